Context: an optimization exercise on an open-source flow, tuned for small area, a short achievable clock period and few clock cycles per item. The choices shown serve that exercise and are no tape-out recipe.
RTL that was checked went through simulation tests only; none was proved equivalent to the original.
Runs are listed by start time; runs that overlapped did not see each other's results, and the first one shown may already differ from the original design.
Not every run is shown, and edits may drop behaviour that the tests do not exercise.
No functional check of the RTL was part of run 3.

<file path="flow/config.mk">
export PLATFORM = sky130hd
export DESIGN_NAME = rect_polar_converter_top
export DESIGN_NICKNAME = rect_polar_converter_top
export VERILOG_FILES = /design/flow/design.v
export SDC_FILE = /design/flow/constraint.sdc
export NUM_CORES = 4
export LEC_CHECK = 0
export CAP_MARGIN = 20
export CORE_MARGIN = 2
export CORE_UTILIZATION = 40
export SLEW_MARGIN = 20
</file>
<file path="flow/constraint.sdc">
create_clock -name core_clock -period 7.5 [get_ports {clk}]
set_input_delay 1.5000 -clock core_clock [delete_from_list [all_inputs] [get_ports {clk}]]
set_output_delay 1.5000 -clock core_clock [all_outputs]
set_load 0.01 [all_outputs]
</file>
<file path="flow/design.v">
`timescale 1ns / 1ps
package rpc_pkg;
	localparam int GUARD_BITS = 16;
	localparam int XW = 33;
	localparam int ZW = 32;
	function automatic logic [31:0] turn_atan(input int i);
		case (i)
			0: turn_atan = 32'h20000000;
			1: turn_atan = 32'h12E4051E;
			2: turn_atan = 32'h09FB385B;
			3: turn_atan = 32'h051111D4;
			4: turn_atan = 32'h028B0D43;
			5: turn_atan = 32'h0145D7E1;
			6: turn_atan = 32'h00A2F61E;
			7: turn_atan = 32'h00517C55;
			8: turn_atan = 32'h0028BE53;
			9: turn_atan = 32'h00145F2F;
			10: turn_atan = 32'h000A2F98;
			11: turn_atan = 32'h000517CC;
			12: turn_atan = 32'h00028BE6;
			13: turn_atan = 32'h000145F3;
			14: turn_atan = 32'h0000A2FA;
			15: turn_atan = 32'h0000517D;
			default: turn_atan = 32'h00000000;
		endcase
	endfunction
endpackage
`timescale 1ns / 1ps
module rpc_cordic_stage #(
	parameter int SHIFT = 0,
	parameter logic [31:0] ATAN = 32'h20000000
) (
	input  logic                             clk,
	input  logic                             en,
	input  logic                             mode_in,
	input  logic signed [rpc_pkg::XW-1:0]    x_in,
	input  logic signed [rpc_pkg::XW-1:0]    y_in,
	input  logic        [rpc_pkg::ZW-1:0]    z_in,
	output logic                             mode_out,
	output logic signed [rpc_pkg::XW-1:0]    x_out,
	output logic signed [rpc_pkg::XW-1:0]    y_out,
	output logic        [rpc_pkg::ZW-1:0]    z_out
);
	localparam int XW = rpc_pkg::XW;
	localparam int ZW = rpc_pkg::ZW;
	localparam logic [ZW-1:0] ATAN_P = ATAN;
	localparam logic [ZW-1:0] ATAN_N = -ATAN;
	logic ccw;
	logic signed [XW-1:0] dx;
	logic signed [XW-1:0] dy;
	logic [XW:0] x_sum;
	logic [XW:0] y_sum;
	logic [ZW-1:0] z_nx;
	always_comb begin
		ccw = mode_in ? !z_in[ZW-1] : y_in[XW-1];
		dx = y_in >>> SHIFT;
		dy = x_in >>> SHIFT;
		x_sum = {x_in, 1'b1} + {dx ^ {XW{ccw}}, ccw};
		y_sum = {y_in, 1'b1} + {dy ^ {XW{!ccw}}, !ccw};
		z_nx = z_in + (ccw ? ATAN_N : ATAN_P);
	end
	always_ff @(posedge clk) begin
		if (en) begin
			mode_out <= mode_in;
			x_out <= x_sum[XW:1];
			y_out <= y_sum[XW:1];
			z_out <= z_nx;
		end
	end
endmodule
module rpc_gain_csa (
	input  logic [15:0] a,
	input  logic        f,
	output logic [32:0] s_hi,
	output logic [32:0] c_hi,
	output logic        cin
);
	logic w1;
	logic w2;
	logic w3;
	logic w4;
	logic w5;
	logic w6;
	logic w7;
	logic w8;
	logic w9;
	logic w10;
	logic w11;
	logic w12;
	logic w13;
	logic w14;
	logic w15;
	logic w16;
	logic w17;
	logic w18;
	logic w19;
	logic w20;
	logic w21;
	logic w22;
	logic w23;
	logic w24;
	logic w25;
	logic w26;
	logic w27;
	logic w28;
	logic w29;
	logic w30;
	logic w31;
	logic w32;
	logic w33;
	logic w34;
	logic w35;
	logic w36;
	logic w37;
	logic w38;
	logic w39;
	logic w40;
	logic w41;
	logic w42;
	logic w43;
	logic w44;
	logic w45;
	logic w46;
	logic w47;
	logic w48;
	logic w49;
	logic w50;
	logic w51;
	logic w52;
	logic w53;
	logic w54;
	logic w55;
	logic w56;
	logic w57;
	logic w58;
	logic w59;
	logic w60;
	logic w61;
	logic w62;
	logic w63;
	logic w64;
	logic w65;
	logic w66;
	logic w67;
	logic w68;
	logic w69;
	logic w70;
	logic w71;
	logic w72;
	logic w73;
	logic w74;
	logic w75;
	logic w76;
	logic w77;
	logic w78;
	logic w79;
	logic w80;
	logic w81;
	logic w82;
	logic w83;
	logic w84;
	logic w85;
	logic w86;
	logic w87;
	logic w88;
	logic w89;
	logic w90;
	logic w91;
	logic w92;
	logic w93;
	logic w94;
	logic w95;
	logic w96;
	logic w97;
	logic w98;
	logic w99;
	logic w100;
	logic w101;
	logic w102;
	logic w103;
	logic w104;
	logic w105;
	logic w106;
	logic w107;
	logic w108;
	logic w109;
	logic w110;
	logic w111;
	logic w112;
	logic w113;
	logic w114;
	logic w115;
	logic w116;
	logic w117;
	logic w118;
	logic w119;
	logic w120;
	logic w121;
	logic w122;
	logic w123;
	logic w124;
	logic w125;
	logic w126;
	logic w127;
	logic w128;
	logic w129;
	logic w130;
	logic w131;
	logic w132;
	logic w133;
	logic w134;
	logic w135;
	logic w136;
	logic w137;
	logic w138;
	logic w139;
	logic w140;
	logic w141;
	logic w142;
	logic w143;
	logic w144;
	logic w145;
	logic w146;
	logic w147;
	logic w148;
	logic w149;
	logic w150;
	logic w151;
	logic w152;
	logic w153;
	logic w154;
	logic w155;
	logic w156;
	logic w157;
	logic w158;
	logic w159;
	logic w160;
	logic w161;
	logic w162;
	logic w163;
	logic w164;
	logic w165;
	logic w166;
	logic w167;
	logic w168;
	logic w169;
	logic w170;
	logic w171;
	logic w172;
	logic w173;
	logic w174;
	logic w175;
	logic w176;
	logic w177;
	logic w178;
	logic w179;
	logic w180;
	logic w181;
	logic w182;
	logic w183;
	logic w184;
	logic w185;
	logic w186;
	logic w187;
	logic w188;
	logic w189;
	logic w190;
	logic w191;
	logic w192;
	logic w193;
	logic w194;
	logic w195;
	logic w196;
	logic w197;
	logic w198;
	logic w199;
	logic w200;
	logic w201;
	logic w202;
	logic w203;
	logic w204;
	logic w205;
	logic w206;
	logic w207;
	logic w208;
	logic w209;
	logic w210;
	logic w211;
	logic w212;
	logic w213;
	logic w214;
	logic w215;
	logic w216;
	logic w217;
	logic w218;
	logic w219;
	logic w220;
	logic w221;
	logic w222;
	logic w223;
	logic w224;
	logic w225;
	logic w226;
	logic w227;
	logic w228;
	logic w229;
	logic w230;
	logic w231;
	logic w232;
	logic w233;
	logic w234;
	logic w235;
	logic w236;
	logic w237;
	logic w238;
	logic w239;
	logic w240;
	logic w241;
	logic w242;
	logic w243;
	logic w244;
	logic w245;
	logic w246;
	logic w247;
	logic w248;
	logic w249;
	logic w250;
	logic w251;
	logic w252;
	logic w253;
	logic w254;
	logic w255;
	logic w256;
	logic w257;
	logic w258;
	logic w259;
	logic w260;
	logic w261;
	logic w262;
	logic w263;
	logic w264;
	logic w265;
	logic w266;
	logic w267;
	logic w268;
	logic w269;
	logic w270;
	logic w271;
	logic w272;
	logic w273;
	logic w274;
	logic w275;
	logic w276;
	logic w277;
	logic w278;
	logic w279;
	logic w280;
	logic [13:0] lo_s;
	logic [13:0] lo_c;
	logic [14:0] lo_sum;
	assign w1 = (a[15] ^ f) ^ ~(a[12] ^ f);
	assign w2 = (a[15] ^ f) & ~(a[12] ^ f);
	assign w3 = ~(a[13] ^ f) ^ ~(a[10] ^ f);
	assign w4 = ~(a[13] ^ f) & ~(a[10] ^ f);
	assign w5 = ~(a[14] ^ f) ^ ~(a[11] ^ f) ^ (a[7] ^ f);
	assign w6 = (~(a[14] ^ f) & ~(a[11] ^ f)) | (~(a[14] ^ f) & (a[7] ^ f)) | (~(a[11] ^ f) & (a[7] ^ f));
	assign w7 = (a[15] ^ f) ^ ~(a[12] ^ f) ^ (a[8] ^ f);
	assign w8 = ((a[15] ^ f) & ~(a[12] ^ f)) | ((a[15] ^ f) & (a[8] ^ f)) | (~(a[12] ^ f) & (a[8] ^ f));
	assign w9 = ~(a[13] ^ f) ^ (a[9] ^ f);
	assign w10 = ~(a[13] ^ f) & (a[9] ^ f);
	assign w11 = ~(a[14] ^ f) ^ (a[10] ^ f) ^ (a[8] ^ f);
	assign w12 = (~(a[14] ^ f) & (a[10] ^ f)) | (~(a[14] ^ f) & (a[8] ^ f)) | ((a[10] ^ f) & (a[8] ^ f));
	assign w13 = (a[15] ^ f) ^ (a[11] ^ f) ^ (a[9] ^ f);
	assign w14 = ((a[15] ^ f) & (a[11] ^ f)) | ((a[15] ^ f) & (a[9] ^ f)) | ((a[11] ^ f) & (a[9] ^ f));
	assign w15 = (a[12] ^ f) ^ (a[10] ^ f);
	assign w16 = (a[12] ^ f) & (a[10] ^ f);
	assign w17 = (a[13] ^ f) ^ (a[11] ^ f) ^ ~(a[9] ^ f);
	assign w18 = ((a[13] ^ f) & (a[11] ^ f)) | ((a[13] ^ f) & ~(a[9] ^ f)) | ((a[11] ^ f) & ~(a[9] ^ f));
	assign w19 = (a[14] ^ f) ^ (a[12] ^ f) ^ ~(a[10] ^ f);
	assign w20 = ((a[14] ^ f) & (a[12] ^ f)) | ((a[14] ^ f) & ~(a[10] ^ f)) | ((a[12] ^ f) & ~(a[10] ^ f));
	assign w21 = ~(a[15] ^ f) ^ (a[13] ^ f) ^ ~(a[11] ^ f);
	assign w22 = (~(a[15] ^ f) & (a[13] ^ f)) | (~(a[15] ^ f) & ~(a[11] ^ f)) | ((a[13] ^ f) & ~(a[11] ^ f));
	assign w23 = (a[14] ^ f) ^ ~(a[12] ^ f) ^ ~(a[9] ^ f);
	assign w24 = ((a[14] ^ f) & ~(a[12] ^ f)) | ((a[14] ^ f) & ~(a[9] ^ f)) | (~(a[12] ^ f) & ~(a[9] ^ f));
	assign w25 = ~(a[15] ^ f) ^ ~(a[13] ^ f) ^ ~(a[10] ^ f);
	assign w26 = (~(a[15] ^ f) & ~(a[13] ^ f)) | (~(a[15] ^ f) & ~(a[10] ^ f)) | (~(a[13] ^ f) & ~(a[10] ^ f));
	assign w27 = ~(a[14] ^ f) ^ ~(a[11] ^ f);
	assign w28 = ~(a[14] ^ f) & ~(a[11] ^ f);
	assign w29 = (a[10] ^ f) ^ ~(a[6] ^ f);
	assign w30 = (a[10] ^ f) & ~(a[6] ^ f);
	assign w31 = (a[11] ^ f) ^ ~(a[7] ^ f);
	assign w32 = (a[11] ^ f) & ~(a[7] ^ f);
	assign w33 = (a[12] ^ f) ^ ~(a[8] ^ f);
	assign w34 = (a[12] ^ f) & ~(a[8] ^ f);
	assign w35 = (a[13] ^ f) ^ ~(a[9] ^ f) ^ ~(a[6] ^ f);
	assign w36 = ((a[13] ^ f) & ~(a[9] ^ f)) | ((a[13] ^ f) & ~(a[6] ^ f)) | (~(a[9] ^ f) & ~(a[6] ^ f));
	assign w37 = (a[14] ^ f) ^ ~(a[10] ^ f) ^ ~(a[7] ^ f);
	assign w38 = ((a[14] ^ f) & ~(a[10] ^ f)) | ((a[14] ^ f) & ~(a[7] ^ f)) | (~(a[10] ^ f) & ~(a[7] ^ f));
	assign w39 = ~(a[4] ^ f) ^ (a[0] ^ f);
	assign w40 = ~(a[4] ^ f) & (a[0] ^ f);
	assign w41 = ~(a[15] ^ f) ^ ~(a[11] ^ f) ^ ~(a[8] ^ f);
	assign w42 = (~(a[15] ^ f) & ~(a[11] ^ f)) | (~(a[15] ^ f) & ~(a[8] ^ f)) | (~(a[11] ^ f) & ~(a[8] ^ f));
	assign w43 = ~(a[5] ^ f) ^ (a[1] ^ f) ^ 1'b1;
	assign w44 = (~(a[5] ^ f) & (a[1] ^ f)) | (~(a[5] ^ f) & 1'b1) | ((a[1] ^ f) & 1'b1);
	assign w45 = ~(a[12] ^ f) ^ ~(a[9] ^ f) ^ ~(a[6] ^ f);
	assign w46 = (~(a[12] ^ f) & ~(a[9] ^ f)) | (~(a[12] ^ f) & ~(a[6] ^ f)) | (~(a[9] ^ f) & ~(a[6] ^ f));
	assign w47 = (a[2] ^ f) ^ (a[0] ^ f) ^ ~f;
	assign w48 = ((a[2] ^ f) & (a[0] ^ f)) | ((a[2] ^ f) & ~f) | ((a[0] ^ f) & ~f);
	assign w49 = ~(a[13] ^ f) ^ ~(a[10] ^ f) ^ ~(a[7] ^ f);
	assign w50 = (~(a[13] ^ f) & ~(a[10] ^ f)) | (~(a[13] ^ f) & ~(a[7] ^ f)) | (~(a[10] ^ f) & ~(a[7] ^ f));
	assign w51 = (a[3] ^ f) ^ (a[1] ^ f) ^ ~f;
	assign w52 = ((a[3] ^ f) & (a[1] ^ f)) | ((a[3] ^ f) & ~f) | ((a[1] ^ f) & ~f);
	assign w53 = ~(a[14] ^ f) ^ ~(a[11] ^ f) ^ ~(a[8] ^ f);
	assign w54 = (~(a[14] ^ f) & ~(a[11] ^ f)) | (~(a[14] ^ f) & ~(a[8] ^ f)) | (~(a[11] ^ f) & ~(a[8] ^ f));
	assign w55 = (a[4] ^ f) ^ (a[2] ^ f) ^ ~(a[0] ^ f);
	assign w56 = ((a[4] ^ f) & (a[2] ^ f)) | ((a[4] ^ f) & ~(a[0] ^ f)) | ((a[2] ^ f) & ~(a[0] ^ f));
	assign w57 = w1 ^ ~(a[9] ^ f) ^ (a[5] ^ f);
	assign w58 = (w1 & ~(a[9] ^ f)) | (w1 & (a[5] ^ f)) | (~(a[9] ^ f) & (a[5] ^ f));
	assign w59 = (a[3] ^ f) ^ ~(a[1] ^ f) ^ 1'b1;
	assign w60 = ((a[3] ^ f) & ~(a[1] ^ f)) | ((a[3] ^ f) & 1'b1) | (~(a[1] ^ f) & 1'b1);
	assign w61 = w2 ^ w3 ^ (a[6] ^ f);
	assign w62 = (w2 & w3) | (w2 & (a[6] ^ f)) | (w3 & (a[6] ^ f));
	assign w63 = (a[4] ^ f) ^ ~(a[2] ^ f) ^ 1'b1;
	assign w64 = ((a[4] ^ f) & ~(a[2] ^ f)) | ((a[4] ^ f) & 1'b1) | (~(a[2] ^ f) & 1'b1);
	assign w65 = w4 ^ w5 ^ (a[5] ^ f);
	assign w66 = (w4 & w5) | (w4 & (a[5] ^ f)) | (w5 & (a[5] ^ f));
	assign w67 = ~(a[3] ^ f) ^ ~(a[0] ^ f) ^ f;
	assign w68 = (~(a[3] ^ f) & ~(a[0] ^ f)) | (~(a[3] ^ f) & f) | (~(a[0] ^ f) & f);
	assign w69 = w6 ^ w7 ^ (a[6] ^ f);
	assign w70 = (w6 & w7) | (w6 & (a[6] ^ f)) | (w7 & (a[6] ^ f));
	assign w71 = ~(a[4] ^ f) ^ ~(a[1] ^ f) ^ ~f;
	assign w72 = (~(a[4] ^ f) & ~(a[1] ^ f)) | (~(a[4] ^ f) & ~f) | (~(a[1] ^ f) & ~f);
	assign w73 = w8 ^ w9 ^ (a[7] ^ f);
	assign w74 = (w8 & w9) | (w8 & (a[7] ^ f)) | (w9 & (a[7] ^ f));
	assign w75 = ~(a[5] ^ f) ^ ~(a[2] ^ f) ^ 1'b1;
	assign w76 = (~(a[5] ^ f) & ~(a[2] ^ f)) | (~(a[5] ^ f) & 1'b1) | (~(a[2] ^ f) & 1'b1);
	assign w77 = w10 ^ w11 ^ ~(a[6] ^ f);
	assign w78 = (w10 & w11) | (w10 & ~(a[6] ^ f)) | (w11 & ~(a[6] ^ f));
	assign w79 = ~(a[3] ^ f) ^ ~(a[0] ^ f) ^ f;
	assign w80 = (~(a[3] ^ f) & ~(a[0] ^ f)) | (~(a[3] ^ f) & f) | (~(a[0] ^ f) & f);
	assign w81 = w12 ^ w13 ^ ~(a[7] ^ f);
	assign w82 = (w12 & w13) | (w12 & ~(a[7] ^ f)) | (w13 & ~(a[7] ^ f));
	assign w83 = ~(a[4] ^ f) ^ ~(a[1] ^ f) ^ ~f;
	assign w84 = (~(a[4] ^ f) & ~(a[1] ^ f)) | (~(a[4] ^ f) & ~f) | (~(a[1] ^ f) & ~f);
	assign w85 = w14 ^ w15 ^ ~(a[8] ^ f);
	assign w86 = (w14 & w15) | (w14 & ~(a[8] ^ f)) | (w15 & ~(a[8] ^ f));
	assign w87 = ~(a[5] ^ f) ^ ~(a[2] ^ f) ^ 1'b1;
	assign w88 = (~(a[5] ^ f) & ~(a[2] ^ f)) | (~(a[5] ^ f) & 1'b1) | (~(a[2] ^ f) & 1'b1);
	assign w89 = w16 ^ w17 ^ ~(a[6] ^ f);
	assign w90 = (w16 & w17) | (w16 & ~(a[6] ^ f)) | (w17 & ~(a[6] ^ f));
	assign w91 = ~(a[3] ^ f) ^ (a[0] ^ f) ^ ~f;
	assign w92 = (~(a[3] ^ f) & (a[0] ^ f)) | (~(a[3] ^ f) & ~f) | ((a[0] ^ f) & ~f);
	assign w93 = w18 ^ w19 ^ ~(a[7] ^ f);
	assign w94 = (w18 & w19) | (w18 & ~(a[7] ^ f)) | (w19 & ~(a[7] ^ f));
	assign w95 = ~(a[4] ^ f) ^ (a[1] ^ f) ^ ~f;
	assign w96 = (~(a[4] ^ f) & (a[1] ^ f)) | (~(a[4] ^ f) & ~f) | ((a[1] ^ f) & ~f);
	assign w97 = w20 ^ w21 ^ ~(a[8] ^ f);
	assign w98 = (w20 & w21) | (w20 & ~(a[8] ^ f)) | (w21 & ~(a[8] ^ f));
	assign w99 = ~(a[5] ^ f) ^ (a[2] ^ f) ^ (a[0] ^ f);
	assign w100 = (~(a[5] ^ f) & (a[2] ^ f)) | (~(a[5] ^ f) & (a[0] ^ f)) | ((a[2] ^ f) & (a[0] ^ f));
	assign w101 = w22 ^ w23 ^ ~(a[6] ^ f);
	assign w102 = (w22 & w23) | (w22 & ~(a[6] ^ f)) | (w23 & ~(a[6] ^ f));
	assign w103 = (a[3] ^ f) ^ (a[1] ^ f) ^ ~f;
	assign w104 = ((a[3] ^ f) & (a[1] ^ f)) | ((a[3] ^ f) & ~f) | ((a[1] ^ f) & ~f);
	assign w105 = w24 ^ w25 ^ ~(a[7] ^ f);
	assign w106 = (w24 & w25) | (w24 & ~(a[7] ^ f)) | (w25 & ~(a[7] ^ f));
	assign w107 = (a[4] ^ f) ^ (a[2] ^ f) ^ f;
	assign w108 = ((a[4] ^ f) & (a[2] ^ f)) | ((a[4] ^ f) & f) | ((a[2] ^ f) & f);
	assign w109 = w26 ^ w27 ^ ~(a[8] ^ f);
	assign w110 = (w26 & w27) | (w26 & ~(a[8] ^ f)) | (w27 & ~(a[8] ^ f));
	assign w111 = (a[5] ^ f) ^ (a[3] ^ f) ^ 1'b1;
	assign w112 = ((a[5] ^ f) & (a[3] ^ f)) | ((a[5] ^ f) & 1'b1) | ((a[3] ^ f) & 1'b1);
	assign w113 = w28 ^ (a[15] ^ f) ^ ~(a[12] ^ f);
	assign w114 = (w28 & (a[15] ^ f)) | (w28 & ~(a[12] ^ f)) | ((a[15] ^ f) & ~(a[12] ^ f));
	assign w115 = ~(a[9] ^ f) ^ (a[6] ^ f) ^ (a[4] ^ f);
	assign w116 = (~(a[9] ^ f) & (a[6] ^ f)) | (~(a[9] ^ f) & (a[4] ^ f)) | ((a[6] ^ f) & (a[4] ^ f));
	assign w117 = ~(a[13] ^ f) ^ ~(a[10] ^ f) ^ (a[7] ^ f);
	assign w118 = (~(a[13] ^ f) & ~(a[10] ^ f)) | (~(a[13] ^ f) & (a[7] ^ f)) | (~(a[10] ^ f) & (a[7] ^ f));
	assign w119 = (a[5] ^ f) ^ 1'b1;
	assign w120 = (a[5] ^ f) & 1'b1;
	assign w121 = ~(a[14] ^ f) ^ ~(a[11] ^ f) ^ (a[8] ^ f);
	assign w122 = (~(a[14] ^ f) & ~(a[11] ^ f)) | (~(a[14] ^ f) & (a[8] ^ f)) | (~(a[11] ^ f) & (a[8] ^ f));
	assign w123 = (a[6] ^ f) ^ 1'b1;
	assign w124 = (a[6] ^ f) & 1'b1;
	assign w125 = (a[15] ^ f) ^ ~(a[12] ^ f) ^ (a[9] ^ f);
	assign w126 = ((a[15] ^ f) & ~(a[12] ^ f)) | ((a[15] ^ f) & (a[9] ^ f)) | (~(a[12] ^ f) & (a[9] ^ f));
	assign w127 = ~(a[13] ^ f) ^ (a[10] ^ f);
	assign w128 = ~(a[13] ^ f) & (a[10] ^ f);
	assign w129 = ~(a[14] ^ f) ^ (a[11] ^ f);
	assign w130 = ~(a[14] ^ f) & (a[11] ^ f);
	assign w131 = (a[7] ^ f) ^ ~(a[3] ^ f);
	assign w132 = (a[7] ^ f) & ~(a[3] ^ f);
	assign w133 = (a[8] ^ f) ^ ~(a[4] ^ f);
	assign w134 = (a[8] ^ f) & ~(a[4] ^ f);
	assign w135 = (a[9] ^ f) ^ ~(a[5] ^ f);
	assign w136 = (a[9] ^ f) & ~(a[5] ^ f);
	assign w137 = w29 ^ ~(a[3] ^ f) ^ ~(a[0] ^ f);
	assign w138 = (w29 & ~(a[3] ^ f)) | (w29 & ~(a[0] ^ f)) | (~(a[3] ^ f) & ~(a[0] ^ f));
	assign w139 = w30 ^ w31 ^ ~(a[4] ^ f);
	assign w140 = (w30 & w31) | (w30 & ~(a[4] ^ f)) | (w31 & ~(a[4] ^ f));
	assign w141 = w32 ^ w33 ^ ~(a[5] ^ f);
	assign w142 = (w32 & w33) | (w32 & ~(a[5] ^ f)) | (w33 & ~(a[5] ^ f));
	assign w143 = w34 ^ w35 ^ ~(a[3] ^ f);
	assign w144 = (w34 & w35) | (w34 & ~(a[3] ^ f)) | (w35 & ~(a[3] ^ f));
	assign w145 = w36 ^ w37 ^ w39;
	assign w146 = (w36 & w37) | (w36 & w39) | (w37 & w39);
	assign w147 = w38 ^ w40 ^ w41;
	assign w148 = (w38 & w40) | (w38 & w41) | (w40 & w41);
	assign w149 = w42 ^ w44 ^ w45;
	assign w150 = (w42 & w44) | (w42 & w45) | (w44 & w45);
	assign w151 = w46 ^ w48 ^ w49;
	assign w152 = (w46 & w48) | (w46 & w49) | (w48 & w49);
	assign w153 = w50 ^ w52 ^ w53;
	assign w154 = (w50 & w52) | (w50 & w53) | (w52 & w53);
	assign w155 = w54 ^ w56 ^ w57;
	assign w156 = (w54 & w56) | (w54 & w57) | (w56 & w57);
	assign w157 = w58 ^ w60 ^ w61;
	assign w158 = (w58 & w60) | (w58 & w61) | (w60 & w61);
	assign w159 = w62 ^ w64 ^ w65;
	assign w160 = (w62 & w64) | (w62 & w65) | (w64 & w65);
	assign w161 = w66 ^ w68 ^ w69;
	assign w162 = (w66 & w68) | (w66 & w69) | (w68 & w69);
	assign w163 = w70 ^ w72 ^ w73;
	assign w164 = (w70 & w72) | (w70 & w73) | (w72 & w73);
	assign w165 = w74 ^ w76 ^ w77;
	assign w166 = (w74 & w76) | (w74 & w77) | (w76 & w77);
	assign w167 = w78 ^ w80 ^ w81;
	assign w168 = (w78 & w80) | (w78 & w81) | (w80 & w81);
	assign w169 = w82 ^ w84 ^ w85;
	assign w170 = (w82 & w84) | (w82 & w85) | (w84 & w85);
	assign w171 = w86 ^ w88 ^ w89;
	assign w172 = (w86 & w88) | (w86 & w89) | (w88 & w89);
	assign w173 = w90 ^ w92 ^ w93;
	assign w174 = (w90 & w92) | (w90 & w93) | (w92 & w93);
	assign w175 = w94 ^ w96 ^ w97;
	assign w176 = (w94 & w96) | (w94 & w97) | (w96 & w97);
	assign w177 = w98 ^ w100 ^ w101;
	assign w178 = (w98 & w100) | (w98 & w101) | (w100 & w101);
	assign w179 = w102 ^ w104 ^ w105;
	assign w180 = (w102 & w104) | (w102 & w105) | (w104 & w105);
	assign w181 = w106 ^ w108 ^ w109;
	assign w182 = (w106 & w108) | (w106 & w109) | (w108 & w109);
	assign w183 = w110 ^ w112 ^ w113;
	assign w184 = (w110 & w112) | (w110 & w113) | (w112 & w113);
	assign w185 = w114 ^ w116 ^ w117;
	assign w186 = (w114 & w116) | (w114 & w117) | (w116 & w117);
	assign w187 = w118 ^ w120 ^ w121;
	assign w188 = (w118 & w120) | (w118 & w121) | (w120 & w121);
	assign w189 = w122 ^ w124 ^ w125;
	assign w190 = (w122 & w124) | (w122 & w125) | (w124 & w125);
	assign w191 = w126 ^ w127 ^ (a[8] ^ f);
	assign w192 = (w126 & w127) | (w126 & (a[8] ^ f)) | (w127 & (a[8] ^ f));
	assign w193 = w128 ^ w129 ^ (a[9] ^ f);
	assign w194 = (w128 & w129) | (w128 & (a[9] ^ f)) | (w129 & (a[9] ^ f));
	assign w195 = w130 ^ (a[15] ^ f) ^ (a[12] ^ f);
	assign w196 = (w130 & (a[15] ^ f)) | (w130 & (a[12] ^ f)) | ((a[15] ^ f) & (a[12] ^ f));
	assign w197 = (a[13] ^ f) ^ (a[11] ^ f);
	assign w198 = (a[13] ^ f) & (a[11] ^ f);
	assign w199 = (a[14] ^ f) ^ (a[12] ^ f);
	assign w200 = (a[14] ^ f) & (a[12] ^ f);
	assign w201 = (a[4] ^ f) ^ ~(a[0] ^ f);
	assign w202 = (a[4] ^ f) & ~(a[0] ^ f);
	assign w203 = (a[5] ^ f) ^ ~(a[1] ^ f);
	assign w204 = (a[5] ^ f) & ~(a[1] ^ f);
	assign w205 = (a[6] ^ f) ^ ~(a[2] ^ f);
	assign w206 = (a[6] ^ f) & ~(a[2] ^ f);
	assign w207 = w131 ^ ~(a[0] ^ f) ^ ~f;
	assign w208 = (w131 & ~(a[0] ^ f)) | (w131 & ~f) | (~(a[0] ^ f) & ~f);
	assign w209 = w132 ^ w133 ^ ~(a[1] ^ f);
	assign w210 = (w132 & w133) | (w132 & ~(a[1] ^ f)) | (w133 & ~(a[1] ^ f));
	assign w211 = w134 ^ w135 ^ ~(a[2] ^ f);
	assign w212 = (w134 & w135) | (w134 & ~(a[2] ^ f)) | (w135 & ~(a[2] ^ f));
	assign w213 = w136 ^ w137 ^ ~f;
	assign w214 = (w136 & w137) | (w136 & ~f) | (w137 & ~f);
	assign w215 = w138 ^ w139 ^ ~(a[1] ^ f);
	assign w216 = (w138 & w139) | (w138 & ~(a[1] ^ f)) | (w139 & ~(a[1] ^ f));
	assign w217 = w140 ^ w141 ^ ~(a[2] ^ f);
	assign w218 = (w140 & w141) | (w140 & ~(a[2] ^ f)) | (w141 & ~(a[2] ^ f));
	assign w219 = w142 ^ w143 ^ 1'b1;
	assign w220 = (w142 & w143) | (w142 & 1'b1) | (w143 & 1'b1);
	assign w221 = w144 ^ w145 ^ f;
	assign w222 = (w144 & w145) | (w144 & f) | (w145 & f);
	assign w223 = w146 ^ w147 ^ w43;
	assign w224 = (w146 & w147) | (w146 & w43) | (w147 & w43);
	assign w225 = w148 ^ w149 ^ w47;
	assign w226 = (w148 & w149) | (w148 & w47) | (w149 & w47);
	assign w227 = w150 ^ w151 ^ w51;
	assign w228 = (w150 & w151) | (w150 & w51) | (w151 & w51);
	assign w229 = w152 ^ w153 ^ w55;
	assign w230 = (w152 & w153) | (w152 & w55) | (w153 & w55);
	assign w231 = w154 ^ w155 ^ w59;
	assign w232 = (w154 & w155) | (w154 & w59) | (w155 & w59);
	assign w233 = w156 ^ w157 ^ w63;
	assign w234 = (w156 & w157) | (w156 & w63) | (w157 & w63);
	assign w235 = w158 ^ w159 ^ w67;
	assign w236 = (w158 & w159) | (w158 & w67) | (w159 & w67);
	assign w237 = w160 ^ w161 ^ w71;
	assign w238 = (w160 & w161) | (w160 & w71) | (w161 & w71);
	assign w239 = w162 ^ w163 ^ w75;
	assign w240 = (w162 & w163) | (w162 & w75) | (w163 & w75);
	assign w241 = w164 ^ w165 ^ w79;
	assign w242 = (w164 & w165) | (w164 & w79) | (w165 & w79);
	assign w243 = w166 ^ w167 ^ w83;
	assign w244 = (w166 & w167) | (w166 & w83) | (w167 & w83);
	assign w245 = w168 ^ w169 ^ w87;
	assign w246 = (w168 & w169) | (w168 & w87) | (w169 & w87);
	assign w247 = w170 ^ w171 ^ w91;
	assign w248 = (w170 & w171) | (w170 & w91) | (w171 & w91);
	assign w249 = w172 ^ w173 ^ w95;
	assign w250 = (w172 & w173) | (w172 & w95) | (w173 & w95);
	assign w251 = w174 ^ w175 ^ w99;
	assign w252 = (w174 & w175) | (w174 & w99) | (w175 & w99);
	assign w253 = w176 ^ w177 ^ w103;
	assign w254 = (w176 & w177) | (w176 & w103) | (w177 & w103);
	assign w255 = w178 ^ w179 ^ w107;
	assign w256 = (w178 & w179) | (w178 & w107) | (w179 & w107);
	assign w257 = w180 ^ w181 ^ w111;
	assign w258 = (w180 & w181) | (w180 & w111) | (w181 & w111);
	assign w259 = w182 ^ w183 ^ w115;
	assign w260 = (w182 & w183) | (w182 & w115) | (w183 & w115);
	assign w261 = w184 ^ w185 ^ w119;
	assign w262 = (w184 & w185) | (w184 & w119) | (w185 & w119);
	assign w263 = w186 ^ w187 ^ w123;
	assign w264 = (w186 & w187) | (w186 & w123) | (w187 & w123);
	assign w265 = w188 ^ w189 ^ (a[7] ^ f);
	assign w266 = (w188 & w189) | (w188 & (a[7] ^ f)) | (w189 & (a[7] ^ f));
	assign w267 = w190 ^ w191 ^ 1'b1;
	assign w268 = (w190 & w191) | (w190 & 1'b1) | (w191 & 1'b1);
	assign w269 = w192 ^ w193 ^ 1'b1;
	assign w270 = (w192 & w193) | (w192 & 1'b1) | (w193 & 1'b1);
	assign w271 = w194 ^ w195 ^ (a[10] ^ f);
	assign w272 = (w194 & w195) | (w194 & (a[10] ^ f)) | (w195 & (a[10] ^ f));
	assign w273 = w196 ^ w197 ^ 1'b1;
	assign w274 = (w196 & w197) | (w196 & 1'b1) | (w197 & 1'b1);
	assign w275 = w198 ^ w199 ^ 1'b1;
	assign w276 = (w198 & w199) | (w198 & 1'b1) | (w199 & 1'b1);
	assign w277 = w200 ^ ~(a[15] ^ f) ^ (a[13] ^ f);
	assign w278 = (w200 & ~(a[15] ^ f)) | (w200 & (a[13] ^ f)) | (~(a[15] ^ f) & (a[13] ^ f));
	assign w279 = (a[14] ^ f) ^ 1'b1;
	assign w280 = (a[14] ^ f) & 1'b1;
	assign s_hi = {1'b1, 1'b1, w280, w278, w276, w274, w272, w270, w268, w266, w264, w262, w260, w258, w256, w254, w252, w250, w248, w246, w244, w242, w240, w238, w236, w234, w232, w230, w228, w226, w224, w222, w220};
	assign c_hi = {1'b0, 1'b0, ~(a[15] ^ f), w279, w277, w275, w273, w271, w269, w267, w265, w263, w261, w259, w257, w255, w253, w251, w249, w247, w245, w243, w241, w239, w237, w235, w233, w231, w229, w227, w225, w223, w221};
	assign lo_s = {w218, w216, w214, w212, w210, w208, w206, w204, w202, w201, (a[3] ^ f), (a[2] ^ f), (a[1] ^ f), (a[0] ^ f)};
	assign lo_c = {w219, w217, w215, w213, w211, w209, w207, w205, w203, ~f, 1'b0, 1'b0, 1'b0, 1'b0};
	assign lo_sum = {1'b0, lo_s} + {1'b0, lo_c};
	assign cin = lo_sum[14];
endmodule
`timescale 1ns / 1ps
module rect_polar_converter_top #(
	parameter int CORDIC_STAGES = 16,
	parameter int VALUE_WIDTH = 16
) (
	input  logic                         clk,
	input  logic                         arst_n,
	input  logic                         in_valid,
	output logic                         in_ready,
	input  logic                         mode,
	input  logic signed [VALUE_WIDTH-1:0] first_value,
	input  logic signed [VALUE_WIDTH-1:0] second_value,
	output logic                         out_valid,
	input  logic                         out_ready,
	output logic signed [VALUE_WIDTH:0]   first_result,
	output logic signed [VALUE_WIDTH-1:0] second_result
);
	localparam int W = VALUE_WIDTH;
	localparam int N = CORDIC_STAGES;
	localparam int XW = rpc_pkg::XW;
	localparam int ZW = rpc_pkg::ZW;
	localparam int G = rpc_pkg::GUARD_BITS;
	localparam int L = N + 2;
	localparam logic [ZW-1:0] Z_ZERO = 32'hB8F9ADE6;   
	localparam logic signed [W:0] MAG_HI = 17'sd46341;
	logic stall_q;
	logic adv;
	logic vq [0:L];
	assign adv = !stall_q;
	assign in_ready = adv;
	logic flip_in;
	logic m0;
	logic f0;
	logic [W-1:0] a0;
	logic [W-1:0] b0;
	always_comb begin
		flip_in = mode ? ((!second_value[W-1] && second_value[W-2] && (second_value[W-3:0] != '0))
		                  || (second_value[W-1] && !second_value[W-2]))
		               : first_value[W-1];
	end
	always_ff @(posedge clk) begin
		if (adv) begin
			m0 <= mode;
			f0 <= flip_in;
			a0 <= first_value;
			b0 <= second_value;
		end
	end
	logic [W-1:0] yb;
	logic fy;
	logic zero0;
	logic [ZW-1:0] z_init;
	logic [XW-1:0] sx_w, cx_w, sy_w, cy_w;
	logic cix_w, ciy_w;
	always_comb begin
		yb = m0 ? '0 : b0;
		fy = !m0 && f0;
		zero0 = (a0 == '0) && (b0 == '0);
		if (m0) begin
			z_init = {b0[W-1] ^ f0, b0[W-2:0], 16'd0};
		end else if (zero0) begin
			z_init = Z_ZERO;
		end else begin
			z_init = {f0, 15'd0, 16'h8000};
		end
	end
	rpc_gain_csa u_gx (.a(a0), .f(f0), .s_hi(sx_w), .c_hi(cx_w), .cin(cix_w));
	rpc_gain_csa u_gy (.a(yb), .f(fy), .s_hi(sy_w), .c_hi(cy_w), .cin(ciy_w));
	logic m1;
	logic [XW-1:0] sx1, cx1, sy1, cy1;
	logic cix1, ciy1;
	logic [ZW-1:0] z1;
	always_ff @(posedge clk) begin
		if (adv) begin
			m1 <= m0;
			sx1 <= sx_w;
			cx1 <= cx_w;
			cix1 <= cix_w;
			sy1 <= sy_w;
			cy1 <= cy_w;
			ciy1 <= ciy_w;
			z1 <= z_init;
		end
	end
	logic [XW:0] x_add;
	logic [XW:0] y_add;
	always_comb begin
		x_add = {sx1, 1'b1} + {cx1, cix1};
		y_add = {sy1, 1'b1} + {cy1, ciy1};
	end
	logic rm [0:N];
	logic signed [XW-1:0] rx [0:N];
	logic signed [XW-1:0] ry [0:N];
	logic [ZW-1:0] rz [0:N];
	logic m2;
	logic signed [XW-1:0] x2;
	logic signed [XW-1:0] y2;
	logic [ZW-1:0] z2;
	always_ff @(posedge clk) begin
		if (adv) begin
			m2 <= m1;
			x2 <= x_add[XW:1];
			y2 <= y_add[XW:1];
			z2 <= z1;
		end
	end
	assign rm[0] = m2;
	assign rx[0] = x2;
	assign ry[0] = y2;
	assign rz[0] = z2;
	for (genvar k = 0; k < N; k++) begin : g_rot
		rpc_cordic_stage #(
			.SHIFT(k),
			.ATAN(rpc_pkg::turn_atan(k))
		) u_stage (
			.clk(clk),
			.en(adv),
			.mode_in(rm[k]),
			.x_in(rx[k]),
			.y_in(ry[k]),
			.z_in(rz[k]),
			.mode_out(rm[k+1]),
			.x_out(rx[k+1]),
			.y_out(ry[k+1]),
			.z_out(rz[k+1])
		);
	end
	always_ff @(posedge clk or negedge arst_n) begin
		if (!arst_n) begin
			for (int i = 0; i <= L; i++) begin
				vq[i] <= 1'b0;
			end
		end else if (adv) begin
			vq[0] <= in_valid;
			for (int i = 1; i <= L; i++) begin
				vq[i] <= vq[i-1];
			end
		end
	end
	logic [XW-1:0] ux_full;
	logic [XW-1:0] uy_full;
	logic signed [W:0] ux;
	logic signed [W:0] uy;
	logic signed [W:0] res_first;
	logic signed [W-1:0] res_second;
	always_comb begin
		ux_full = rx[N] + XW'(1 << (G - 1));
		uy_full = ry[N] + XW'(1 << (G - 1));
		ux = $signed(ux_full[XW-1:G]);
		uy = $signed(uy_full[XW-1:G]);
		res_first = (ux > MAG_HI) ? MAG_HI : ux;
		if (rm[N]) begin
			res_second = (uy > 17'sd32767) ? 16'sd32767
			           : (uy < -17'sd32768) ? -16'sd32768 : uy[W-1:0];
		end else begin
			res_second = rz[N][ZW-1:ZW-W];
		end
	end
	logic push;
	logic pop;
	logic hv, sv;
	logic hv_nx, sv_nx;
	logic signed [W:0] h_first, s_first;
	logic signed [W-1:0] h_second, s_second;
	always_comb begin
		push = adv && vq[L];
		pop = hv && out_ready;
		if (pop || !hv) begin
			hv_nx = sv || push;
			sv_nx = sv && push;
		end else begin
			hv_nx = 1'b1;
			sv_nx = sv || push;
		end
	end
	always_ff @(posedge clk or negedge arst_n) begin
		if (!arst_n) begin
			hv <= 1'b0;
			sv <= 1'b0;
			stall_q <= 1'b0;
		end else begin
			hv <= hv_nx;
			sv <= sv_nx;
			stall_q <= hv_nx && sv_nx;
		end
	end
	always_ff @(posedge clk) begin
		if (pop || !hv) begin
			if (sv) begin
				h_first <= s_first;
				h_second <= s_second;
			end else begin
				h_first <= res_first;
				h_second <= res_second;
			end
		end
		if (push && (sv || (hv && !pop))) begin
			s_first <= res_first;
			s_second <= res_second;
		end
	end
	assign out_valid = hv;
	assign first_result = h_first;
	assign second_result = h_second;
endmodule
</file>
<file path="flow/run.sh">
#!/bin/bash
# synth_recipe.tcl (not shown) runs the flow's synth.tcl, then flattens the netlist and writes it again
# the make line also repeats each setting of config.mk as NAME=value (left out here)
make -C /OpenROAD-flow-scripts/flow DESIGN_CONFIG=/design/flow/config.mk WORK_HOME=/design/flow/orfs CLKGATE_MAP_FILE= SYNTH_SCRIPT=/design/flow/synth_recipe.tcl finish
</file>
==> results of run 1 <==
registers in the layout (all words and copies together), names as in the netlist, 18 cells and up:
register / cells
g_rot.u_stage.x_out: 513
g_rot.u_stage.y_out: 512
g_rot.u_stage.z_out: 465
x2: 33
y2: 33
cx1: 31
cy1: 31
sx1: 31
sy1: 31
vq: 19
z1: 18
z2: 18
cell usage in the layout (no fill, tap or decap), types with 237 or more instances in the layout:
cell      count
edfxtp_1   1836
xnor2_1    1765
xor2_1      483
nor2_1      836
nand2_1     717
a21o_1      667
nand2b_1    246
nand3_1     298
o21a_1      237
inv_1       664
a21oi_1    1175
o21ai_0     607
nor3_1      274
ha_1       1585
final timing paths:
kind | endpoint | slack (ps) | cells past startpoint
worst max-delay path | g_rot[4].u_stage.z_out[31] | 2210 | 14
worst min-delay path | g_rot[0].u_stage.z_out[26] | 420 | 0
worst max register to register | g_rot[4].u_stage.z_out[31] | 2210 | 14
worst min register to register | g_rot[0].u_stage.z_out[26] | 420 | 0
max in group asynchronous | sv | 6640 | 1
min in group asynchronous | stall_q | 540 | 1
layer usage:
layer | wire (um) | part of all wire | track usage | vias to the layer above
met4 | 15550 | 0.043 | 0.07539 | 2
met5 | 13 | 0.000036 | 0 | -
met2 | 182700 | 0.51 | 0.3528 | 1765
met1 | 151500 | 0.42 | 0.2264 | 48900
met3 | 11080 | 0.031 | 0.01907 | 625
li1 | - | - | - | 52680
per-stage QoR:
| step | util | instance area [um2] | instances |
|---|---|---|---|
| finish | 0.4404 | 159500 | 19240 |
| global route | 0.4404 | 159500 | 19240 |
| CTS | 0.4404 | 159500 | 19240 |
| detailed placement | 0.4196 | 152000 | 18850 |
| global placement | 0.4196 | 152000 | 18850 |
| floorplan | - | 145400 | 14130 |
cell families (layout without fill, tap and decap cells):
| group | after synthesis | in the layout | synth area share |
|---|---|---|---|
| other | 0 | 2 | 0 |
| muxes | 70 | 70 | 0.005163 |
| and+or+nand+nor | 3263 | 3263 | 0.1105 |
| adders and majority gates | 1773 | 1773 | 0.1620 |
| AOI/OAI and AO/OA | 4010 | 4010 | 0.1804 |
| buffers and inverters | 903 | 1224 | 0.02346 |
| xor gates and xnor gates | 2249 | 2249 | 0.1355 |
| DFF | 1858 | 1858 | 0.3829 |
layout make-up:
type	instances	area, um2	share of cell area
Multi-Input combinational cell	11370	86390	0.5415
Sequential cell	1858	55680	0.3490
Tap cell	4794	5998	0.03760
Clock buffer	247	5733	0.03594
Inverter	686	2582	0.01619
Clock inverter	146	1790	0.01122
Timing Repair Buffer	145	1346	0.008439
Antenna cell	2	5.005	0.00003137
worst max-delay path: stages (launching register included):
cell,delay (ps)
edfxtp_1,590
and2_1,310
nor2_4,310
buf_4,580
ha_1,380
o21a_1,200
o21ai_0,300
a211o_1,210
a31oi_1,140
o211ai_1,260
nand4_1,180
a21oi_1,290
o21ai_1,140
mux2i_1,130
a2111oi_0,810
==> results list, run 1 <==
- Share of async-settable or async-resettable flops after synthesis: 0.01184
- Clk latency of the worst-skew pair: 910 ps
* Clock root buffer master: clkbuf_16
- In this run the worst path has a maximum fanout of between 40 and 50.
- Of the available clock period, the critical path in the final layout requires 0.7060.
* Vias per Instance: 5.403
- The number of nets handed over by synthesis was 15930.
- Count of unresolved DRC violations after routing: 0
* First drt pass iteration count: 8
- Setup violators final: 0
- Remaining number of nets flagged by the antenna check after routing: 0
- Type of the worst setup path: reg2reg
- Core region area: 0.3622 mm2
- Minimum period implied by the final worst setup slack: 5295 ps
- Post-synthesis cell count: 14130
- Based on the critical path, the design can be clocked at up to 188.9 MHz.
- Of the post-synthesis cell area, the dominant cell type holds 0.3792.
* Total number of vias: approximately 100k
- Worst Hold Slack: 416.8 ps
- In the final layout, the share of cells above drive strength 1 is 0.04375.
- The synthesized design contains around 1800 enable-type register cells.
- Total die area: 0.3684 mm2
* Final #Nets: 16080
- After detailed routing, the average wire length per cell comes to 18.75 um.
- Cell taking the most area after synthesis: edfxtp_1
- Sum of net half-perimeters after detailed placement: 286.7 mm
- Clock sinks: around 1900
- Syn Std Cell Area: 0.1454 mm2
- All-Layer GR Usage: 0.1912
* Setup repair after global routing missed its margin: false
- Data on the critical path is required at its endpoint by 8040 ps.
* Kind of path behind the tightest hold check: reg2reg
* CTS tree: done
- Global routing finished with a remaining overflow of 0.
- Status: complete, no violations
- The average instance in the mapped netlist occupies between 10 and 15 um2.
- The final number of max-transition violations was 0.
- Via count of the first global-routing pass: 100600
* Top cells by area in the synthesized netlist: edfxtp_1 (38%), ha_1 (14%), xnor2_1 (11%)
- The most used flip-flop cell after synthesis is edfxtp_1.
- OpenSTA, run right after detailed placement, puts the worst setup slack at 2112 ps.
- Die H: 606.9 um
- From synthesis to final layout, the design area changed by 9.715%.
- Worst slew pin tran: 1124 ps
* Hold path startpoint: z2[26]
* Final weighted congestion in routability-driven placement: 0.9250
* Buffers on Ports: a little over 70
- Measured along the x axis, the die boundary spans between 600 and 700 um.
* Initial drt markers: around 6400
- Hold buffer count at CTS: 0
- Post-layout worst setup margin: 2205 ps
- Gates resized during post-CTS repair numbered 0.
* Starting density of the core: 0.4014
* Number of rows created at floorplan: 221
- Skew final: just under 80 ps
- Kind of start point of the critical path: register
* Most common cell in the netlist: edfxtp_1
- Initial antenna violation count: 3
* Worst setup path startpoint: g_rot[3].u_stage.mode_out
- Setup Buffers After CTS: 0
- Final number of hold-violating endpoints: 0
- Summed over all failing endpoints, the final setup total negative slack is 0 ps.
- H-tree depth reported by CTS: 4
* Worst rel slew slack: 0.2503
- The final layout contains routed wiring with a total length of 360.8 mm.
- Most frequent cells after synthesis: edfxtp_1 (1836), xnor2_1 (1766), ha_1 (1585), a21oi_1 (1175), nor2_1 (842)
- After clock tree synthesis, the clock-pin slew on the worst setup and hold paths is 60 ps.
* Critical register-to-register path startpoint: g_rot[3].u_stage.mode_out
- between 70 and 80 I/O pins were placed.
* Num CTS Buffers: 218
- Max-cap violations in this run came to 0.
* Total of flip-flops plus latches after synthesis: 1858
- Post-synth cell types: 112
- Critical path endpoint category: register
- The clock passes through at most 4 buffers.
- Maximum number of pins on one net before global-route repair: 165
* CP arrival: 5840 ps
* Syn. warnings: 27
- Layout fillers: 34450
- Wire length of the first global-routing pass: 562.2 mm
- Sequential element share of the synthesized area: 0.3829
Testbench counts, summed over its fixed seeds: cycles 8,160, items 8,000.
Power of run 1 is left out: the tool's default activity adds up to more than one toggle a clock period on the data nets, which glitch-free logic cannot reach.
==> inputs of run 2 (changes only) <==
--- a/flow/config.mk
+++ b/flow/config.mk
@@ -8,4 +8,6 @@
 export CAP_MARGIN = 20
 export CORE_MARGIN = 2
 export CORE_UTILIZATION = 40
+export SETUP_SLACK_MARGIN = 4.5
 export SLEW_MARGIN = 20
+export TNS_END_PERCENT = 0
==> run 2 against run 1 <==
Effect of this change: worst setup slack better by 1300 ps; flip-flop and latch count unchanged; wire length grew 7.1%; critical path type unchanged; die area stayed put; largest cell class unchanged; register-to-register slack gained 1300 ps; critical path depth is 2 higher; sequential share of layout area shrank 1.5 points; via count grew 2.9%; first-iteration DRC count rose by 2.5%.
==> results list, run 2 <==
- Status: complete, no violations
* Period utilisation layout: 0.5386 (-0.1674)
* Clock root buffer master: clkbuf_16
- Setup repair after global routing missed its margin: true
- TritonCTS built the clock tree.
* Via count of the first global-routing pass: 103700 (+3.1%)
- Relative to the synthesized area, the layout overhead comes to 14.55%.
* Sum of net half-perimeters after detailed placement: 289.5 mm (+0.94%)
- Register with the most flip-flops: g_rot.u_stage.x_out
* Final #Nets: 16410 (+2.1%)
- Largest register FFs: 513 (unchanged)
- The final-layout worst hold slack was 397.5 ps (-19.32 ps).
- The final standard cell count with taps included and fillers excluded is 19600 (+1.8%).
- Type of the worst setup path: reg2reg
- Critical path endpoint category: register
- Total die area: 0.3684 mm2 (unchanged)
- The number of antenna-violating nets in the routed design was 0 (unchanged).
- Worst rel slew slack: 0.2926 (+0.04230)
* Vias per Instance: 5.458 (+1.0%)
- The boundary pin count is 72 (unchanged).
- Initial antenna violation count: 5 (+2)
- Initial drt markers: 6564 (+2.5%)
- The number of input and output port buffers inserted was 71 (unchanged).
* Required time reported for the critical path endpoint: 8210 ps (+170 ps)
- Post-synthesis cell count: 14130 (unchanged)
* Hold path startpoint: z2[21]
- The number of endpoints failing setup at the final stage came to 0 (unchanged).
- The clock network latency to the later pin of the worst-skew pair was 930 ps (+20 ps).
- The most numerous cell type found on the critical path is a21oi_1.
- The cell family contributing the most delay on the critical path is simple AND/OR/NAND/NOR gates.
- The distinct cell type count after synthesis came to 112 (unchanged).
* Post-synthesis net count: 15930 (unchanged)
* Total number of vias: 106900 (+2.9%)
- Clock sinks: 1858 (unchanged)
- Cell taking the most area after synthesis: edfxtp_1
- The fraction of synthesis flops using an asynchronous set or reset pin is 0.01184 (unchanged).
- Worst-path clk slew: 60 ps (about the same)
- The count of state elements after synthesis was 1858 (unchanged).
- Wire length of the first global-routing pass: 592.1 mm (+5.3%)
- The register area share after synthesis is 0.3829 (unchanged).
- Starting density of the core: 0.4014 (unchanged)
- The final number of max-transition violations was 0 (unchanged).
- The worst setup slack after placement was 2212 ps (+100.0 ps).
- Most frequent cells after synthesis: edfxtp_1 (1836), xnor2_1 (1766), ha_1 (1585), a21oi_1 (1175), nor2_1 (842)
- Number of rows created at floorplan: 221 (unchanged)
* Kind of start point of the critical path: register
- The number of synthesized flops with an enable pin came to 1836 (unchanged).
* Cell count after placement: 18860 (+0.058%)
- The detailed-routing iteration count for the pre-antenna-repair pass is 8 (unchanged).
* Die X: 606.9 um (unchanged)
- Kind of path behind the tightest hold check: reg2reg
- edfxtp_1 is the most common cell in the netlist.
- Buffering stage count on the worst path with inverters included: 3 (+2)
- The number of buffers created by CTS came to 222 (+1.8%).
- The smallest setup slack after layout came to 3461 ps (+1256 ps).
- The peak fanout along the critical path was 22 (-49%).
* Global route total overflow: 0 (unchanged)
* Longest individual stage delay on the worst path: 540 ps (-270 ps)
- Registers with the most flip-flops: g_rot.u_stage.x_out x513, g_rot.u_stage.y_out x512, g_rot.u_stage.z_out x465
- The setup skew after layout is 82.93 ps (+4.908 ps).
* Average cell area after synthesis: 10.29 um2 (unchanged)
- The area share of the largest cell type after synthesis was 0.3792 (unchanged).
* Max-Cap Viols: 0 (unchanged)
- For this design, the slowest cell found on the critical path is edfxtp_1.
* Minimum period implied by the final worst setup slack: 4039 ps (-1256 ps)
* Worst setup path startpoint: g_rot[8].u_stage.y_out[32]
- The maximum number of pins on one net before global-route repair is 181 (+9.7%).
- The overall routing resource usage came to 0.2035 (+0.01226).
* Achievable frequency: 247.6 MHz (+31%)
- By area the synthesized netlist is led by edfxtp_1 (38%), ha_1 (14%), xnor2_1 (11%).
- For this run, the leading register cell type out of synthesis is edfxtp_1.
- Most frequent standard cell in the layout excluding fill and tap cells: edfxtp_1
- Count of unresolved DRC violations after routing: 0 (unchanged)
* H-tree depth reported by CTS: 4 (unchanged)
- Longest Clk Path Bufs: 4 (unchanged)
- In this run the critical register-to-register path is launched from g_rot[8].u_stage.y_out[32].
- The post-synth design cell area came to 0.1454 mm2 (unchanged).
* Post-DR wirelength/cell: 19.73 um (+5.2%)
- The sum of routed wire length over all layers is 386.5 mm (+7.1%).
- Final weighted congestion in routability-driven placement: 0.9105 (-1.6%)
- The sum of negative setup slack was 0 ps (unchanged).
- The count of warnings emitted by yosys came to 27 (unchanged).
- Hold buffer count at CTS: 0 (unchanged)
- Worst slew pin tran: 1061 ps (-63.44 ps)
- The die extent in y is 606.9 um (unchanged).
- CP arrival: 4750 ps (-1090 ps)
* Final number of hold-violating endpoints: 0 (unchanged)
- Fraction of final layout cells sized beyond drive strength 1: 0.09119 (+0.04744)
- Commonest cells after routing, fill and taps aside: edfxtp_1 (1836), xnor2_1 (1748), ha_1 (1560), a21oi_1 (1131), nor2_1 (829)
- Crit-path cells: nand2b_1 -> nand2_4 -> buf_4 -> buf_12 -> xnor2_1 -> ha_1 -> and3_1 -> nand4_1 -> inv_1 -> o211ai_1 -> and2_1 -> o41ai_2 -> a21oi_1 -> o21bai_1 -> a21oi_1 -> xnor2_2
- Core region area: 0.3622 mm2 (unchanged)
==> run 2: area by class of cell <==
cell class | count | area, um2
antenna | 7 | 17.52
clock buffer | 252 | 5739
clock inverter | 160 | 1822
fill | 33810 | 195700
inverter | 686 | 2773
multi-input combinational | 11370 | 89240
sequential | 1858 | 55690
tap | 4794 | 5998
timing repair buffer | 467 | 5245
timing repair inverter | 5 | 42.54
==> run 2: worst register-to-register path, stage by stage (launching register included) <==
cell,delay [ps]
edfxtp_1,540
nand2b_1,210
nand2_4,130
buf_4,170
buf_12,190
xnor2_1,150
ha_1,380
and3_1,220
nand4_1,220
inv_1,120
o211ai_1,180
and2_1,260
o41ai_2,300
a21oi_1,160
o21bai_1,160
a21oi_1,120
xnor2_2,330
==> run 2: cells by family (layout without fill, tap and decap cells) <==
kind of cell | count (synthesis) | in the layout | synth area share
AOI/OAI and AO/OA | 4010 | 4010 | 0.1804
xor gates and xnor gates | 2249 | 2249 | 0.1355
adders and majority gates | 1773 | 1773 | 0.1620
buffers and inverters | 903 | 1570 | 0.02346
DFF | 1858 | 1858 | 0.3829
muxes | 70 | 70 | 0.005163
other | 0 | 7 | 0
and+or+nand+nor | 3263 | 3264 | 0.1105
==> run 2: what timing repair did <==
action                                  in CTS  in global routing
cloned                                      33                  6
endpoints found under the setup margin    3174               2098
gates resized for setup                    552                172
setup buffers                              193                 85
pin swaps                                  162                121
==> run 2: per-stage QoR <==
step	util	cell area [um2]
after floorplan	-	145400
after global placement	0.4198	152100
after detailed placement	0.4199	152100
after CTS	0.4551	164900
after global routing	0.4598	166600
final	0.4598	166600
==> run 2: per-layer routing <==
| layer | part of all wire | global-route usage |
|---|---|---|
| met2 | 0.50 | 0.3719 |
| met1 | 0.41 | 0.2384 |
| met3 | 0.035 | 0.02041 |
| met4 | 0.052 | 0.09452 |
| met5 | 0 | 0 |
==> run 2: path summary, 6_finish.rpt <==
| check | slack (ps) | cells past startpoint | to |
|---|---|---|---|
| max in group asynchronous | 5690 | 1 | stall_q |
| hold / removal | 400 | 0 | g_rot[0].u_stage.z_out[21] |
| hold reg to reg | 400 | 0 | g_rot[0].u_stage.z_out[21] |
| setup / recovery | 3460 | 16 | g_rot[9].u_stage.y_out[21] |
| min in group asynchronous | 1120 | 1 | vq[18] |
| setup reg to reg | 3460 | 16 | g_rot[9].u_stage.y_out[21] |
Power of run 2 is left out for the same reason.
==> inputs of run 3 (changes only) <==
--- a/flow/design.v
+++ b/flow/design.v
@@ -33,10 +33,14 @@
 	input  logic                             clk,
 	input  logic                             en,
 	input  logic                             mode_in,
+	input  logic                             ccw_in,
+	input  logic                             nccw_in,
 	input  logic signed [rpc_pkg::XW-1:0]    x_in,
 	input  logic signed [rpc_pkg::XW-1:0]    y_in,
 	input  logic        [rpc_pkg::ZW-1:0]    z_in,
 	output logic                             mode_out,
+	output logic                             ccw_out,
+	output logic                             nccw_out,
 	output logic signed [rpc_pkg::XW-1:0]    x_out,
 	output logic signed [rpc_pkg::XW-1:0]    y_out,
 	output logic        [rpc_pkg::ZW-1:0]    z_out
@@ -52,11 +56,11 @@
 	logic [XW:0] y_sum;
 	logic [ZW-1:0] z_nx;
 	always_comb begin
-		ccw = mode_in ? !z_in[ZW-1] : y_in[XW-1];
+		ccw = ccw_in;
 		dx = y_in >>> SHIFT;
 		dy = x_in >>> SHIFT;
 		x_sum = {x_in, 1'b1} + {dx ^ {XW{ccw}}, ccw};
-		y_sum = {y_in, 1'b1} + {dy ^ {XW{!ccw}}, !ccw};
+		y_sum = {y_in, 1'b1} + {dy ^ {XW{nccw_in}}, nccw_in};
 		z_nx = z_in + (ccw ? ATAN_N : ATAN_P);
 	end
 	always_ff @(posedge clk) begin
@@ -67,6 +71,20 @@
 			z_out <= z_nx;
 		end
 	end
+	always_ff @(posedge clk) begin
+		if (en) begin
+			ccw_out <= mode_in ? !z_nx[ZW-1] : y_sum[XW];
+		end else begin
+			ccw_out <= mode_out ? !z_out[ZW-1] : y_out[XW-1];
+		end
+	end
+	always_ff @(posedge clk) begin
+		if (en) begin
+			nccw_out <= mode_in ? z_nx[ZW-1] : !y_sum[XW];
+		end else begin
+			nccw_out <= mode_out ? z_out[ZW-1] : !y_out[XW-1];
+		end
+	end
 endmodule
 module rpc_gain_csa (
 	input  logic [15:0] a,
@@ -736,10 +754,14 @@
 		y_add = {sy1, 1'b1} + {cy1, ciy1};
 	end
 	logic rm [0:N];
+	logic rc [0:N];
+	logic rn [0:N];
 	logic signed [XW-1:0] rx [0:N];
 	logic signed [XW-1:0] ry [0:N];
 	logic [ZW-1:0] rz [0:N];
 	logic m2;
+	logic c2;
+	logic n2;
 	logic signed [XW-1:0] x2;
 	logic signed [XW-1:0] y2;
 	logic [ZW-1:0] z2;
@@ -751,7 +773,23 @@
 			z2 <= z1;
 		end
 	end
+	always_ff @(posedge clk) begin
+		if (adv) begin
+			c2 <= m1 ? !z1[ZW-1] : y_add[XW];
+		end else begin
+			c2 <= m2 ? !z2[ZW-1] : y2[XW-1];
+		end
+	end
+	always_ff @(posedge clk) begin
+		if (adv) begin
+			n2 <= m1 ? z1[ZW-1] : !y_add[XW];
+		end else begin
+			n2 <= m2 ? z2[ZW-1] : !y2[XW-1];
+		end
+	end
 	assign rm[0] = m2;
+	assign rc[0] = c2;
+	assign rn[0] = n2;
 	assign rx[0] = x2;
 	assign ry[0] = y2;
 	assign rz[0] = z2;
@@ -763,10 +801,14 @@
 			.clk(clk),
 			.en(adv),
 			.mode_in(rm[k]),
+			.ccw_in(rc[k]),
+			.nccw_in(rn[k]),
 			.x_in(rx[k]),
 			.y_in(ry[k]),
 			.z_in(rz[k]),
 			.mode_out(rm[k+1]),
+			.ccw_out(rc[k+1]),
+			.nccw_out(rn[k+1]),
 			.x_out(rx[k+1]),
 			.y_out(ry[k+1]),
 			.z_out(rz[k+1])
==> run 3 against run 2 <==
Effect of this change: worst setup slack improved by 250 ps; wire length fell by 4.6%; global-route usage fell by 0.91 points; synthesized area barely moved; core utilization fell by 0.82 points; register-to-register slack improved by 250 ps.
==> results list, run 3 <==
* Post-synth cell types: 110 (-1.8%)
- The number of synthesized flops with an enable pin is 1837 (+0.054%).
* Via count of the first global-routing pass: 100500 (-3.0%)
- The relative slew slack was 0.3066 (+0.01392).
- Worst-path clk slew: 60 ps (about the same)
- Clock sinks: 1891 (+1.8%)
- CP arrival: 4440 ps (-310 ps)
- The post-synthesis average cell area came to 10.37 um2 (+0.79%).
- Share of async-settable or async-resettable flops after synthesis: 0.01163 (-0.0002066)
* Critical register-to-register path endpoint: cy1[7]
- The library cell used most frequently in the layout, excluding fill and tap cells, is edfxtp_1.
- The gate count of the mapped netlist was 14020 (-0.74%).
- Critical-path top delay cell: fa_1
- Registers with the most flip-flops: g_rot.u_stage.x_out x513, g_rot.u_stage.y_out x513, g_rot.u_stage.z_out x465
- The core footprint was 0.3622 mm2 (unchanged).
- TritonCTS built the clock tree.
- The count of warnings emitted by yosys was 31 (+15%).
- The placed wire-length estimate after detailed placement was 284.6 mm (-1.7%).
* Minimum setup slack among reg-to-reg paths: 3710 ps (+250 ps)
* Count of unresolved DRC violations after routing: 0 (unchanged)
- Commonest cells after routing, fill and taps aside: edfxtp_1 (1837), ha_1 (1576), xor2_1 (1245), a21oi_1 (1231), xnor2_1 (1060)
- Type of the worst setup path: reg2reg
- Clk latency of the worst-skew pair: 920 ps (about the same)
- Initial antenna violation count: 6 (+1)
* Maximum fanout along the worst path: 25 (+14%)
- The most critical setup path has its endpoint at cy1[7].
- Final number of hold-violating endpoints: 0 (unchanged)
* Register cell area after layout: 0.05645 mm2 (+1.4%)
- Required time reported for the critical path endpoint: 8160 ps (-50 ps)
- Longest Clk Path Bufs: 4 (unchanged)
- Maximum number of pins on one net before global-route repair: 189 (+4.4%)
* Crit-path cells: buf_4 -> clkinvlp_4 -> and2_1 -> inv_2 -> fa_1 -> fa_1 -> inv_1 -> fa_1 -> inv_1 -> fa_1
- The run finished with no timing, DRC or antenna violations.
- Post-synthesis net count: 15830 (-0.67%)
- The sum of routed wire length over all layers came to 368.6 mm (-4.6%).
* Total number of vias: 104300 (-2.5%)
* Skew final: 70.65 ps (-12.28 ps)
- Final weighted congestion in routability-driven placement: 0.9113 (about the same)
* Worst slew pin tran: 1040 ps (-20.88 ps)
- Starting density of the core: 0.4016 (about the same)
* Remaining number of nets flagged by the antenna check after routing: 0 (unchanged)
- Final #Nets: 16150 (-1.6%)
* Sequential element share of the synthesized area: 0.3874 (+0.004459)
* Clock root buffer master: clkbuf_16
- The max-cap violation count is 0 (unchanged).
- The synthesized design spends more area on one cell type than any other, namely edfxtp_1.
* Critical path endpoint category: register
- Max-slew violation count: 0 (unchanged)
- The final-layout worst hold slack was 412.2 ps (+14.66 ps).
- The share of the core filled with cells came to 0.4516 (-0.008183).
* H-tree depth reported by CTS: 4 (unchanged)
- Kind of start point of the critical path: register
- The hold-fix buffer count after cts came to 0 (unchanged).
- Top cells by area in the synthesized netlist: edfxtp_1 (38%), ha_1 (14%), xor2_1 (7.6%)
- Most frequent cells after synthesis: edfxtp_1 (1837), ha_1 (1584), a21oi_1 (1274), xor2_1 (1255), xnor2_1 (1073)
- The detailed-routing iteration count for the pre-antenna-repair pass is 6 (-2).
- In this run the worst hold path is classified as reg2reg.
* Initial drt markers: 6396 (-2.6%)
- Top flip-flop cell by instance count after synthesis: edfxtp_1
- The die footprint was 0.3685 mm2 (about the same).
- The number of cell rows came to 221 (unchanged).
- Post-DR wirelength/cell: 19.07 um (-3.3%)
- The minimum clock period after layout was 3786 ps (-252.9 ps).
- Die X: 607.0 um (about the same)
- Setup repair after global routing missed its margin: true
* Most frequent CP cell: fa_1
* Setup violators final: 0 (unchanged)
* Worst setup path startpoint: m0
- The largest stage delay on the critical path is 520 ps (-20 ps).
* Syn Std Cell Area: 0.1455 mm2 (about the same)
- Register-to-Register Path Depth: 10 (-6)
- Total of flip-flops plus latches after synthesis: 1891 (+1.8%)
* Layout fillers: 33960 (+0.45%)
- Yosys instantiated no cell more often than edfxtp_1.
- Multi-input gate area: 0.08720 mm2 (-2.3%)
- Fraction of final layout cells sized beyond drive strength 1: 0.07599 (-0.01520)
- Critical register-to-register path startpoint: m0
* Achievable frequency: 264.1 MHz (+6.7%)
- Global route total overflow: 0 (unchanged)
- The first-pass GRT wire length was 567.7 mm (-4.1%).
- The area share of the largest cell type after synthesis came to 0.3792 (about the same).
- Top-Level Pins: 72 (unchanged)
- Buffers on Ports: 71 (unchanged)
* All-Layer GR Usage: 0.1944 (-0.009120)
- The routed via count divided by cell count was 5.395 (-1.2%).
- Num CTS Buffers: 214 (-3.6%)
* Setup TNS after final layout: 0 ps (unchanged)
* Die H: 607.0 um (about the same)
- The part of the cycle the worst path needs was 0.5049 (-0.03371).
* Area growth syn-to-layout: 12.47%
## run 3: cell types whose count changed after synthesis, sizes merged, moves of 28 or more
| cell | delta |
|---|---|
| dfxtp | +32 |
| xor2 | +772 |
| nand2b | -52 |
| o21ai | -40 |
| nand2 | -68 |
| xnor2 | -693 |
| and2 | -56 |
| a21oi | +101 |
| and3 | -28 |
| buf | +28 |
| o21bai | +64 |
## run 3: worst max-delay path: cells and delay by family, from the launching register on
kind	cells	cell delay (ps)
adders and majority gates	4	1910
DFF	1	320
buffers and inverters	5	930
and+or+nand+nor	1	340
## run 3: what timing repair did
| item | in CTS | in global routing |
|---|---|---|
| setup buffers | 159 | 23 |
| endpoints found under the setup margin | 1312 | 1236 |
| resized for setup | 384 | 110 |
| pin swaps | 89 | 39 |
| endpoints found under the hold margin | 0 | 0 |
| cloned | 13 | 1 |
## run 3: cell type report
class / instances / area share
Antenna cell: 4 / 0.00006118
Clock buffer: 254 / 0.03502
Clock inverter: 142 / 0.01141
Inverter: 688 / 0.01650
Multi-Input combinational cell: 11210 / 0.5330
Sequential cell: 1891 / 0.3450
Tap cell: 4794 / 0.03666
Timing Repair Buffer: 344 / 0.02220
Timing Repair inverter: 1 / 0.00004589
## run 3: worst min-delay path by stage
stage / startpoint / endpoint / slack, ps / cells past startpoint
3_3_place_gp: z2[20] / g_rot[0].u_stage.z_out[20] / 400 / 0
5_1_grt: z2[13] / g_rot[0].u_stage.z_out[13] / 410 / 0
6_report: z2[13] / g_rot[0].u_stage.z_out[13] / 410 / 0
2_1_floorplan: z2[13] / g_rot[0].u_stage.z_out[13] / 400 / 0
4_1_cts: z2[13] / g_rot[0].u_stage.z_out[13] / 410 / 0
3_5_place_dp: z2[23] / g_rot[0].u_stage.z_out[23] / 400 / 0
## run 3: kinds of logic (layout without fill, tap and decap cells)
family          count (synthesis)  in the layout  synth area share
other cells                     0              4                 0
flops                        1891           1891            0.3874
fa+ha+maj                    1774           1774            0.1620
xor+xnor                     2328           2328            0.1402
simple gates                 2968           2968           0.09877
buf+inv                       921           1429           0.02412
mux                            96             96          0.007053
compound gates               4043           4043            0.1805
## run 3: per-stage QoR
| stage | instance area [um2] | cells | worst slack [ps] |
|---|---|---|---|
| after floorplan | 145500 | 14020 | 1164 |
| after global placement | 151900 | 18730 | 2273 |
| after detailed placement | 152000 | 18730 | 2287 |
| after CTS | 163000 | 19300 | 3772 |
| after global routing | 163600 | 19330 | 3589 |
| final | 163600 | 19330 | 3714 |
## run 3: layer usage
metal	vias up	GRT usage	wire (um)
met3	552	0.01772	11170
met4	0	0.07372	14910
met5	-	0	0
li1	52460	-	-
met2	1716	0.3545	186300
met1	49540	0.2358	156200
Power of run 3 is left out for the same reason.
==> inputs of run 4 (changes only) <==
--- a/flow/design.v
+++ b/flow/design.v
@@ -34,13 +34,11 @@
 	input  logic                             en,
 	input  logic                             mode_in,
 	input  logic                             ccw_in,
-	input  logic                             nccw_in,
 	input  logic signed [rpc_pkg::XW-1:0]    x_in,
 	input  logic signed [rpc_pkg::XW-1:0]    y_in,
 	input  logic        [rpc_pkg::ZW-1:0]    z_in,
 	output logic                             mode_out,
 	output logic                             ccw_out,
-	output logic                             nccw_out,
 	output logic signed [rpc_pkg::XW-1:0]    x_out,
 	output logic signed [rpc_pkg::XW-1:0]    y_out,
 	output logic        [rpc_pkg::ZW-1:0]    z_out
@@ -60,7 +58,7 @@
 		dx = y_in >>> SHIFT;
 		dy = x_in >>> SHIFT;
 		x_sum = {x_in, 1'b1} + {dx ^ {XW{ccw}}, ccw};
-		y_sum = {y_in, 1'b1} + {dy ^ {XW{nccw_in}}, nccw_in};
+		y_sum = {y_in, 1'b1} + {dy ^ {XW{!ccw}}, !ccw};
 		z_nx = z_in + (ccw ? ATAN_N : ATAN_P);
 	end
 	always_ff @(posedge clk) begin
@@ -78,13 +76,6 @@
 			ccw_out <= mode_out ? !z_out[ZW-1] : y_out[XW-1];
 		end
 	end
-	always_ff @(posedge clk) begin
-		if (en) begin
-			nccw_out <= mode_in ? z_nx[ZW-1] : !y_sum[XW];
-		end else begin
-			nccw_out <= mode_out ? z_out[ZW-1] : !y_out[XW-1];
-		end
-	end
 endmodule
 module rpc_gain_csa (
 	input  logic [15:0] a,
@@ -755,13 +746,11 @@
 	end
 	logic rm [0:N];
 	logic rc [0:N];
-	logic rn [0:N];
 	logic signed [XW-1:0] rx [0:N];
 	logic signed [XW-1:0] ry [0:N];
 	logic [ZW-1:0] rz [0:N];
 	logic m2;
 	logic c2;
-	logic n2;
 	logic signed [XW-1:0] x2;
 	logic signed [XW-1:0] y2;
 	logic [ZW-1:0] z2;
@@ -780,16 +769,8 @@
 			c2 <= m2 ? !z2[ZW-1] : y2[XW-1];
 		end
 	end
-	always_ff @(posedge clk) begin
-		if (adv) begin
-			n2 <= m1 ? z1[ZW-1] : !y_add[XW];
-		end else begin
-			n2 <= m2 ? z2[ZW-1] : !y2[XW-1];
-		end
-	end
 	assign rm[0] = m2;
 	assign rc[0] = c2;
-	assign rn[0] = n2;
 	assign rx[0] = x2;
 	assign ry[0] = y2;
 	assign rz[0] = z2;
@@ -802,13 +783,11 @@
 			.en(adv),
 			.mode_in(rm[k]),
 			.ccw_in(rc[k]),
-			.nccw_in(rn[k]),
 			.x_in(rx[k]),
 			.y_in(ry[k]),
 			.z_in(rz[k]),
 			.mode_out(rm[k+1]),
 			.ccw_out(rc[k+1]),
-			.nccw_out(rn[k+1]),
 			.x_out(rx[k+1]),
 			.y_out(ry[k+1]),
 			.z_out(rz[k+1])
--- a/flow/config.mk
+++ b/flow/config.mk
@@ -8,6 +8,7 @@
 export CAP_MARGIN = 20
 export CORE_MARGIN = 2
 export CORE_UTILIZATION = 40
+export CTS_BUF_LIST = sky130_fd_sc_hd__clkbuf_8
 export SETUP_SLACK_MARGIN = 4.5
 export SLEW_MARGIN = 20
 export TNS_END_PERCENT = 0
==> run 4 against run 3 <==
Effect of this change: still clean; worst setup slack worse by 56 ps; synthesized cell count down 0.70%; via count down 0.35%; final area down 1.5%.
==> results list, run 4 <==
* Worst slew pin tran: 1035 ps (-5.576 ps)
- Total of flip-flops plus latches after synthesis: 1875 (-0.85%)
- Count of unresolved DRC violations after routing: 0 (unchanged)
- Final #Nets: 16140 (-0.099%)
- Layout fillers: 33910 (-0.16%)
* End point of the most critical hold path: g_rot[0].u_stage.z_out[27]
- The count of warnings emitted by yosys is 29 (-6.5%).
* Kind of start point of the critical path: register
* Setup TNS after final layout: 0 ps (unchanged)
- Cell depth of the worst hold path: 0 (unchanged)
* Clock root buffer master: clkbuf_8
* Clk latency of the worst-skew pair: 1100 ps (+180 ps)
- The startpoint identified for the worst hold timing path is z2[27].
* Top cells by area in the synthesized netlist: edfxtp_1 (38%), ha_1 (14%), xnor2_1 (9.0%)
- Minimum setup slack among reg-to-reg paths: 3660 ps (-60 ps)
- Total die area: 0.3670 mm2 (-0.42%)
* Total number of vias: 103900 (-0.35%)
- The routed wire length per instance came to 18.92 um (-0.77%).
- The routability congestion estimate was 0.9100 (-0.14%).
- The tightest min-delay check is of the reg2reg type.
* Minimum period implied by the final worst setup slack: 3843 ps (+56.27 ps)
- Final number of hold-violating endpoints: 0 (unchanged)
* Setup repair after global routing missed its margin: true
* Maximum number of pins on one net before global-route repair: 179 (-5.3%)
- The register area share after synthesis was 0.3868 (-0.0005615).
- CTS tree: done
* Sum of net half-perimeters after detailed placement: 278.0 mm (-2.3%)
- The detailed-routing iteration count for the pre-antenna-repair pass is 6 (unchanged).
- Required time reported for the critical path endpoint: 8320 ps (+160 ps)
- Critical path endpoint category: register
- Top-Level Pins: 72 (unchanged)
- The largest registers in the layout are g_rot.u_stage.x_out x513, g_rot.u_stage.y_out x513, g_rot.u_stage.z_out x465.
* Type of the worst setup path: reg2reg
- The first-pass GRT wire length came to 566.5 mm (-0.21%).
- Critical register-to-register path startpoint: f0
* Top flip-flop cell by instance count after synthesis: edfxtp_1
- The number of input and output port buffers inserted came to 71 (unchanged).
* Max-slew violation count: 0 (unchanged)
- The run finished with no timing, DRC or antenna violations.
- The violation count after the first detailed-routing iteration was 7306 (+14%).
- Critical register-to-register path endpoint: cy1[9]
* Hold buffer count at CTS: 0 (unchanged)
- Synth top area share: 0.3808 (+0.001615)
* Post-synthesis net count: 15730 (-0.62%)
- The chip width was 605.8 um (-0.21%).
- Cell taking the most area after synthesis: edfxtp_1
- The deepest clock path buffer count was 4 (unchanged).
- Skew final: 77.05 ps (+6.392 ps)
- Fraction of final layout cells sized beyond drive strength 1: 0.07378 (-0.002204)
- Setup violators final: 0 (unchanged)
- All-Layer GR Usage: 0.1939 (-0.0004737)
* Num CTS Buffers: 335 (+57%)
- The cell count of the worst reg-to-reg path came to 11 (+1).
- The routed via count divided by cell count is 5.364 (-0.58%).
- The gate count of the mapped netlist was 13920 (-0.70%).
* H-tree depth reported by CTS: 5 (+1)
- Share of async-settable or async-resettable flops after synthesis: 0.01173 (+0.00009928)
* Most frequent standard cell in the layout excluding fill and tap cells: edfxtp_1
- Achievable frequency: 260.2 MHz (-1.5%)
- The remaining global-route overflow came to 0 (unchanged).
- Commonest cells after routing, fill and taps aside: edfxtp_1 (1837), ha_1 (1581), xnor2_1 (1478), a21oi_1 (1221), xor2_1 (832)
- The max-cap violation count is 0 (unchanged).
- The via count of the first global-routing pass came to 99990 (-0.50%).
- Number of rows created at floorplan: 220 (-0.45%)
- The die extent in y was 605.8 um (-0.21%).
- The most common cell in the synthesized netlist is edfxtp_1.
- The endpoint arrival time on the critical path is 4660 ps (+220 ps).
- The clock-pin slew on the worst setup and hold paths was 60 ps (about the same).
* Area growth syn-to-layout: 11.28%
- Worst rel slew slack: 0.3103 (+0.003717)
* Starting density of the core: 0.4026 (+0.001037)
- The number of antenna-violating nets in the routed design was 0 (unchanged).
* Initial antenna violation count: 9 (+3)
- In the synthesized netlist, the cells that appear most often are edfxtp_1 (1837), ha_1 (1584), xnor2_1 (1492), a21oi_1 (1242), xor2_1 (840).
* Post-synth cell types: 112 (+1.8%)
- The peak fanout along the critical path was 10 (-60%).
- The part of the cycle the worst path needs came to 0.5124 (+0.007503).
- The number of synthesized flops with an enable pin came to 1837 (unchanged).
- The post-synth design cell area is 0.1448 mm2 (-0.42%).
* Clock sinks: 1875 (-0.85%)
- The sum of routed wire length over all layers was 366.6 mm (-0.54%).
- Core region area: 0.3598 mm2 (-0.68%)
* Average cell area after synthesis: 10.40 um2 (+0.28%)
[run 4: stage by stage]
step | area (um2) | hold slack (ps) | setup WS, ps | utilization | cells
after detailed placement | 151200 | 404.5 | 2633 | 0.4204 | 18580
after floorplan | 144900 | 400.3 | 923.8 | - | 13920
after global placement | 151200 | 401.6 | 2697 | 0.4203 | 18580
final | 161200 | 414.1 | 3657 | 0.4480 | 19370
after CTS | 160200 | 414.2 | 3683 | 0.4453 | 19330
after global routing | 161200 | 406.5 | 3542 | 0.4480 | 19370
[run 4: per-layer routing]
metal / GRT usage / part of all wire / vias to the layer above
met5: 0 / 0.00019 / -
met4: 0.07545 / 0.040 / 8
met3: 0.02119 / 0.041 / 625
met2: 0.3322 / 0.47 / 2108
met1: 0.2502 / 0.44 / 48850
li1: - / - / 52310
[run 4: cells by family (layout without fill, tap and decap cells)]
group	count (synthesis)	after routing	share of synthesized area
adders and majority gates	1774	1774	0.1627
muxes	81	81	0.005995
xor gates and xnor gates	2333	2333	0.1411
AOI/OAI and AO/OA	4047	4048	0.1813
other	0	2	0
and+or+nand+nor	2895	2895	0.09803
buffers and inverters	918	1591	0.02408
DFF	1875	1875	0.3868
[run 4: how the worst max path moves through the flow]
stage                                   from                          to  depth (start not counted)
global placement    g_rot[5].u_stage.ccw_out  g_rot[6].u_stage.y_out[28]                         14
finish                                    f0                      cy1[9]                         11
CTS                 g_rot[8].u_stage.ccw_out    g_rot[9].u_stage.ccw_out                         13
global route        g_rot[1].u_stage.ccw_out  g_rot[2].u_stage.y_out[31]                         13
floorplan                            stall_q                  s_first[0]                          5
detailed placement  g_rot[5].u_stage.ccw_out  g_rot[6].u_stage.y_out[28]                         14
[run 4: what timing repair did]
item,in CTS,in global routing
setup buffers,132,41
gates resized for setup,185,116
pin swaps,23,34
gates cloned,8,3
endpoints found under the setup margin,2414,1162
[run 4: final cells by class]
type                    count  area (um2)  share of cell area
inverters                 668        2595             0.01610
clock buffers             339        4666             0.02895
repair inverters            2       13.76          0.00008539
repair buffers            320        3466             0.02150
flip-flops and latches   1875       56100              0.3480
diodes                      2       5.005          0.00003105
multi-input cells       11130       86580              0.5372
well taps                4773        5972             0.03705
clock inverters           262        1784             0.01107
[run 4: worst max-delay path: stages, from the launching register on]
cell	delay, ps
edfxtp_1	520
buf_4	270
xor2_1	150
and2_1	320
clkinvlp_4	280
buf_4	220
ha_1	290
fa_1	490
inv_1	50
fa_1	480
fa_1	520
inv_1	40
Testbench counts for the RTL of run 4, summed over its fixed seeds: cycles 8,160, items 8,000.
Power of run 4 is left out for the same reason.
==> inputs of run 5 (changes only) <==
--- a/flow/config.mk
+++ b/flow/config.mk
@@ -8,7 +8,7 @@
 export CAP_MARGIN = 20
 export CORE_MARGIN = 2
 export CORE_UTILIZATION = 40
-export CTS_BUF_LIST = sky130_fd_sc_hd__clkbuf_8
+export PLACE_DENSITY = 0.75
 export SETUP_SLACK_MARGIN = 4.5
 export SLEW_MARGIN = 20
 export TNS_END_PERCENT = 0
==> run 5 against run 4 <==
Effect of this change: still clean; maximum frequency grew 2.5%; worst setup slack gained 94 ps; count of clock-buffer cells in the layout shrank 91; clock skew grew 19 ps; sequential share of layout area shrank 0.37 points; synthesized area is the same; critical path type unchanged; largest cell class unchanged.
==> results list, run 5 <==
- The final-report hold violation count is 0 (unchanged).
- Maximum number of pins on one net before global-route repair: 190 (+6.1%)
- The number of nets at the end of the flow is 16060 (-0.51%).
* Global route total overflow: 0 (unchanged)
- The sum of negative setup slack was 0 ps (unchanged).
- Setup violators final: 0 (unchanged)
- The detailed-routing iteration count for the pre-antenna-repair pass was 6 (unchanged).
- Most frequent cells after synthesis: edfxtp_1 (1837), ha_1 (1584), xnor2_1 (1492), a21oi_1 (1242), xor2_1 (840)
- The path class of the tightest hold or removal check is reg2reg.
* Post-synth cell types: 112 (unchanged)
- Kind of start point of the critical path: register
- Max-slew violation count: 0 (unchanged)
- Count of unresolved DRC violations after routing: 0 (unchanged)
* Fraction of final layout cells sized beyond drive strength 1: 0.07478 (+0.0009977)
* Post-synthesis net count: 15730 (unchanged)
- Core region area: 0.3598 mm2 (unchanged)
* Initial antenna violation count: 4 (-5)
- Buffers on Ports: 71 (unchanged)
- Remaining number of nets flagged by the antenna check after routing: 0 (unchanged)
- Syn Std Cell Area: 0.1448 mm2 (unchanged)
- Total number of vias: 105800 (+1.8%)
* Final weighted congestion in routability-driven placement: 0.9608 (+5.6%)
- Num CTS Buffers: 208 (-38%)
* Die X: 605.8 um (unchanged)
- The boundary pin count was 72 (unchanged).
* Required time reported for the critical path endpoint: 8130 ps (-190 ps)
- The placed wire-length estimate after detailed placement was 259.8 mm (-6.6%).
- The gate count of the mapped netlist was 13920 (unchanged).
- Max-Cap Viols: 0 (unchanged)
* H-tree depth reported by CTS: 4 (-1)
- TritonCTS built the clock tree.
- The peak fanout along the critical path came to 33 (+23).
- Period utilisation layout: 0.4998 (-0.01255)
* Longest Clk Path Bufs: 4 (unchanged)
- Setup repair after global routing missed its margin: true
- Initial drt markers: 7131 (-2.4%)
- Achievable frequency: 266.8 MHz (+2.5%)
- The worst setup path is of the reg2reg kind.
- The clock sink count is 1875 (unchanged).
- Top cells by area in the synthesized netlist: edfxtp_1 (38%), ha_1 (14%), xnor2_1 (9.0%)
* Syn. warnings: 29 (unchanged)
* All-Layer GR Usage: 0.1822 (-0.01169)
- Most frequent standard cell in the layout excluding fill and tap cells: edfxtp_1
- The minimum clock period after layout was 3749 ps (-94.15 ps).
- Commonest cells after routing, fill and taps aside: edfxtp_1 (1837), ha_1 (1574), xnor2_1 (1479), a21oi_1 (1206), xor2_1 (826)
- Area growth syn-to-layout: 12.46%
* Total detailed-routing wirelength: 347.1 mm (-5.3%)
* CP arrival: 4380 ps (-280 ps)
* Critical path endpoint category: register
- Die H: 605.8 um (unchanged)
- Clock root buffer master: clkbuf_16
- Total die area: 0.3670 mm2 (unchanged)
* Vias per Instance: 5.507 (+2.7%)
* Sequential element share of the synthesized area: 0.3868 (unchanged)
- The count of state elements after synthesis was 1875 (unchanged).
- Cell taking the most area after synthesis: edfxtp_1
- The via count of the first global-routing pass is 102400 (+2.4%).
* Hold buffer count at CTS: 0 (unchanged)
* Share of the core filled with cells: 0.4528 (+0.004744)
- Most common cell in the netlist: edfxtp_1
- The area share of the largest cell type after synthesis came to 0.3808 (unchanged).
* EDFF count, synth: 1837 (unchanged)
* Worst Hold Slack: 408.3 ps (-5.799 ps)
- The initial core utilization came to 0.4026 (unchanged).
* Post-DR wirelength/cell: 18.07 um (-4.5%)
- Worst-path clk slew: 60 ps (about the same)
- The number of cell rows was 220 (unchanged).
- The number of inserted filler cells in the final layout came to 32570 (-3.9%).
- Share of async-settable or async-resettable flops after synthesis: 0.01173 (unchanged)
- The relative slew slack is 0.3043 (-0.005957).
- The cell count after placement came to 18580 (-0.027%).
- Skew final: 95.65 ps (+18.61 ps)
- Fin cells: 19210 (-0.86%)
* Worst slew pin tran: 1044 ps (+8.936 ps)
- In the final layout, the registers with the most flip-flops are g_rot.u_stage.x_out x513, g_rot.u_stage.y_out x513, g_rot.u_stage.z_out x465.
- Average cell area after synthesis: 10.40 um2 (unchanged)
- Top flip-flop cell by instance count after synthesis: edfxtp_1
* Clk latency of the worst-skew pair: 920 ps (-180 ps)
- Wire length of the first global-routing pass: 543.6 mm (-4.0%)
- Status: complete, no violations
## run 5: cell counts after synthesis
No cell type changed its count.
## run 5: layout make-up
type,count,area [um2],area share
well taps,4773,5972,0.03666
multi-input cells,11130,87010,0.5341
repair buffers,363,4110,0.02523
clock buffers,248,5482,0.03365
diodes,4,10.01,0.00006145
inverters,668,2615,0.01605
flip-flops and latches,1875,56100,0.3444
clock inverters,141,1575,0.009671
repair inverters,3,23.77,0.0001459
## run 5: critical path, stage by stage (launching register included)
cell and delay, ps:
dfxtp_4 440, buf_16 170, buf_12 270, xnor2_1 130
ha_1 350, a21o_1 180, a21o_1 170, a21o_1 190
a21o_1 180, a21oi_1 230, inv_1 100, a211o_1 310
a2111oi_1 440, nor3_1 130, xor2_1 160
## run 5: repair_timing
item,in CTS,in global routing
setup buffers,152,59
cloned,16,6
resized for setup,275,153
endpoints found under the setup margin,1313,1068
pin swaps,51,74
## run 5: per-layer routing
| metal | global-route usage | vias up | share of wire |
|---|---|---|---|
| met5 | 0 | - | 0.000086 |
| met4 | 0.1004 | 6 | 0.062 |
| met3 | 0.02076 | 936 | 0.042 |
| met2 | 0.3244 | 2674 | 0.49 |
| met1 | 0.2132 | 49980 | 0.41 |
| li1 | - | 52160 | - |
## run 5: kinds of logic after synthesis
group | share of synthesized area
xor+xnor | 0.1411
simple gates | 0.09803
fa+ha+maj | 0.1627
compound gates | 0.1813
flops | 0.3868
buf+inv | 0.02408
mux | 0.005995
## run 5: worst paths after layout
path | startpoint | to | slack (ps) | cells past startpoint
max | g_rot[2].u_stage.ccw_out | g_rot[3].u_stage.y_out[25] | 3750 | 14
min | g_rot[9].u_stage.z_out[1] | g_rot[10].u_stage.z_out[1] | 410 | 0
max reg2reg | g_rot[2].u_stage.ccw_out | g_rot[3].u_stage.y_out[25] | 3750 | 14
min reg2reg | g_rot[9].u_stage.z_out[1] | g_rot[10].u_stage.z_out[1] | 410 | 0
max in group asynchronous | arst_n | stall_q | 6610 | 1
min in group asynchronous | arst_n | vq[17] | 530 | 1
## run 5: metrics by stage
| stage | cell area [um2] | worst slack, ps |
|---|---|---|
| floorplan | 144900 | 923.8 |
| global placement | 151200 | 2744 |
| detailed placement | 151200 | 2647 |
| CTS | 161500 | 3818 |
| global route | 162900 | 3607 |
| finish | 162900 | 3751 |
Power of run 5 is left out for the same reason.
==> inputs of run 6 (changes only) <==
--- a/flow/config.mk
+++ b/flow/config.mk
@@ -8,7 +8,6 @@
 export CAP_MARGIN = 20
 export CORE_MARGIN = 2
 export CORE_UTILIZATION = 40
-export PLACE_DENSITY = 0.75
 export SETUP_SLACK_MARGIN = 4.5
 export SLEW_MARGIN = 20
 export TNS_END_PERCENT = 0
==> run 6 against run 5 <==
Effect of this change: critical path depth is 5 higher; global-route usage is 1.2 points higher; core utilization hardly changed; clock skew is 12 ps lower; count of clock-buffer cells in the layout is 7 higher; maximum frequency hardly changed; worst hold slack better by 7.6 ps; highest routed layer unchanged; register-to-register slack hardly changed; non-clock buffer count is 3 higher; wire length is 6.0% higher; synthesized cell count stayed put; via count is 2.0% lower.
==> results list, run 6 <==
* Maximum number of pins on one net before global-route repair: 179 (-5.8%)
- Kind of start point of the critical path: register
- The max-cap violation count is 0 (unchanged).
- Cell taking the most area after synthesis: edfxtp_1
* Most frequent CP cell: a21o_1
* Buffers on Ports: 71 (unchanged)
- The area share of the largest cell type after synthesis was 0.3808 (unchanged).
- The post-synthesis average cell area came to 10.40 um2 (unchanged).
- The total number of vias came to 103700 (-2.0%).
- Kind of path behind the tightest hold check: reg2reg
* Remaining number of nets flagged by the antenna check after routing: 0 (unchanged)
- The routed wire length per instance is 19.15 um (+6.0%).
* Critical path endpoint category: register
* Initial drt markers: 7255 (+1.7%)
- The detailed-routing iteration count for the pre-antenna-repair pass is 6 (unchanged).
* Minimum period implied by the final worst setup slack: 3745 ps (-3.530 ps)
- The clock network latency to the later pin of the worst-skew pair was 920 ps (about the same).
- Registers with the most flip-flops: g_rot.u_stage.x_out x513, g_rot.u_stage.y_out x513, g_rot.u_stage.z_out x465
* Post-synthesis cell count: 13920 (unchanged)
- Post-synthesis net count: 15730 (unchanged)
* Syn Std Cell Area: 0.1448 mm2 (unchanged)
- Worst slew pin tran: 1015 ps (-28.15 ps)
- Wire length of the first global-routing pass: 566.0 mm (+4.1%)
* Clock sinks: 1875 (unchanged)
- Setup repair after global routing could not meet its margin everywhere.
* Area growth syn-to-layout: 12.47% (about the same)
* Hold buffer count at CTS: 0 (unchanged)
* Layout fillers: 33620 (+3.2%)
* Via count of the first global-routing pass: 99210 (-3.1%)
* Maximum fanout along the worst path: 12 (-64%)
- Leaving out fill and tap cells, the most frequent cell in the layout is edfxtp_1.
* Most common cell in the netlist: edfxtp_1
* Total of flip-flops plus latches after synthesis: 1875 (unchanged)
- The register area share after synthesis came to 0.3868 (unchanged).
- CTS tree: done
- Final weighted congestion in routability-driven placement: 0.9100 (-5.3%)
- The number of buffers created by CTS was 220 (+5.8%).
- Sorting the synthesized cells by how often they occur yields edfxtp_1 (1837), ha_1 (1584), xnor2_1 (1492), a21oi_1 (1242), xor2_1 (840).
- Longest individual stage delay on the worst path: 360 ps (-80 ps)
- The number of synthesized flops with an enable pin is 1837 (unchanged).
- Total detailed-routing wirelength: 367.9 mm (+6.0%)
- Setup violators final: 0 (unchanged)
* Fraction of final layout cells sized beyond drive strength 1: 0.07488 (+0.00009709)
- Die H: 605.8 um (unchanged)
- The register area is 0.05610 mm2 (about the same).
- The endpoint arrival time on the critical path is 4530 ps (+150 ps).
* H-tree depth reported by CTS: 4 (unchanged)
* Worst-path clk slew: 60 ps (about the same)
* Final #Nets: 16070 (+0.087%)
- The multi-input combinational cell area was 0.08702 mm2 (about the same).
- By area the synthesized netlist is led by edfxtp_1 (38%), ha_1 (14%), xnor2_1 (9.0%).
* Number of rows created at floorplan: 220 (unchanged)
- Vias per Instance: 5.396 (-2.0%)
- The initial antenna violation count came to 6 (+2).
* All-Layer GR Usage: 0.1941 (+0.01188)
* Count of unresolved DRC violations after routing: 0 (unchanged)
- The core footprint is 0.3598 mm2 (unchanged).
- Walking the worst path, the cells encountered are buf_12 -> buf_12 -> buf_4 -> buf_8 -> xnor2_1 -> buf_4 -> ha_1 -> a21o_1 -> a21o_1 -> a21oi_1 -> o21bai_1 -> a21o_1 -> a21o_1 -> a21oi_1 -> o31ai_2 -> xor2_2 -> buf_4 -> nor2_1 -> o31ai_1.
- The final number of max-transition violations is 0 (unchanged).
- The placed wire-length estimate after detailed placement was 278.0 mm (+7.0%).
- The worst setup path is of the reg2reg kind.
* Critical-path top delay cell: dfxtp_4
- Post-synth cell types: 112 (unchanged)
- The boundary pin count was 72 (unchanged).
- Period utilisation layout: 0.4993 (about the same)
- Final number of hold-violating endpoints: 0 (unchanged)
- The sum of negative setup slack came to 0 ps (unchanged).
- Status: complete, no violations
- Commonest cells after routing, fill and taps aside: edfxtp_1 (1837), ha_1 (1577), xnor2_1 (1476), a21oi_1 (1207), xor2_1 (829)
- CTS placed an instance of clkbuf_16 at the clock tree root.
- The count of warnings emitted by yosys came to 29 (unchanged).
- Top flip-flop cell by instance count after synthesis: edfxtp_1
* Dominant delay contributor by cell family on the critical path: compound AO/OA/AOI/OAI gates
- The maximum clock frequency was 267.0 MHz (about the same).
* Required time reported for the critical path endpoint: 8280 ps (+150 ps)
- The die footprint is 0.3670 mm2 (unchanged).
* Buffering stage count on the worst path with inverters included: 6 (+3)
* Worst rel slew slack: 0.3231 (+0.01877)
- Share of async-settable or async-resettable flops after synthesis: 0.01173 (unchanged)
- Starting density of the core: 0.4026 (unchanged)
- The chip width came to 605.8 um (unchanged).
- Longest Clk Path Bufs: 4 (unchanged)
* Global route total overflow: 0 (unchanged)
* Skew final: 83.46 ps (-12.19 ps)
[run 6: final timing paths]
check,startpoint,cells after the start,slack (ps),to
max,g_rot[10].u_stage.ccw_out,19,3750,g_rot[11].u_stage.ccw_out
min,z1[19],0,420,z2[19]
max reg2reg,g_rot[10].u_stage.ccw_out,19,3750,g_rot[11].u_stage.ccw_out
min reg2reg,z1[19],0,420,z2[19]
max in group asynchronous,arst_n,1,6500,stall_q
min in group asynchronous,arst_n,1,590,vq[13]
[run 6: area by class of cell]
class / instances / share of cell area
multi-input cells: 11130 / 0.5342
flip-flops and latches: 1875 / 0.3444
well taps: 4773 / 0.03666
clock buffers: 255 / 0.03485
repair buffers: 366 / 0.02484
inverters: 668 / 0.01605
clock inverters: 140 / 0.008909
repair inverters: 2 / 0.00009985
diodes: 3 / 0.00004608
[run 6: worst register-to-register path, stage by stage (launching register included)]
cell and delay (ps):
dfxtp_4 360, buf_12 130, buf_12 160, buf_4 220, buf_8 210, xnor2_1 150
buf_4 230, ha_1 320, a21o_1 180, a21o_1 200, a21oi_1 180, o21bai_1 90
a21o_1 180, a21o_1 170, a21oi_1 210, o31ai_2 120, xor2_2 130, buf_4 170
nor2_1 50, o31ai_1 200
[run 6: repair_timing]
action / CTS / global route
setup buffers: 157 / 57
gates resized for setup: 233 / 181
endpoints found under the setup margin: 2453 / 1140
hold endpoints to repair: 0 / 0
pin swaps: 47 / 62
gates cloned: 8 / 8
[run 6: layer usage]
| metal | wire length (um) | global-route usage |
|---|---|---|
| met5 | 7 | 0 |
| met4 | 14400 | 0.07124 |
| met3 | 13700 | 0.02030 |
| met2 | 175600 | 0.3342 |
| met1 | 164200 | 0.2513 |
[run 6: cell families (layout without fill, tap and decap cells)]
group | after synthesis | in the layout | share of synthesized area
DFF | 1875 | 1875 | 0.3868
and+or+nand+nor | 2895 | 2895 | 0.09803
AOI/OAI and AO/OA | 4047 | 4048 | 0.1813
other | 0 | 3 | 0
xor gates and xnor gates | 2333 | 2333 | 0.1411
muxes | 81 | 81 | 0.005995
buffers and inverters | 918 | 1431 | 0.02408
adders and majority gates | 1774 | 1774 | 0.1627
[run 6: metrics by stage]
step / std cells / setup slack (ps) / utilization / cell area, um2 / hold slack (ps)
2_1_floorplan: 13920 / 923.8 / - / 144900 / 400.3
3_3_place_gp: 18580 / 2697 / 0.4203 / 151200 / 401.6
3_5_place_dp: 18580 / 2633 / 0.4204 / 151200 / 404.5
4_1_cts: 19140 / 3742 / 0.4486 / 161400 / 418.1
5_1_grt: 19210 / 3619 / 0.4528 / 162900 / 424.7
6_report: 19210 / 3755 / 0.4528 / 162900 / 416.0
Power of run 6 is left out for the same reason.
==> inputs of run 7 (changes only) <==
--- a/flow/config.mk
+++ b/flow/config.mk
@@ -8,6 +8,8 @@
 export CAP_MARGIN = 20
 export CORE_MARGIN = 2
 export CORE_UTILIZATION = 40
+export CTS_CLUSTER_DIAMETER = 80
+export CTS_CLUSTER_SIZE = 20
 export SETUP_SLACK_MARGIN = 4.5
 export SLEW_MARGIN = 20
 export TNS_END_PERCENT = 0
==> run 7 against run 6 <==
Effect of this change: still clean; first-iteration DRC count is 2.1% lower; wire length is 1.0% lower; worst setup slack worse by 29 ps; non-clock buffer count is 12 lower; flip-flop and latch count stayed put; final area is 1.7% lower; synthesized area stayed put; critical endpoint is now g_rot[2].u_stage.x_out[31].
==> results list, run 7 <==
- The flow ran to the end and the layout has no timing, DRC or antenna violations.
- The register area share after synthesis came to 0.3868 (unchanged).
- Commonest cells after routing, fill and taps aside: edfxtp_1 (1837), ha_1 (1576), xnor2_1 (1477), a21oi_1 (1217), xor2_1 (830)
- For this run, the leading register cell type out of synthesis is edfxtp_1.
- The number of endpoints failing setup at the final stage came to 0 (unchanged).
- The number of synthesized flops with an enable pin came to 1837 (unchanged).
- The routed via count divided by cell count is 5.403 (+0.14%).
* H-tree depth reported by CTS: 4 (unchanged)
- The placed wire-length estimate after detailed placement is 278.0 mm (unchanged).
- Critical register-to-register path startpoint: g_rot[1].u_stage.ccw_out
- The remaining global-route overflow was 0 (unchanged).
* Most common cell in the netlist: edfxtp_1
- Clock root buffer master: clkbuf_16
- The endpoint identified for the worst register-to-register timing path is g_rot[2].u_stage.x_out[31].
- Wire length of the first global-routing pass: 561.3 mm (-0.82%)
* Top-Level Pins: 72 (unchanged)
* Initial antenna violation count: 7 (+1)
* Syn. warnings: 29 (unchanged)
- Longest Clk Path Bufs: 4 (unchanged)
- The final-report hold violation count is 0 (unchanged).
* First drt pass iteration count: 6 (unchanged)
* Total of flip-flops plus latches after synthesis: 1875 (unchanged)
- In the synthesized netlist, the cells that appear most often are edfxtp_1 (1837), ha_1 (1584), xnor2_1 (1492), a21oi_1 (1242), xor2_1 (840).
* Post-DR wirelength/cell: 19.11 um (-0.19%)
- STA classifies the critical path startpoint as a register.
- The sum of routed wire length over all layers is 364.1 mm (-1.0%).
- The part of the cycle the worst path needs came to 0.5032 (+0.003821).
- The post-synth design cell area is 0.1448 mm2 (unchanged).
- The chip width is 605.8 um (unchanged).
- The sum of negative setup slack was 0 ps (unchanged).
- The overall routing resource usage is 0.1924 (-0.001646).
* Worst-path clk slew: 80 ps (+20 ps)
* Initial drt markers: 7105 (-2.1%)
- The relative slew slack was 0.3142 (-0.008887).
* Minimum setup slack among reg-to-reg paths: 3730 ps (-30 ps)
- Final #Nets: 15980 (-0.54%)
- Number of rows created at floorplan: 220 (unchanged)
- Of all cell types, the one taking the most synthesized area is edfxtp_1.
- Max-slew violation count: 0 (unchanged)
* Core region area: 0.3598 mm2 (unchanged)
- Average cell area after synthesis: 10.40 um2 (unchanged)
- The die footprint was 0.3670 mm2 (unchanged).
- The die extent in y is 605.8 um (unchanged).
* CTS tree: done
- Maximum fanout along the worst path: 6 (-6)
- Via count of the first global-routing pass: 98130 (-1.1%)
- The number of inserted filler cells in the final layout was 33790 (+0.50%).
- The area share of the largest cell type after synthesis is 0.3808 (unchanged).
* Cell depth of the worst hold path: 0 (unchanged)
- Most frequent standard cell in the layout excluding fill and tap cells: edfxtp_1
* Post-synthesis cell count: 13920 (unchanged)
* Clk latency of the worst-skew pair: 890 ps (-30 ps)
* Area growth syn-to-layout: 10.54%
- Registers with the most flip-flops: g_rot.u_stage.x_out x513, g_rot.u_stage.y_out x513, g_rot.u_stage.z_out x465
- Fraction of final layout cells sized beyond drive strength 1: 0.06579 (-0.009084)
- The most critical setup path has its startpoint at g_rot[1].u_stage.ccw_out.
- Setup crit end: g_rot[2].u_stage.x_out[31]
- Buffers on Ports: 71 (unchanged)
* Post-synth cell types: 112 (unchanged)
- Achievable frequency: 265.0 MHz (-0.76%)
* Share of async-settable or async-resettable flops after synthesis: 0.01173 (unchanged)
- STA classifies the critical path endpoint as a register.
- Register-to-Register Path Depth: 14 (-5)
- The min-delay analysis places its worst path in the category reg2reg.
- The clock sink count came to 1875 (unchanged).
* Num CTS Buffers: 146 (-34%)
- Required time reported for the critical path endpoint: 8090 ps (-190 ps)
- The maximum number of pins on one net before global-route repair came to 179 (unchanged).
* Remaining number of nets flagged by the antenna check after routing: 0 (unchanged)
- Count of unresolved DRC violations after routing: 0 (unchanged)
- Worst slew pin tran: 1029 ps (+13.33 ps)
- The routability congestion estimate came to 0.9100 (unchanged).
- The max-cap violation count came to 0 (unchanged).
* Total number of vias: 102900 (-0.72%)
- CP arrival: 4360 ps (-170 ps)
- Hold path startpoint: z2[16]
* Top cells by area in the synthesized netlist: edfxtp_1 (38%), ha_1 (14%), xnor2_1 (9.0%)
- Setup repair after global routing missed its margin: true
- Starting density of the core: 0.4026 (unchanged)
* Post-synthesis net count: 15730 (unchanged)
- Type of the worst setup path: reg2reg
- Skew final: 82.28 ps (-1.179 ps)
* Minimum period implied by the final worst setup slack: 3774 ps (+28.66 ps)
[run 7: cell types whose count changed in the layout (fill, tap and decap cells not counted), sizes merged]
| cell | change |
|---|---|
| diode | -1 |
| clkinv | -50 |
| inv | +22 |
| clkbuf | -96 |
| bufinv | -19 |
| clkinvlp | -14 |
| buf | -8 |
[run 7: layer usage]
layer / track usage / part of all wire
met3: 0.01789 / 0.036
met5: 0 / 0.000052
met4: 0.06612 / 0.037
met2: 0.3333 / 0.48
met1: 0.2507 / 0.45
[run 7: cell type report]
class | instances | area, um2 | share of cell area
inverter | 668 | 2610 | 0.01630
multi-input combinational | 11130 | 86850 | 0.5424
sequential | 1875 | 56100 | 0.3504
clock buffer | 163 | 3812 | 0.02381
timing repair inverter | 2 | 13.76 | 0.00008596
antenna | 2 | 5.005 | 0.00003126
timing repair buffer | 354 | 3884 | 0.02426
tap | 4773 | 5972 | 0.03730
clock inverter | 79 | 870.8 | 0.005439
[run 7: repair_timing]
item,in CTS,in global routing
cloned,8,5
endpoints found under the hold margin,0,0
gates resized for setup,194,173
hold buffers,0,0
endpoints found under the setup margin,2513,1149
setup buffers,150,55
pin swaps,36,63
[run 7: kinds of logic after synthesis]
family                   share of synthesized area
XOR/XNOR                                    0.1411
AO/OA/AOI/OAI                               0.1813
adder cells (fa/ha/maj)                     0.1627
flip-flops                                  0.3868
multiplexers                              0.005995
buffers and inverters                      0.02408
AND/OR/NAND/NOR                            0.09803
[run 7: how the worst min path moves through the flow]
stage / endpoint / slack (ps)
floorplan: g_rot[0].u_stage.z_out[13] / 400
global placement: g_rot[0].u_stage.z_out[24] / 400
detailed placement: g_rot[0].u_stage.z_out[16] / 400
CTS: g_rot[0].u_stage.z_out[16] / 410
global route: g_rot[0].u_stage.z_out[15] / 410
finish: g_rot[0].u_stage.z_out[16] / 410
[run 7: critical path: stages, from the launching register on]
cell     delay, ps
dfxtp_4        440
buf_4          160
xor2_1         190
ha_1           320
a21o_1         180
a21o_1         170
a21o_1         160
a32o_2         250
a221o_1        450
a21oi_4        240
o21ai_2        140
or3b_1         360
a31o_1         230
a21oi_2        150
xnor2_1         80
[run 7: through the flow]
stage | setup slack [ps] | utilization | std cells | instance area, um2 | hold WS, ps
3_5_place_dp | 2633 | 0.4204 | 18580 | 151200 | 404.5
2_1_floorplan | 923.8 | - | 13920 | 144900 | 400.3
5_1_grt | 3570 | 0.4451 | 19050 | 160100 | 414.2
3_3_place_gp | 2697 | 0.4203 | 18580 | 151200 | 401.6
6_report | 3726 | 0.4451 | 19050 | 160100 | 409.0
4_1_cts | 3696 | 0.4411 | 18980 | 158700 | 410.2
Power of run 7 is left out for the same reason.
==> inputs of run 8 (changes only) <==
--- a/flow/config.mk
+++ b/flow/config.mk
@@ -8,8 +8,8 @@
 export CAP_MARGIN = 20
 export CORE_MARGIN = 2
 export CORE_UTILIZATION = 40
-export CTS_CLUSTER_DIAMETER = 80
-export CTS_CLUSTER_SIZE = 20
+export CTS_CLUSTER_DIAMETER = 100
+export CTS_CLUSTER_SIZE = 30
 export SETUP_SLACK_MARGIN = 4.5
 export SLEW_MARGIN = 20
 export TNS_END_PERCENT = 0
==> run 8 against run 7 <==
Effect of this change: synthesized cell count did not move; final area fell by 0.46%; core utilization fell by 0.20 points; worst hold slack improved by 17 ps; register-to-register slack got worse by 20 ps; worst setup slack got worse by 25 ps; non-clock buffer count rose by 24; count of clock-buffer cells in the layout fell by 58; synthesized area did not move; first-iteration DRC count fell by 0.99%; die area did not move; wire length fell by 0.36%.
==> results list, run 8 <==
- The startpoint identified for the worst hold timing path is g_rot[9].u_stage.z_out[1].
* Share of synthesized cell area in and, or, nand and nor gates: 0.09803 (unchanged)
* Synth top area share: 0.3808 (unchanged)
- The parity-gate share of the synthesized area counting xor and xnor cells is 0.1411 (unchanged).
- Syn Std Cell Area: 0.1448 mm2 (unchanged)
* Dominant delay contributor by cell family on the critical path: compound AO/OA/AOI/OAI gates
- The die footprint came to 0.3670 mm2 (unchanged).
- The fraction of synthesis flops using an asynchronous set or reset pin came to 0.01173 (unchanged).
- The required time reported for the critical path endpoint came to 8060 ps (-30 ps).
* Syn. warnings: 29 (unchanged)
* Maximum fanout along the worst path: 4 (-2)
* Average cell area after synthesis: 10.40 um2 (unchanged)
- The largest total area in the synthesized netlist belongs to edfxtp_1.
- The number of inserted filler cells in the final layout is 33900 (+0.33%).
- Top cells by area in the synthesized netlist: edfxtp_1 (38%), ha_1 (14%), xnor2_1 (9.0%)
- The number of nets at the end of the flow came to 15960 (-0.16%).
- The number of antenna-violating nets in the routed design is 0 (unchanged).
* Setup repair after global routing missed its margin: true
- Most frequent standard cell in the layout excluding fill and tap cells: edfxtp_1
- The critical path goes through buf_12 -> buf_4 -> xor2_1 -> ha_1 -> a21o_1 -> a21o_1 -> a21o_1 -> a32o_2 -> a221o_2 -> a21oi_4 -> o21ai_2 -> or3b_1 -> a31o_1 -> a21oi_2 -> xnor2_1.
- End point of the most critical hold path: g_rot[10].u_stage.z_out[1]
* Starting density of the core: 0.4026 (unchanged)
- The part of the cycle the worst path needs was 0.5064 (+0.003267).
* Wire length of the first global-routing pass: 556.9 mm (-0.78%)
- Core region area: 0.3598 mm2 (unchanged)
* Area growth syn-to-layout: 10.04%
- The sum of negative setup slack came to 0 ps (unchanged).
- Multi-input gate area: 0.08710 mm2 (+0.28%)
* Worst slew pin tran: 1035 ps (+6.537 ps)
- The distinct cell type count after synthesis is 112 (unchanged).
- Post-synthesis cell count: 13920 (unchanged)
* Registers with the most flip-flops: g_rot.u_stage.x_out x513, g_rot.u_stage.y_out x513, g_rot.u_stage.z_out x465
- The number of synthesized flops with an enable pin is 1837 (unchanged).
* Clock root buffer master: clkbuf_16
- Critical register-to-register path startpoint: g_rot[1].u_stage.ccw_out
- Fraction of final layout cells sized beyond drive strength 1: 0.06592 (+0.0001239)
- The number of buffers created by CTS came to 96 (-34%).
* Total number of vias: 102600 (-0.35%)
- Clk latency of the worst-skew pair: 840 ps (-50 ps)
- Count of unresolved DRC violations after routing: 0 (unchanged)
- Main combinational cell family by area after synthesis: compound AO/OA/AOI/OAI gates
- The worst setup path is launched from a register.
- The routability congestion estimate came to 0.9100 (unchanged).
- Die X: 605.8 um (unchanged)
- The endpoint arrival time on the critical path is 4360 ps (about the same).
- The number of cell rows came to 220 (unchanged).
* Post-DR wirelength/cell: 19.09 um (-0.14%)
* Minimum setup slack among reg-to-reg paths: 3700 ps (-20 ps)
- CTS tree: done
* Kind of path behind the tightest hold check: reg2reg
- Post-synthesis net count: 15730 (unchanged)
- The setup skew after layout was 58.29 ps (-23.99 ps).
- H-tree depth reported by CTS: 3 (-1)
* Via count of the first global-routing pass: 97490 (-0.65%)
* Total of flip-flops plus latches after synthesis: 1875 (unchanged)
- Initial drt markers: 7035 (-0.99%)
- The number of input and output port buffers inserted is 71 (unchanged).
- Global route total overflow: 0 (unchanged)
* Max-Cap Viols: 0 (unchanged)
* Adder and majority gate portion of the synthesized area: 0.1627 (unchanged)
- Longest Clk Path Bufs: 3 (-1)
- The die extent in y came to 605.8 um (unchanged).
- The relative slew slack was 0.3098 (-0.004358).
- Type of the worst setup path: reg2reg
- Register-to-Register Path Depth: 15 (+1)
* Status: complete, no violations
- Total detailed-routing wirelength: 362.8 mm (-0.36%)
- All-Layer GR Usage: 0.1907 (-0.001733)
* Clock sinks: 1875 (unchanged)
- Sequential element share of the synthesized area: 0.3868 (unchanged)
- The detailed-routing iteration count for the pre-antenna-repair pass was 6 (unchanged).
- The count of cells along the worst hold path came to 0 (unchanged).
- Worst-path clk slew: 100 ps (+20 ps)
- The library cells used most frequently in the layout, excluding fill and tap cells, are edfxtp_1 (1837), ha_1 (1576), xnor2_1 (1476), a21oi_1 (1210), xor2_1 (830).
* Setup violators final: 0 (unchanged)
* Critical-path top delay cell: a221o_2
* Top-Level Pins: 72 (unchanged)
* Critical register-to-register path endpoint: g_rot[2].u_stage.x_out[31]
- Initial antenna violation count: 4 (-3)
- The largest stage delay on the critical path is 440 ps (about the same).
* Minimum period implied by the final worst setup slack: 3798 ps (+24.50 ps)
- The placed wire-length estimate after detailed placement is 278.0 mm (unchanged).
- Worst Hold Slack: 425.8 ps (+16.77 ps)
- Final number of hold-violating endpoints: 0 (unchanged)
* Maximum number of pins on one net before global-route repair: 179 (unchanged)
- The register area was 0.05610 mm2 (unchanged).
- Top flip-flop cell by instance count after synthesis: edfxtp_1
- Max-slew violation count: 0 (unchanged)
- The routed via count divided by cell count was 5.396 (-0.14%).
- In the synthesized netlist, the cells that appear most often are edfxtp_1 (1837), ha_1 (1584), xnor2_1 (1492), a21oi_1 (1242), xor2_1 (840).
* Critical path endpoint category: register
- Most common cell in the netlist: edfxtp_1
- Buffering stage count on the worst path with inverters included: 2 (+1)
- By instance count, the cell type seen most on the critical path is a21o_1.
* Total number of cells along the worst setup path: 15 (+1)
- The post-synthesis compound-gate area fraction came to 0.1813 (unchanged).
- The maximum clock frequency was 263.3 MHz (-0.64%).
- The post-synthesis mux area share was 0.005995 (unchanged).
## run 8: cell counts after synthesis
No cell type changed its count.
## run 8: kinds of logic after synthesis
family	count (synthesis)
AO/OA/AOI/OAI	4047
AND/OR/NAND/NOR	2895
XOR/XNOR	2333
flip-flops	1875
adder cells (fa/ha/maj)	1774
buffers and inverters	918
multiplexers	81
## run 8: metrics by stage
stage | cell area [um2] | setup slack (ps) | utilization | instances
2_1_floorplan | 144900 | 923.8 | - | 13920
3_3_place_gp | 151200 | 2697 | 0.4203 | 18580
3_5_place_dp | 151200 | 2633 | 0.4204 | 18580
4_1_cts | 157000 | 3664 | 0.4365 | 18880
5_1_grt | 159400 | 3614 | 0.4430 | 19010
6_report | 159400 | 3702 | 0.4430 | 19010
## run 8: cell type report
type / count / area share
repair inverters: 2 / 0.0001020
flip-flops and latches: 1875 / 0.3520
clock inverters: 71 / 0.006531
clock buffers: 105 / 0.01535
multi-input cells: 11130 / 0.5464
inverters: 668 / 0.01640
diodes: 3 / 0.00004710
well taps: 4773 / 0.03747
repair buffers: 378 / 0.02570
## run 8: worst max-delay path by stage
stage / startpoint / endpoint / slack (ps)
after global placement: g_rot[5].u_stage.ccw_out / g_rot[6].u_stage.y_out[28] / 2700
after detailed placement: g_rot[5].u_stage.ccw_out / g_rot[6].u_stage.y_out[28] / 2630
final: g_rot[1].u_stage.ccw_out / g_rot[2].u_stage.x_out[31] / 3700
after global routing: g_rot[4].u_stage.ccw_out / g_rot[5].u_stage.x_out[30] / 3610
after CTS: g_rot[8].u_stage.ccw_out / g_rot[9].u_stage.ccw_out / 3660
after floorplan: stall_q / s_first[0] / 920
## run 8: repair_timing
| item | 4_1_cts | 5_1_grt |
|---|---|---|
| setup endpoints to repair | 2484 | 1167 |
| cloned | 7 | 9 |
| setup buffers | 115 | 111 |
| gates resized for setup | 164 | 262 |
| hold buffers | 0 | 0 |
| hold endpoints to repair | 0 | 0 |
| pin swaps | 22 | 81 |
## run 8: routing by layer
metal | global-route usage | routed length [um] | up-vias
li1 | - | - | 51800
met1 | 0.2491 | 162600 | 48440
met2 | 0.3292 | 173300 | 1869
met3 | 0.01633 | 12530 | 451
met4 | 0.06841 | 14270 | 0
met5 | 0 | 0 | -
Power of run 8 is left out for the same reason.

==> port drivers added, routing unchanged <==
The results above use ideal ports. As a check the final layouts listed here were re-extracted and re-timed, cells and wires unchanged.
Step 1, drivers: a clkbuf_16 drives clk and a buf_2 each remaining input, both assumed.
Step 2, shift: input delay + t, output delay - t, t = (earliest + latest rising clock arrival at the registers) / 2. This alone moves slack from input paths to output paths.
a / b / c = ideal ports / drivers / drivers and shift; a / b = the first two.
run | shift t [ns] | setup slack, ns | worst data-port slew with drivers (ns)
run 1 | 0.993 | 2.205 / 2.123 / 2.205 | 0.07
run 2 | 0.993 | 3.461 / 3.461 / 3.461 | 0.07
run 3 | 0.998 | 3.714 / 3.714 / 3.714 | 0.09
run 4 | 1.155 | 3.657 / 3.657 / 3.657 | 0.07
run 5 | 0.988 | 3.751 / 3.751 / 3.745 | 0.06
run 6 | 0.986 | 3.755 / 3.755 / 3.755 | 0.07
run 7 | 0.957 | 3.726 / 3.726 / 3.726 | 0.07
run 8 | 0.919 | 3.702 / 3.661 / 3.702 | 0.07
After both steps setup and hold are still met in every run listed. The setup slack of run 5, which loses most, moves by 0.000 ns with the drivers and by -0.006 ns with both steps.
